Background: an optimization exercise with open tools, aiming at small area and a short achievable clock period. Do not read the settings as production practice. At most, simulation tests tie the RTL to the original design; equivalence was not proved. The runs stand in the order in which they began. Some may have run side by side, so a run need not build on the results above it, and the first need not be the original design. Not every run is shown, and edits may drop behaviour that the tests do not exercise. Function not checked in runs 1 and 2: the RTL went through the layout flow alone. Power is estimated from default activity; no workload was simulated.

==> design/flow/design.v <==
module xgmii_crossbar_n #(
  parameter int NUM_PORTS = 4,
  parameter int CNT_W     = 16,
  localparam int IDX_W    = (NUM_PORTS > 2) ? $clog2(NUM_PORTS) : 1
) (
  input  logic                         clk,
  input  logic                         reset,
  input  logic [8*NUM_PORTS-1:0]       eth_in_xgmii_ctrl,
  input  logic [64*NUM_PORTS-1:0]      eth_in_xgmii_data,
  input  logic [IDX_W*NUM_PORTS-1:0]   route_map,
  output logic [8*NUM_PORTS-1:0]       eth_out_xgmii_ctrl,
  output logic [64*NUM_PORTS-1:0]      eth_out_xgmii_data,
  output logic [CNT_W*NUM_PORTS-1:0]   drop_cnt,
  output logic [CNT_W*NUM_PORTS-1:0]   err_cnt,
  output logic [NUM_PORTS-1:0]         fwd_state
);
  localparam int NP  = NUM_PORTS;
  localparam int CW  = IDX_W + 1;    
  logic [NP-1:0] sof, eof;
  for (genvar i = 0; i < NP; i++) begin : g_delim
    logic [7:0] fd;
    for (genvar k = 0; k < 8; k++) begin : g_lane
      assign fd[k] = eth_in_xgmii_ctrl[8*i+k] && (eth_in_xgmii_data[64*i+8*k +: 8] == 8'hFD);
    end
    assign sof[i] = eth_in_xgmii_ctrl[8*i] && (eth_in_xgmii_data[64*i +: 8] == 8'hFB);
    assign eof[i] = |fd;
  end
  logic [8*NP-1:0]  in_c_q;
  logic [64*NP-1:0] in_d_q;
  always_ff @(posedge clk) begin
    in_c_q <= eth_in_xgmii_ctrl;
    in_d_q <= eth_in_xgmii_data;
  end
  logic [NP-1:0]       fwd_q;             
  logic [NP*NP-1:0]    sel_q;             
  logic [NP-1:0]       idle_q, err_q;     
  logic [IDX_W*NP-1:0] last_q;            
  logic [NP-1:0] drop_q, drop_d;
  logic [NP-1:0] busy, fresh, granted, lost;
  logic [NP*NP-1:0] gwin;                 
  for (genvar i = 0; i < NP; i++) begin : g_busy
    logic [NP-1:0] hit;
    for (genvar e = 0; e < NP; e++) begin : g_e
      assign hit[e] = fwd_q[e] && sel_q[NP*e+i];
    end
    assign busy[i] = |hit;
  end
  assign fresh = sof & ~drop_q;
  for (genvar e = 0; e < NP; e++) begin : g_egress
    logic [NP-1:0]    req, aim, win, sq;
    logic [IDX_W-1:0] lq, wi;
    logic [NP-1:0]    lhot;
    logic             found, eofw, sofs, eofs, err_inc;
    logic             fwd_d, idle_d, err_d;
    logic [NP-1:0]    sel_d;
    logic [IDX_W-1:0] last_d;
    logic [CNT_W-1:0] dcnt_q, ecnt_q;
    logic [CW-1:0]    naim, inc;
    logic [CNT_W:0]   dsum;
    assign lq = last_q[IDX_W*e +: IDX_W];
    assign sq = sel_q[NP*e +: NP];
    for (genvar i = 0; i < NP; i++) begin : g_req
      assign aim[i]  = fresh[i] && (route_map[IDX_W*i +: IDX_W] == IDX_W'(e));
      assign req[i]  = aim[i] && !busy[i];
      assign lhot[i] = (lq == IDX_W'(i));
    end
    for (genvar i = 0; i < NP; i++) begin : g_rr
      logic [NP-1:0] ok;
      for (genvar l = 0; l < NP; l++) begin : g_l
        logic [NP-1:0] blk;
        for (genvar j = 0; j < NP; j++) begin : g_j
          localparam int DJ = (j - l + NP) % NP;
          localparam int DI = (i - l + NP) % NP;
          localparam int DIW = (DI == 0) ? NP : DI;
          if (DJ > 0 && DJ < DIW) begin : g_b
            assign blk[j] = req[j];
          end else begin : g_n
            assign blk[j] = 1'b0;
          end
        end
        assign ok[l] = lhot[l] && !(|blk);
      end
      assign win[i] = req[i] && (|ok);
    end
    assign found = |req;
    assign eofw  = |(win & eof);
    assign sofs  = |(sq & sof);
    assign eofs  = |(sq & eof);
    always_comb begin
      wi = '0;
      for (int i = 0; i < NP; i++) if (win[i]) wi = wi | IDX_W'(i);
    end
    always_comb begin
      if (!fwd_q[e]) begin
        sel_d   = win;
        idle_d  = !found;
        err_d   = 1'b0;
        fwd_d   = found && !eofw;
        last_d  = found ? wi : lq;
        err_inc = 1'b0;
      end else begin
        sel_d   = sofs ? '0 : sq;
        idle_d  = 1'b0;
        err_d   = sofs;
        fwd_d   = !sofs && !eofs;
        last_d  = lq;
        err_inc = sofs;
      end
    end
    assign gwin[NP*e +: NP] = fwd_q[e] ? '0 : win;
    always_comb begin
      naim = '0;
      for (int i = 0; i < NP; i++) naim = naim + CW'(aim[i]);
    end
    assign inc  = naim - CW'(found && !fwd_q[e]);
    assign dsum = {1'b0, dcnt_q} + {{(CNT_W+1-CW){1'b0}}, inc};
    always_ff @(posedge clk or negedge reset) begin
      if (!reset) begin
        fwd_q[e]                 <= 1'b0;
        sel_q[NP*e +: NP]        <= '0;
        idle_q[e]                <= 1'b1;
        err_q[e]                 <= 1'b0;
        last_q[IDX_W*e +: IDX_W] <= IDX_W'(NP - 1);
        dcnt_q <= '0;
        ecnt_q <= '0;
      end else begin
        fwd_q[e]                 <= fwd_d;
        sel_q[NP*e +: NP]        <= sel_d;
        idle_q[e]                <= idle_d;
        err_q[e]                 <= err_d;
        last_q[IDX_W*e +: IDX_W] <= last_d;
        dcnt_q <= dsum[CNT_W] ? {CNT_W{1'b1}} : dsum[CNT_W-1:0];
        if (err_inc && !(&ecnt_q)) ecnt_q <= ecnt_q + 1'b1;
      end
    end
    for (genvar b = 0; b < 8; b++) begin : g_oc
      logic [NP-1:0] t;
      for (genvar i = 0; i < NP; i++) begin : g_i
        assign t[i] = sq[i] && in_c_q[8*i+b];
      end
      assign eth_out_xgmii_ctrl[8*e+b] = (|t) || idle_q[e] || err_q[e];
    end
    for (genvar b = 0; b < 64; b++) begin : g_od
      logic [NP-1:0] t;
      for (genvar i = 0; i < NP; i++) begin : g_i
        assign t[i] = sq[i] && in_d_q[64*i+b];
      end
      assign eth_out_xgmii_data[64*e+b] = (|t) || (idle_q[e] && ((b % 8) < 3)) ||
                                          (err_q[e] && ((b % 8) >= 1));
    end
    assign drop_cnt[CNT_W*e +: CNT_W] = dcnt_q;
    assign err_cnt[CNT_W*e +: CNT_W]  = ecnt_q;
    assign fwd_state[e] = fwd_q[e];
  end
  for (genvar i = 0; i < NP; i++) begin : g_grant
    logic [NP-1:0] hit;
    for (genvar e = 0; e < NP; e++) begin : g_e
      assign hit[e] = gwin[NP*e+i];
    end
    assign granted[i] = |hit;
  end
  assign lost   = fresh & ~granted;
  assign drop_d = (drop_q | lost) & ~eof;
  always_ff @(posedge clk or negedge reset) begin
    if (!reset) drop_q <= '0;
    else        drop_q <= drop_d;
  end
endmodule
==> design/flow/run.sh <==
#!/bin/bash
# synth_recipe.tcl (not shown) runs the flow's synth.tcl, then flattens the netlist and writes it again
# the make line also repeats each setting of config.mk as NAME=value (left out here)
make -C /OpenROAD-flow-scripts/flow DESIGN_CONFIG=/design/flow/config.mk WORK_HOME=/design/flow/orfs CLKGATE_MAP_FILE= SYNTH_SCRIPT=/design/flow/synth_recipe.tcl finish
==> design/flow/config.mk <==
export PLATFORM = sky130hd
export DESIGN_NAME = xgmii_crossbar_n
export DESIGN_NICKNAME = xgmii_crossbar_n
export VERILOG_FILES = /design/flow/design.v
export SDC_FILE = /design/flow/constraint.sdc
export NUM_CORES = 4
export LEC_CHECK = 0
export CAP_MARGIN = 20
export CORE_MARGIN = 2
export CORE_UTILIZATION = 35
export PLACE_DENSITY = 0.6
export SLEW_MARGIN = 20
==> design/flow/constraint.sdc <==
create_clock -name core_clock -period 6.6 [get_ports {clk}]
set_input_delay 1.3200 -clock core_clock [delete_from_list [all_inputs] [get_ports {clk}]]
set_output_delay 1.3200 -clock core_clock [all_outputs]
set_load 0.01 [all_outputs]
==> results of run 1 <==
## cells in the final DEF (no fill, tap or decap), drive strengths merged, types with 22 or more instances in the layout
cell	n
a22oi	201
xnor2	64
nor4	44
ha	24
inv	45
nand3	170
nor3	22
a21oi	233
xor2	39
dfrtp	156
nor2	83
clkdlybuf4s50	716
and3	26
clkbuf	75
buf	70
dfxtp	288
a222oi	195
nand4	61
nand2	384
## synthesized netlist by cell type (21+ instances only)
cell type	n
inv_1	44
a22oi_1	201
dfxtp_1	288
nor3_1	21
clkbuf_1	134
nand4_1	60
nor4_1	44
a21oi_1	233
xnor2_1	64
xor2_1	39
buf_1	38
a222oi_1	195
nand3_1	170
nand2_1	383
nor2_1	81
and3_1	26
dfrtp_1	156
ha_1	24
## final cells by class
type | count | area [um2] | share of cell area [%]
inverter | 44 | 165 | 0.517
sequential | 456 | 10000 | 31.5
clock buffer | 75 | 1560 | 4.89
multi-input combinational | 1741 | 11100 | 34.6
clock inverter | 22 | 318 | 0.995
timing repair buffer | 786 | 7710 | 24.1
tap | 837 | 1050 | 3.28
antenna | 13 | 32.5 | 0.102
## flip-flops by register name, indices dropped and copies added (netlist names)
signal / count
g_egress.ecnt_q: 64
idle_q: 4
err_q: 4
in_c_q: 32
drop_q: 4
last_q: 8
in_d_q: 256
g_egress.dcnt_q: 64
sel_q: 16
fwd_q: 4
## per-layer routing
layer	vias to the layer above	track usage, %	part of all wire (%)	routed length, um
met5	-	0	0.087	110
met4	16	22.5	6.9	8700
met3	472	13.8	14	18400
met2	2137	55.1	42	53700
met1	12000	46.9	36	46000
li1	10600	-	-	-
## stage by stage
stage / instances / area, um2 / setup TNS (ps) / hold slack, ps
finish: 3974 / 31900 / 0 / 483
detailed placement: 3864 / 30000 / -38.6 / 477
CTS: 3961 / 31900 / 0 / 487
global route: 3970 / 31900 / 0 / 518
floorplan: 2419 / 21900 / 0 / 486
global placement: 3864 / 30000 / 0 / 475
## kinds of logic after synthesis
family / synth area share, %
AO/OA/AOI/OAI: 24.2
XOR/XNOR: 4.12
adder cells (fa/ha/maj): 2.47
buffers and inverters: 3.88
flip-flops: 45.7
AND/OR/NAND/NOR: 19.1
multiplexers: 0.561
## critical path, cell delays in order
cell and delay [ps]:
clkdlybuf4s50_1 500, nand4_1 230, buf_4 260, nor4_1 360, buf_4 220, nand2_1 80, a41oi_1 270, ha_1 310
fa_1 540, inv_1 50, ha_1 210, fa_1 520, fa_1 410, a21oi_1 220, nor2_1 100, and3_1 200
inv_1 70, nor2_1 60, and3_1 200, nand3_1 140, buf_12 150, nand2_1 60
## path summary, 6_finish.rpt
kind / from / endpoint / slack (ps)
max: eth_in_xgmii_data[69] / g_egress[2].dcnt_q[5] / 630
min: g_egress[0].ecnt_q[9] / g_egress[0].ecnt_q[9] / 480
max reg2reg: fwd_q[2] / g_egress[2].dcnt_q[5] / 1020
min reg2reg: g_egress[0].ecnt_q[9] / g_egress[0].ecnt_q[9] / 480
max in group asynchronous: reset / sel_q[8] / 4490
min in group asynchronous: reset / g_egress[0].ecnt_q[15] / 730
## power by group through the flow
stage | clock (mW) | combinational (mW) | sequential (mW)
after detailed placement | 0 | 0.428 | 3.05
after CTS | 3.22 | 0.434 | 2.99
after global routing | 3.33 | 0.458 | 3.01
after global placement | 0 | 0.432 | 3.04
after floorplan | 0 | 0.0765 | 3.01
final | 3.20 | 0.442 | 3.00
==> flow_summary_export.csv, run 1 <==
group,metric,value,unit
grt,grt_start_max_net_pins,88,
sta,drv_slew,0,
synth,ys_ff_latch,456,
power,swShare,24.3,%
run,max_cap_violations,0,
grt,track_usage,37.5,%
routing,ant_nets,0,
routing,wl,127000,um
synth,async_flop_share,36.8,%
outcome,outcome,"complete, no violations",
finish,layout.nets,3416,
grt,antenna_found_initial,19,
critical_path,cp.required,7100,ps
synth,ys_warn_count,1,
power,p_clk_share,48.1,%
sta,layout_setup_ws,626,ps
clocking,root_buffer,"clkbuf_16",
sta,layout_min_cycle_time,5970,ps
power,p_switching,1.61,mW
sta,period_share,90.5,%
power,p_total,6.64,mW
synth,netlist.area_leader.share,26.4,%
clocking,cts_tree,"done",
sta,finClkSkew,12.6,ps
critical_path,path_class,"input pin to register",
routing,dr.pass1.iters,13,
place,dpl.hpwl,87400,um
synth,synth_edf_count,0,
routing,via_count,25300,
synth,synth.area.top_cells,"dfxtp_1 26%, dfrtp_1 18%, a222oi_1 8.9%",
sta,setup_viol,0,
clocking,cts_buffer_depth,3,
worst_hold_path,worst_hold_path_type,"register to register",
synth,netlist_area,21900,um2
finish,fillers,5733,
power,pwr-share-seq,45.2,%
synth,syn_area_per_cell,9.04,um2
floorplan,die_w,254,um
clocking,cts_htree_levels,2,
finish,syn2layout_area_growth,46.1,%
clocking,cts_setup_buffers,0,
critical_path,critPathCaptureType,"register",
critical_path,rr_worst_depth,18,
grt,first_global_vias,24200,
clocking,hold_buffers,0,
worst_hold_path,min_path_cells,1,
sta,slew_headroom,15.0,%
floorplan,fp.coreArea,61700,um2
clocking,cts_num_sinks,456,
synth,synthFlopType,"dfxtp_1",
synth,yosysTopAreaCell,"dfxtp_1",
power,leakagePower,13.6,nW
finish,final_util,51.8,%
critical_path,cp_max_fo,13,
synth,synth-seq-area-share,45.7,%
routing,wl_per_cell,32.0,um
place,io_buffers,717,
floorplan,rows,91,
synth,synth_cell_type_count,77,
floorplan,die_h,254,um
floorplan,initial_utilization,35.4,%
sta,tightest_slew,1270,ps
grt,gr-total-overflow,0,
power,power.density,208,nW/um2
power,combinationalPowerShare,6.7,%
power,peakVddDrop,0.000174,V
clocking,cts_made_buffers,53,
floorplan,dieArea,64500,um2
routing,drc_errors,0,
clocking,cts.repair.resized,0,
place,gp_congestion,0.985,
critical_path,critPathLaunchType,"input pin",
clocking,clkLatencyLatePin,620,ps
grt,grt_pass1_wl,177000,um
routing,via_per_inst,6.36,
critical_path,arrival,6470,ps
place,pre_cts_slack,-9.61,ps
routing,drt_iter0_markers,4454,
clocking,clkTransAtPathRegs,60,ps
floorplan,ios,718,
finish,drive_gt1_share,7.30,%
sta,rsz0062_at_grt,"false",
sta,hold_violations,0,
sta,max_freq,167,MHz
synth,syn-num-nets,2753,
synth,synthCells,2419,
power,p_int,5.03,mW
==> inputs of run 2 (changes only) <==
==> design/flow/flow/run.sh (new file) <==
#!/bin/bash
# Standard ORFS layout, with the port buffers made of plain buf_1 cells
# instead of the delay buffers buffer_ports picks by default.
set -euo pipefail
bash standard.sh "BUFFER_PORTS_ARGS=-buffer_cell sky130_fd_sc_hd__buf_1" finish > standard_flow.log 2>&1
==> design/flow/standard.sh (new file) <==
#!/bin/bash
# synth_recipe.tcl (not shown) runs the flow's synth.tcl, then flattens the netlist and writes it again
# the make line also repeats each setting of config.mk as NAME=value (left out here)
make -C /OpenROAD-flow-scripts/flow DESIGN_CONFIG=/design/flow/config.mk WORK_HOME=/design/flow/orfs CLKGATE_MAP_FILE= SYNTH_SCRIPT=/design/flow/synth_recipe.tcl "${@:-finish}"
removed: design/flow/run.sh
==> run 2 against run 1 <==
Effect of this change:
- still clean on timing, DRC and antenna
- clock skew is 16 ps higher
- clock power is 5% lower
- global-route usage is 2.7 points lower
- wire length is 7.1% lower
- non-clock buffer count is 22 lower
- critical endpoint is now g_egress[2].dcnt_q[1]
==> flow_summary_export.csv, run 2 <==
group,metric,value,unit
routing,drc_errors,0,
finish,multi_input_area,11100,um2
sta,tightest_slew,1240,ps
routing,drt_iter0_markers,4837,
synth,synth-seq-area-share,45.7,%
clocking,cts.repair.resized,0,
outcome,outcome,"complete, no violations",
grt,track_usage,34.8,%
sta,rsz0062_at_grt,"false",
sta,fin_tns_setup,0,ps
clocking,cts_htree_levels,2,
critical_path,critical_path.cell_chain,"buf_1 -> nand4_1 -> buf_4 -> nor4_1 -> nand2_1 -> a41oi_1 -> ha_1 -> fa_1 -> inv_1 -> ha_1 -> fa_1 -> xor2_1 -> ha_1 -> a21oi_1 -> nor2_1 -> and3_1 -> inv_1 -> nor2_1 -> and3_1 -> nand3_1 -> nand2b_1",
critical_path,cp_max_fo,13,
synth,synthFlopType,"dfxtp_1",
place,io_buffers,717,
finish,syn2layout_area_growth,24.3,%
synth,ys_warn_count,1,
critical_path,arrival,6470,ps
critical_path,cp.required,7130,ps
critical_path,path_class,"input pin to register",
finish,largest_reg_flops,256,
sta,layout_setup_ws,663,ps
sta,setup_viol,0,
critical_path,critPathLaunchType,"input pin",
clocking,cts_num_sinks,456,
grt,grt_pass1_wl,165000,um
critical_path,critPathSlowestCell,"nor4_1",
clocking,clkTransAtPathRegs,60,ps
place,pre_cts_slack,73.6,ps
synth,ys_ff_latch,456,
synth,async_flop_share,36.8,%
synth,syn_area_per_cell,9.04,um2
synth,synthTopCellsByCount,"383 x nand2_1, 288 x dfxtp_1, 233 x a21oi_1, 201 x a22oi_1, 195 x a222oi_1",
routing,dr.pass1.iters,15,
floorplan,fp.coreArea,61700,um2
synth,synth_cell_type_count,77,
clocking,cts_buffer_depth,3,
sta,period_share,89.9,%
grt,gr-total-overflow,0,
finish,fillers,6275,
finish,layout_common_cells,"716 x buf_1, 383 x nand2_1, 288 x dfxtp_1",
clocking,cts_tree,"done",
critical_path,cp_common_cell,"ha_1",
grt,first_global_vias,23300,
routing,ant_nets,0,
place,dpl.hpwl,79900,um
synth,yosysTopAreaCell,"dfxtp_1",
synth,synthCells,2419,
synth,netlist.area_leader.share,26.4,%
place,gp_congestion,0.952,
place,numPlacedInstances,3842,
synth,synth.most_common_cell,"nand2_1",
floorplan,die_h,254,um
sta,hold_violations,0,
finish,drive_gt1_share,6.39,%
floorplan,rows,91,
floorplan,dieArea,64500,um2
worst_hold_path,worst_hold_path_type,"register to register",
power,power.density,233,nW/um2
sta,drv_slew,0,
synth,synth_edf_count,0,
critical_path,crit_buf_inv,4,
critical_path,critPathCaptureType,"register",
power,leakagePower,11.6,nW
finish,regArea,10000,um2
synth,synth.area.top_cells,"dfxtp_1 26%, dfrtp_1 18%, a222oi_1 8.9%",
sta,slew_headroom,16.7,%
clocking,cts_made_buffers,51,
floorplan,ios,718,
finish,layout.nets,3392,
place,placed_cell_area,25400,um2
finish,stdcell_count,3944,
run,max_cap_violations,0,
finish,final_cell_area,27200,um2
finish,top_regs,"in_d_q: 256 flops, g_egress.dcnt_q: 64 flops, g_egress.ecnt_q: 64 flops",
grt,grt_start_max_net_pins,169,
routing,via_count,24900,
synth,syn-num-nets,2753,
sta,layout_min_cycle_time,5940,ps
floorplan,initial_utilization,35.4,%
routing,via_per_inst,6.30,
floorplan,die_w,254,um
sta,finClkSkew,28.7,ps
sta,max_freq,168,MHz
grt,antenna_found_initial,19,
finish,layout_commonest_cell,"buf_1",
critical_path,critical_path.top_delay_family,"simple AND/OR/NAND/NOR gates",
clocking,cts_setup_buffers,0,
routing,wl,118000,um
power,peakVddDrop,0.000181,V
clocking,clkLatencyLatePin,610,ps
critical_path,cpPeakStageDelay,550,ps
clocking,hold_buffers,0,
finish,largest-register,"in_d_q",
synth,netlist_area,21900,um2
routing,wl_per_cell,29.9,um
clocking,root_buffer,"clkbuf_16",
==> run 2: cell counts after synthesis <==
Identical to the previous run, type by type.
==> run 2: cells by family (layout without fill, tap and decap cells) <==
| kind of cell | Yosys count | count (layout) | synth area share, % |
|---|---|---|---|
| AOI/OAI and AO/OA | 718 | 718 | 24.2 |
| xor gates and xnor gates | 103 | 103 | 4.12 |
| adders and majority gates | 36 | 36 | 2.47 |
| buffers and inverters | 222 | 903 | 3.88 |
| DFF | 456 | 456 | 45.7 |
| muxes | 11 | 11 | 0.561 |
| other | 0 | 7 | 0 |
| and+or+nand+nor | 873 | 873 | 19.1 |
==> run 2: per-stage QoR <==
| stage | power (mW) | util (%) | hold WS, ps |
|---|---|---|---|
| 2_1_floorplan | 3.09 | - | 486 |
| 3_3_place_gp | 3.33 | 41.1 | 475 |
| 3_5_place_dp | 3.32 | 41.1 | 480 |
| 4_1_cts | 6.35 | 44.0 | 492 |
| 5_1_grt | 6.49 | 44.0 | 509 |
| 6_report | 6.33 | 44.1 | 491 |
==> run 2: routing by layer <==
layer / share of wire (%) / global-route usage [%]
met3: 15 / 14.3
met4: 7.0 / 20.7
met1: 36 / 43.8
met2: 42 / 49.6
met5: 0.11 / 0
==> run 2: power breakdown <==
part	total [mW]	internal, mW	switching (mW)
logic	0.285	0.0826	0.203
clock network	3.04	1.81	1.23
registers	3.00	2.88	0.126
==> run 2: final timing paths <==
| check | depth (start not counted) | end | slack (ps) | start |
|---|---|---|---|---|
| max in group asynchronous | 2 | sel_q[14] | 4870 | reset |
| worst min register to register | 1 | g_egress[3].ecnt_q[5] | 490 | g_egress[3].ecnt_q[5] |
| worst max-delay path | 21 | g_egress[2].dcnt_q[1] | 660 | eth_in_xgmii_data[71] |
| min in group asynchronous | 2 | g_egress[0].ecnt_q[1] | 900 | reset |
| worst max register to register | 19 | g_egress[2].dcnt_q[1] | 990 | fwd_q[0] |
| worst min-delay path | 1 | g_egress[3].ecnt_q[5] | 490 | g_egress[3].ecnt_q[5] |
==> run 2: cell type report <==
cell class,count,share of cell area [%]
Multi-Input combinational cell,1741,40.7
Sequential cell,456,37.0
Inverter,44,0.607
Tap cell,837,3.85
Clock buffer,82,5.88
Clock inverter,13,0.667
Timing Repair Buffer,764,11.3
Antenna cell,7,0.0644
==> inputs of run 3 (changes only) <==
--- a/design/flow/design.v
+++ b/design/flow/design.v
@@ -57,4 +57,5 @@
     logic [CNT_W-1:0] dcnt_q, ecnt_q;
-    logic [CW-1:0]    naim, inc;
-    logic [CNT_W:0]   dsum;
+    logic [2:0]       dlow;
+    logic             dcy, dsat, dtop, dcye, einc;
+    logic [CNT_W-1:0] dpre, epre, dpfx, epfx, dcnt_d, ecnt_d;
     assign lq = last_q[IDX_W*e +: IDX_W];
@@ -110,8 +111,36 @@
     assign gwin[NP*e +: NP] = fwd_q[e] ? '0 : win;
-    always_comb begin
-      naim = '0;
-      for (int i = 0; i < NP; i++) naim = naim + CW'(aim[i]);
-    end
-    assign inc  = naim - CW'(found && !fwd_q[e]);
-    assign dsum = {1'b0, dcnt_q} + {{(CNT_W+1-CW){1'b0}}, inc};
+    logic [NP+1:0] age;         
+    logic [NP:0]   nge;         
+    logic          g;
+    logic [3:0]    chot;        
+    logic [1:0]    m;           
+    assign age = thresholds(aim);
+    assign g = found && !fwd_q[e];
+    always_comb begin
+      for (int k = 0; k <= NP; k++) nge[k] = g ? age[k+1] : age[k];
+    end
+    assign m = count_mod4(nge);
+    for (genvar v = 0; v < 4; v++) begin : g_chot
+      assign chot[v] = (dcnt_q[1:0] == 2'(v));
+    end
+    assign dcy = (chot[0] && nge[4]) || (chot[1] && nge[3]) ||
+                 (chot[2] && nge[2]) || (chot[3] && nge[1]);
+    assign dlow[0] = dcnt_q[0] ^ m[0];
+    assign dlow[1] = dcnt_q[1] ^ m[1] ^ (dcnt_q[0] & m[0]);
+    assign dlow[2] = dcy;
+    assign dpre = {dpfx[CNT_W-4:0], 3'b100};
+    assign dpfx = prefix_and({2'b00, dcnt_q[CNT_W-1:2]});
+    assign dtop = dpre[CNT_W-1] && dcnt_q[CNT_W-1];
+    assign dsat = dcy && dtop;
+    assign dcye = dcy && !dtop;
+    always_comb begin
+      dcnt_d[1:0] = dsat ? 2'b11 : dlow[1:0];
+      for (int j = 2; j < CNT_W; j++) dcnt_d[j] = dcnt_q[j] ^ (dcye & dpre[j]);
+    end
+    assign epre = {epfx[CNT_W-2:0], 1'b1};
+    assign epfx = prefix_and(ecnt_q);
+    assign einc = err_inc && !(epre[CNT_W-1] && ecnt_q[CNT_W-1]);
+    always_comb begin
+      for (int j = 0; j < CNT_W; j++) ecnt_d[j] = ecnt_q[j] ^ (einc & epre[j]);
+    end
     always_ff @(posedge clk or negedge reset) begin
@@ -131,4 +160,4 @@
         last_q[IDX_W*e +: IDX_W] <= last_d;
-        dcnt_q <= dsum[CNT_W] ? {CNT_W{1'b1}} : dsum[CNT_W-1:0];
-        if (err_inc && !(&ecnt_q)) ecnt_q <= ecnt_q + 1'b1;
+        dcnt_q <= dcnt_d;
+        ecnt_q <= ecnt_d;
       end
@@ -167,2 +196,23 @@
   end
+  function automatic logic [NP+1:0] thresholds(input logic [NP-1:0] x);
+    logic [NP+1:0] a;
+    a = '0;
+    a[0] = 1'b1;
+    for (int i = 0; i < NP; i++)
+      for (int k = NP; k >= 1; k--) a[k] = a[k] | (a[k-1] & x[i]);
+    thresholds = a;
+  endfunction
+  function automatic logic [1:0] count_mod4(input logic [NP:0] t);
+    logic [1:0] r;
+    r = 2'b00;
+    for (int k = 1; k <= NP; k++)
+      if (t[k] && !(k < NP && t[k+1])) r = 2'(k);
+    count_mod4 = r;
+  endfunction
+  function automatic logic [CNT_W-1:0] prefix_and(input logic [CNT_W-1:0] x);
+    logic [CNT_W-1:0] r;
+    r[0] = x[0];
+    for (int j = 1; j < CNT_W; j++) r[j] = r[j-1] & x[j];
+    prefix_and = r;
+  endfunction
 endmodule
--- a/design/flow/config.mk
+++ b/design/flow/config.mk
@@ -10,3 +10,5 @@
 export CORE_UTILIZATION = 35
+export CTS_BUF_LIST = sky130_fd_sc_hd__clkbuf_4 sky130_fd_sc_hd__clkbuf_8
 export PLACE_DENSITY = 0.6
+export SETUP_SLACK_MARGIN = 2.5
 export SLEW_MARGIN = 20
==> run 3 against run 2 <==
Effect of this change:
- still clean on timing, DRC and antenna
- clock skew up 13 ps
- critical path depth down 9
- area after synthesis is 1.7% higher
- count of clock-buffer cells in the layout grew 52
- design area is 1.9% higher
- utilization is 0.062 points lower
- maximum frequency up 46%
- non-clock buffer count fell by 13
- sequential power hardly changed
- largest cell class unchanged
- largest power group unchanged
==> flow_summary_export.csv, run 3 <==
group,metric,value,unit
outcome,outcome,"complete, no violations",
synth,yosysTopAreaCell,"dfxtp_1",
critical_path,rr_worst_depth,9,
floorplan,fp.coreArea,63000,um2
clocking,clkTransAtPathRegs,60,ps
worst_hold_path,hold_end,"g_egress[0].ecnt_q[15]",
critical_path,critical_path.top_delay_family,"simple AND/OR/NAND/NOR gates",
critical_path,cp_max_fo,12,
critical_path,critPathSlowestCell,"nor2_1",
routing,drc_errors,0,
place,numPlacedInstances,3841,
clocking,cts_made_buffers,82,
critical_path,r2r-end,"g_egress[2].dcnt_q[3]",
run,max_cap_violations,0,
sta,hold_violations,0,
finish,layout_common_cells,"715 x buf_1, 354 x nand2_1, 288 x dfxtp_1",
place,io_buffers,717,
clocking,clkLatencyLatePin,680,ps
floorplan,die_h,256,um
critical_path,critical_path.cell_chain,"buf_1 -> nor3b_2 -> nand3_1 -> nor2_1 -> or2_2 -> a21oi_1 -> a211oi_1 -> o31ai_4 -> buf_12 -> buf_4 -> nor3b_1 -> xor2_1",
synth,synth_cell_type_count,97,
worst_hold_path,min_path_cells,1,
critical_path,cp.required,7210,ps
critical_path,crit_buf_inv,3,
finish,drive_gt1_share,8.59,%
synth,synth.most_common_cell,"nand2_1",
power,p_clk_share,48.3,%
critical_path,regToRegSetupSlack,2660,ps
routing,via_count,25500,
critical_path,cpPeakStageDelay,580,ps
floorplan,rows,92,
synth,async_flop_share,36.8,%
critical_path,path_class,"input pin to register",
synth,netlist_area,22200,um2
synth,synthTopCellsByCount,"354 x nand2_1, 288 x dfxtp_1, 216 x a21oi_1, 213 x a22oi_1, 192 x a222oi_1",
power,p_switching,1.57,mW
routing,via_per_inst,6.35,
place,dpl.hpwl,80500,um
synth,synth_edf_count,0,
sta,finClkSkew,42.1,ps
worst_hold_path,hp-start,"g_egress[0].ecnt_q[15]",
sta,slew_headroom,29.9,%
synth,syn_area_per_cell,9.14,um2
power,pwr-share-seq,48.1,%
critical_path,critPathLaunchType,"input pin",
synth,synthCells,2434,
place,placed_cell_area,25600,um2
grt,grt_start_max_net_pins,105,
critical_path,rr_startpoint,"sel_q[10]",
sta,period_share,61.8,%
grt,first_global_vias,23300,
routing,drt_iter0_markers,4794,
grt,gr-total-overflow,0,
clocking,cts_htree_levels,3,
synth,syn-num-nets,2744,
routing,wl_per_cell,29.8,um
synth,ys_ff_latch,456,
sta,max_freq,245,MHz
finish,top_regs,"in_d_q: 256 flops, g_egress.dcnt_q: 64 flops, g_egress.ecnt_q: 64 flops",
clocking,cts_num_sinks,456,
finish,largest_reg_flops,256,
power,leakagePower,11.6,nW
sta,layout_min_cycle_time,4080,ps
floorplan,dieArea,65600,um2
synth,ys_warn_count,5,
place,gp_congestion,0.987,
power,peakVddDrop,0.000144,V
sta,tightest_slew,1040,ps
routing,ant_nets,0,
grt,antenna_found_initial,13,
routing,wl,119000,um
clocking,hold_buffers,0,
sta,setup_viol,0,
worst_hold_path,worst_hold_path_type,"register to register",
critical_path,arrival,4690,ps
grt,track_usage,34.2,%
critical_path,critPathCaptureType,"register",
finish,stdcell_count,4008,
power,combinationalPowerShare,3.7,%
power,p_total,6.23,mW
finish,layout.nets,3399,
routing,dr.pass1.iters,20,
power,swShare,25.2,%
floorplan,die_w,256,um
synth,synth.area.top_cells,"dfxtp_1 26%, dfrtp_1 18%, a222oi_1 8.6%",
finish,largest-register,"in_d_q",
synth,synthFlopType,"dfxtp_1",
finish,final_cell_area,27700,um2
clocking,cts_buffer_depth,3,
power,power.density,225,nW/um2
finish,fillers,6401,
floorplan,ios,718,
clocking,root_buffer,"clkbuf_8",
clocking,cts_tree,"done",
grt,grt_pass1_wl,168000,um
synth,netlist.area_leader.share,25.9,%
finish,layout_commonest_cell,"buf_1",
sta,drv_slew,0,
power,p_int,4.66,mW
synth,synth-seq-area-share,44.9,%
floorplan,initial_utilization,35.3,%
finish,syn2layout_area_growth,24.5,%
sta,rsz0062_at_grt,"true",
sta,fin_tns_setup,0,ps
-- run 3: cell type report --
cell class | count | area [um2] | share of cell area [%]
clock buffers | 134 | 1660 | 6.00
diodes | 6 | 15.0 | 0.0542
well taps | 846 | 1060 | 3.82
flip-flops and latches | 456 | 10000 | 36.3
inverters | 26 | 97.6 | 0.352
multi-input cells | 1772 | 11500 | 41.6
repair buffers | 751 | 3110 | 11.2
clock inverters | 17 | 181 | 0.655
-- run 3: what timing repair did --
action / in CTS / in global routing
pin swaps: 2 / 1
setup buffers: 2 / 6
endpoints found under the setup margin: 70 / 17
cloned: 2 / 0
resized for setup: 20 / 10
-- run 3: logic make-up after synthesis --
group                    after synthesis  share of synthesized area [%]
multiplexers                           2                          0.101
AND/OR/NAND/NOR                      852                           19.4
flip-flops                           456                           44.9
adder cells (fa/ha/maj)               20                           1.04
buffers and inverters                208                           3.68
AO/OA/AOI/OAI                        778                           26.2
XOR/XNOR                             118                           4.65
-- run 3: worst max-delay path by stage --
stage	start	end	slack [ps]	cells past startpoint
floorplan	eth_in_xgmii_data[3]	g_egress[3].dcnt_q[1]	2610	12
global route	eth_in_xgmii_data[70]	g_egress[1].dcnt_q[13]	2440	12
global placement	eth_in_xgmii_data[65]	g_egress[2].dcnt_q[3]	1580	10
detailed placement	eth_in_xgmii_data[65]	g_egress[1].dcnt_q[3]	1560	11
finish	eth_in_xgmii_data[65]	g_egress[1].dcnt_q[13]	2520	12
CTS	sel_q[6]	eth_out_xgmii_data[99]	2450	4
-- run 3: power by group through the flow --
stage	Sequential, mW	Combinational [mW]	Clock, mW
floorplan	3.01	0.0498	0
global placement	3.04	0.219	0
detailed placement	3.04	0.218	0
CTS	2.98	0.221	3.05
global route	3.00	0.242	3.17
finish	2.99	0.229	3.01
-- run 3: metrics by stage --
step	setup slack, ps	util (%)	hold slack, ps
2_1_floorplan	2610	-	493
3_3_place_gp	1580	40.6	466
3_5_place_dp	1560	40.6	467
4_1_cts	2450	43.8	484
5_1_grt	2440	44.0	504
6_report	2520	44.0	479
-- run 3: layer usage --
metal | part of all wire, % | vias up | global-route usage [%]
li1 | - | 10800 | -
met1 | 36 | 11900 | 42.9
met4 | 6.3 | 16 | 17.5
met3 | 14 | 475 | 12.0
met5 | 0.090 | - | 0
met2 | 43 | 2264 | 51.8
==> inputs of run 4 (changes only) <==
--- a/design/flow/config.mk
+++ b/design/flow/config.mk
@@ -10,3 +10,4 @@
 export CORE_UTILIZATION = 35
-export CTS_BUF_LIST = sky130_fd_sc_hd__clkbuf_4 sky130_fd_sc_hd__clkbuf_8
+export CTS_CLUSTER_DIAMETER = 100
+export CTS_CLUSTER_SIZE = 30
 export PLACE_DENSITY = 0.6
==> run 4 against run 3 <==
Effect of this change:
- area after synthesis did not move
- setup slack worse by 7.4 ps
- via count decreased by 1.8%
- highest routed layer unchanged
- die area did not move
- largest cell class unchanged
- worst hold slack gained 13 ps
- first-iteration DRC count increased by 6.8%
- sequential power is essentially flat
- maximum frequency is 0.18% lower
- non-clock buffer count grew 4
- count of clock-buffer cells in the layout fell by 105
==> flow_summary_export.csv, run 4 <==
group,metric,value,unit
grt,gr-total-overflow,0,
floorplan,rows,92,
sta,tightest_slew,1130,ps
critical_path,crit_buf_inv,2,
grt,grt_pass1_wl,165000,um
sta,max_freq,245,MHz
critical_path,critical_path.cell_chain,"buf_4 -> nor2_2 -> nand3_1 -> buf_1",
routing,drt_iter0_markers,5118,
power,leakagePower,11.1,nW
finish,layout_commonest_cell,"buf_1",
finish,largest-register,"in_d_q",
synth,yosysTopAreaCell,"dfxtp_1",
routing,via_count,25000,
finish,layout.nets,3345,
clocking,cts_buffer_depth,3,
floorplan,die_w,256,um
floorplan,die_h,256,um
sta,fin_tns_setup,0,ps
finish,largest_reg_flops,256,
critical_path,critPathLaunchType,"register",
critical_path,cpPeakStageDelay,900,ps
critical_path,arrival,2770,ps
synth,synth.most_common_cell,"nand2_1",
clocking,root_buffer,"clkbuf_16",
grt,grt_start_max_net_pins,105,
sta,setup_viol,0,
sta,slew_headroom,23.6,%
place,io_buffers,717,
outcome,outcome,"complete, no violations",
routing,ant_nets,0,
clocking,clkTransAtPathRegs,120,ps
routing,dr.pass1.iters,17,
routing,wl,118000,um
critical_path,cp.required,5280,ps
synth,synth.area.top_cells,"dfxtp_1 26%, dfrtp_1 18%, a222oi_1 8.6%",
routing,drc_errors,0,
power,power.density,191,nW/um2
grt,first_global_vias,22800,
synth,async_flop_share,36.8,%
critical_path,critical_path.top_delay_family,"simple AND/OR/NAND/NOR gates",
finish,drive_gt1_share,5.47,%
clocking,cts_tree,"done",
sta,drv_slew,0,
synth,syn_area_per_cell,9.14,um2
clocking,cts_num_sinks,456,
sta,layout_setup_ws,2510,ps
synth,netlist_area,22200,um2
grt,track_usage,33.4,%
synth,syn-num-nets,2744,
power,peakVddDrop,0.000160,V
finish,syn2layout_area_growth,20.2,%
critical_path,critPathSlowestCell,"nor2_2",
grt,antenna_found_initial,12,
critical_path,critPathCaptureType,"output pin",
sta,rsz0062_at_grt,"false",
finish,top_regs,"in_d_q: 256 flops, g_egress.dcnt_q: 64 flops, g_egress.ecnt_q: 64 flops",
synth,synthFlopType,"dfxtp_1",
floorplan,ios,718,
worst_hold_path,worst_hold_path_type,"register to register",
floorplan,dieArea,65600,um2
critical_path,path_class,"register to output pin",
clocking,cts_htree_levels,1,
floorplan,initial_utilization,35.3,%
synth,synth_cell_type_count,97,
place,dpl.hpwl,80500,um
sta,period_share,61.9,%
sta,hold_violations,0,
place,gp_congestion,0.987,
synth,netlist.area_leader.share,25.9,%
synth,synthCells,2434,
sta,layout_min_cycle_time,4090,ps
synth,synth_edf_count,0,
run,max_cap_violations,0,
finish,layout_common_cells,"714 x buf_1, 354 x nand2_1, 288 x dfxtp_1",
synth,ys_ff_latch,456,
routing,via_per_inst,6.40,
critical_path,cp_max_fo,42,
floorplan,fp.coreArea,63000,um2
clocking,clkLatencyLatePin,610,ps
synth,ys_warn_count,5,
clocking,cts_made_buffers,24,
place,pre_cts_slack,1560,ps
routing,wl_per_cell,30.1,um
synth,synth-seq-area-share,44.9,%
sta,finClkSkew,23.0,ps
synth,synthTopCellsByCount,"354 x nand2_1, 288 x dfxtp_1, 216 x a21oi_1, 213 x a22oi_1, 192 x a222oi_1",
run 4: area by class of cell:
class	count	area, um2
Fill cell	6446	36200
Multi-Input combinational cell	1772	11600
Sequential cell	456	10000
Timing Repair Buffer	755	3100
Tap cell	846	1060
Clock buffer	29	651
Clock inverter	13	208
Inverter	26	97.6
Antenna cell	8	20.0
run 4: cell families after synthesis:
group           count (synthesis)  share of synthesized area, %
mux                             2                         0.101
compound gates                778                          26.2
fa+ha+maj                      20                          1.04
xor+xnor                      118                          4.65
buf+inv                       208                          3.68
simple gates                  852                          19.4
flops                         456                          44.9
run 4: path summary, 6_finish.rpt:
kind                                             start                 endpoint  slack, ps  depth (start not counted)
min in group asynchronous                        reset    g_egress[0].dcnt_q[2]        870                          1
worst min-delay path            g_egress[0].ecnt_q[15]   g_egress[0].ecnt_q[15]        490                          1
worst max-delay path                          err_q[2]  eth_out_xgmii_data[161]       2510                          4
max in group asynchronous                        reset                 sel_q[4]       4570                          2
worst max register to register                sel_q[0]   g_egress[0].dcnt_q[14]       2870                         10
worst min register to register  g_egress[0].ecnt_q[15]   g_egress[0].ecnt_q[15]        490                          1
run 4: worst register-to-register path, cell delays in order, from the launching register on:
cell and delay (ps):
dfrtp_4 770, a22oi_1 560, nand4bb_4 230, nor4_4 320, buf_4 190, o31a_2 210
o21ai_0 180, and4b_1 250, a211o_1 380, o21ai_0 230, mux2_2 350
run 4: power breakdown:
part / switching, mW / leakage, nW / internal (mW)
clock: 1.12 / 0.410 / 0.775
combinational: 0.159 / 6.03 / 0.0707
sequential: 0.120 / 4.65 / 2.87
total: 1.40 / 11.1 / 3.72
run 4: repair_timing:
| item | CTS | global route |
|---|---|---|
| hold buffers | 0 | 0 |
| cloned | 1 | 1 |
| resized for setup | 14 | 17 |
| pin swaps | 1 | 3 |
| setup buffers | 0 | 12 |
| endpoints found under the setup margin | 56 | 51 |
run 4: metal layers:
| layer | global-route usage (%) | wire (um) |
|---|---|---|
| met1 | 42.6 | 43400 |
| met3 | 10.9 | 16400 |
| met4 | 14.9 | 6880 |
| met5 | 0 | 64 |
| met2 | 51.6 | 50900 |
run 4: stage by stage:
step                      cell area (um2)  hold WS (ps)  util (%)  power (mW)  instances
final                               26700           492      42.5        5.12       3905
after global routing                26700           515      42.5        5.26       3903
after CTS                           26500           495      42.1        5.12       3884
after detailed placement            25600           467      40.6        3.26       3841
after global placement              25600           466      40.6        3.26       3841
after floorplan                     22200           493         -        3.06       2434
==> inputs of run 5 (changes only) <==
--- a/design/flow/design.v
+++ b/design/flow/design.v
@@ -36,2 +36,3 @@
   logic [NP-1:0]       idle_q, err_q;     
+  logic [NP-1:0]       frc_q;             
   logic [IDX_W*NP-1:0] last_q;            
@@ -151,2 +152,3 @@
         err_q[e]                 <= 1'b0;
+        frc_q[e]                 <= 1'b1;
         last_q[IDX_W*e +: IDX_W] <= IDX_W'(NP - 1);
@@ -159,2 +161,3 @@
         err_q[e]                 <= err_d;
+        frc_q[e]                 <= idle_d || err_d;
         last_q[IDX_W*e +: IDX_W] <= last_d;
@@ -169,3 +172,3 @@
       end
-      assign eth_out_xgmii_ctrl[8*e+b] = (|t) || idle_q[e] || err_q[e];
+      assign eth_out_xgmii_ctrl[8*e+b] = (|t) || frc_q[e];
     end
@@ -176,4 +179,9 @@
       end
-      assign eth_out_xgmii_data[64*e+b] = (|t) || (idle_q[e] && ((b % 8) < 3)) ||
-                                          (err_q[e] && ((b % 8) >= 1));
+      if ((b % 8) == 0) begin : g_f0
+        assign eth_out_xgmii_data[64*e+b] = (|t) || idle_q[e];
+      end else if ((b % 8) < 3) begin : g_f12
+        assign eth_out_xgmii_data[64*e+b] = (|t) || frc_q[e];
+      end else begin : g_f37
+        assign eth_out_xgmii_data[64*e+b] = (|t) || err_q[e];
+      end
     end
--- a/design/flow/config.mk
+++ b/design/flow/config.mk
@@ -10,6 +10,4 @@
 export CORE_UTILIZATION = 35
-export CTS_CLUSTER_DIAMETER = 100
-export CTS_CLUSTER_SIZE = 30
 export PLACE_DENSITY = 0.6
-export SETUP_SLACK_MARGIN = 2.5
+export SETUP_SLACK_MARGIN = 2.8
 export SLEW_MARGIN = 20
==> run 5 against run 4 <==
Effect of this change:
- still clean on timing, DRC and antenna
- first-iteration DRC count increased by 18%
- maximum frequency increased by 6.5%
- die area increased by 3.3%
- sequential share of layout area is 2.7 points lower
- area after synthesis rose by 3.3%
- clock power rose by 65%
- sequential cell count increased by 4
- critical path type unchanged
- largest power group is now the clock network
- highest routed layer unchanged
==> flow_summary_export.csv, run 5 <==
group,metric,value,unit
routing,wl,131000,um
synth,yosysTopAreaCell,"dfxtp_1",
synth,ys_ff_latch,460,
power,peakVddDrop,0.000162,V
routing,wl_per_cell,31.7,um
floorplan,dieArea,67700,um2
sta,period_share,58.1,%
grt,first_global_vias,24800,
floorplan,ios,718,
floorplan,initial_utilization,35.5,%
finish,layout_common_cells,"699 x buf_1, 456 x nand2_1, 330 x a21oi_1",
routing,wl_met2,56500,um
synth,synthCells,2603,
worst_hold_path,worst_hold_path_type,"register to register",
grt,antenna_found_initial,23,
critical_path,path_class,"register to output pin",
finish,largest_reg_flops,256,
floorplan,die_h,260,um
routing,drt_iter0_markers,6048,
critical_path,critPathCaptureType,"output pin",
sta,setup_viol,0,
synth,ys_warn_count,5,
routing,top_layer,"met5",
finish,drive_gt1_share,9.09,%
routing,via_per_inst,6.58,
critical_path,rr_worst_depth,9,
synth,syn-num-nets,2913,
floorplan,fp.coreArea,64700,um2
place,dpl.hpwl,90500,um
clocking,clkTransAtPathRegs,60,ps
critical_path,critPathLaunchType,"register",
grt,grt_pass1_wl,179000,um
place,placed_cell_area,26400,um2
grt,track_usage,36.0,%
critical_path,cp.required,5280,ps
routing,ant_nets,0,
synth,netlist_area,23000,um2
grt,gr-total-overflow,0,
finish,fillers,6567,
sta,fin_tns_setup,0,ps
synth,synth.area.top_cells,"dfxtp_1 25%, dfrtp_1 17%, a222oi_1 13%",
critical_path,r2r-end,"fwd_q[0]",
worst_hold_path,hp-start,"g_egress[3].ecnt_q[3]",
synth,synthTopCellsByCount,"459 x nand2_1, 330 x a21oi_1, 288 x a222oi_1, 288 x dfxtp_1, 174 x clkbuf_1",
synth,synth-seq-area-share,43.9,%
finish,layout_commonest_cell,"buf_1",
place,gp_congestion,1.05,
clocking,cts_buffer_depth,3,
finish,layout.nets,3545,
power,power.density,220,nW/um2
clocking,cts_num_sinks,460,
clocking,cts_htree_levels,2,
critical_path,regToRegSetupSlack,2890,ps
critical_path,cp_max_fo,52,
clocking,hold_buffers,0,
outcome,outcome,"complete, no violations",
synth,synthFlopType,"dfxtp_1",
sta,drv_slew,0,
worst_hold_path,hold_end,"g_egress[3].ecnt_q[3]",
finish,largest-register,"in_d_q",
sta,hold_slack,488,ps
finish,final_cell_area,29100,um2
clocking,cts_made_buffers,54,
synth,syn_area_per_cell,8.83,um2
routing,dr.pass1.iters,15,
floorplan,die_w,260,um
routing,wl_met1,45800,um
worst_hold_path,min_path_cells,1,
clocking,root_buffer,"clkbuf_16",
synth,synth.most_common_cell,"nand2_1",
synth,netlist.area_leader.share,25.1,%
sta,hold_violations,0,
critical_path,rr_startpoint,"fwd_q[0]",
sta,max_freq,261,MHz
finish,top_regs,"in_d_q: 256 flops, g_egress.dcnt_q: 64 flops, g_egress.ecnt_q: 64 flops",
run,max_cap_violations,0,
sta,tightest_slew,1280,ps
place,io_buffers,717,
routing,drc_errors,0,
sta,layout_min_cycle_time,3840,ps
power,leakagePower,12.4,nW
floorplan,rows,93,
clocking,clkLatencyLatePin,600,ps
synth,synth_edf_count,0,
finish,syn2layout_area_growth,26.7,%
critical_path,arrival,2520,ps
sta,slew_headroom,12.6,%
clocking,cts_tree,"done",
synth,synth_cell_type_count,95,
synth,async_flop_share,37.4,%
routing,via_count,27300,
routing,met3WireLength,17900,um
sta,finClkSkew,12.0,ps
sta,rsz0062_at_grt,"true",
grt,grt_start_max_net_pins,72,
-- run 5: cell count changes after synthesis, sizes merged, moves of 7 or more --
cell,before,now
nor4,52,60
xor2,35,42
nor2,69,99
a222oi,192,288
xnor2,83,76
a21oi,216,330
nand3,156,70
clkbuf,148,174
a211oi,6,13
a22oi,213,20
nand2,355,459
a2111oi,2,9
nand4,56,67
inv,26,34
-- run 5: power breakdown --
group	leakage [nW]	total (mW)	switching [mW]	internal (mW)
Combinational	6.80	0.259	0.185	0.0742
Sequential	4.69	3.02	0.120	2.90
Clock	0.895	3.14	1.28	1.85
Total	12.4	6.41	1.59	4.82
-- run 5: worst max path at each step --
stage	from	endpoint	slack [ps]	cells past startpoint
finish	sel_q[10]	eth_out_xgmii_data[166]	2760	4
global route	eth_in_xgmii_data[129]	g_egress[1].dcnt_q[3]	2740	12
CTS	route_map[3]	g_egress[2].dcnt_q[3]	2790	10
detailed placement	eth_in_xgmii_data[198]	g_egress[1].dcnt_q[3]	1290	11
global placement	eth_in_xgmii_data[198]	g_egress[1].dcnt_q[3]	1380	11
floorplan	eth_in_xgmii_data[2]	g_egress[3].dcnt_q[14]	2460	11
-- run 5: worst max-delay path, stage by stage (launching register included) --
cell and delay [ps]:
dfrtp_4 620, buf_8 300, a222oi_1 400, nand2_1 280
buf_1 230
-- run 5: cells by family (layout without fill, tap and decap cells) --
group | Yosys count | in the layout | share of synthesized area [%]
AOI/OAI and AO/OA | 833 | 833 | 27.1
xor gates and xnor gates | 118 | 118 | 4.50
adders and majority gates | 17 | 17 | 0.871
buffers and inverters | 240 | 915 | 4.06
DFF | 460 | 460 | 43.9
muxes | 4 | 4 | 0.185
other | 0 | 16 | 0
and+or+nand+nor | 931 | 931 | 19.4
-- run 5: timing repair --
action / CTS / global route
pin swaps: 6 / 12
endpoints found under the setup margin: 301 / 100
resized for setup: 44 / 68
setup buffers: 15 / 17
-- run 5: metrics by stage --
step / instances / setup slack, ps / total power [mW] / utilization (%)
final: 4149 / 2760 / 6.41 / 45.0
after global routing: 4141 / 2740 / 6.58 / 45.0
after CTS: 4116 / 2790 / 6.41 / 44.2
after detailed placement: 4002 / 1290 / 3.30 / 40.9
after global placement: 4002 / 1380 / 3.30 / 40.9
after floorplan: 2603 / 2460 / 3.09 / -
-- run 5: cell type report --
type	count	area, um2	area share [%]
Multi-Input combinational cell	1903	12400	42.7
Tap cell	855	1070	3.67
Antenna cell	16	40.0	0.138
Timing Repair Buffer	782	3460	11.9
Inverter	34	131	0.451
Clock buffer	75	1530	5.26
Clock inverter	24	289	0.993
Sequential cell	460	10200	34.9
-- run 5: layer usage --
layer	vias up	GRT usage, %
li1	11400	-
met4	22	22.5
met2	2358	55.6
met1	12900	43.7
met5	-	0
met3	614	11.3
==> inputs of run 6 (changes only) <==
--- a/design/flow/design.v
+++ b/design/flow/design.v
@@ -17,3 +17,3 @@
   localparam int NP  = NUM_PORTS;
-  localparam int CW  = IDX_W + 1;    
+  localparam int NB  = (CNT_W - 3) / 4;    
   logic [NP-1:0] sof, eof;
@@ -58,5 +58,9 @@
     logic [CNT_W-1:0] dcnt_q, ecnt_q;
-    logic [2:0]       dlow;
-    logic             dcy, dsat, dtop, dcye, einc;
-    logic [CNT_W-1:0] dpre, epre, dpfx, epfx, dcnt_d, ecnt_d;
+    logic [CNT_W-1:0] dpre, epre, dcnt_d, ecnt_d;
+    logic [1:0]       m_q;              
+    logic             dcy_q, dsat_q;    
+    logic             dcy_n, dtop_n;
+    logic [NB-1:0]    dblk_q, dblk_d;   
+    logic             einc_q;           
+    logic [NB-1:0]    eblk_q, eblk_d;   
     assign lq = last_q[IDX_W*e +: IDX_W];
@@ -115,4 +119,3 @@
     logic          g;
-    logic [3:0]    chot;        
-    logic [1:0]    m;           
+    logic [1:0]    nlow;        
     assign age = thresholds(aim);
@@ -122,25 +125,21 @@
     end
-    assign m = count_mod4(nge);
-    for (genvar v = 0; v < 4; v++) begin : g_chot
-      assign chot[v] = (dcnt_q[1:0] == 2'(v));
-    end
-    assign dcy = (chot[0] && nge[4]) || (chot[1] && nge[3]) ||
-                 (chot[2] && nge[2]) || (chot[3] && nge[1]);
-    assign dlow[0] = dcnt_q[0] ^ m[0];
-    assign dlow[1] = dcnt_q[1] ^ m[1] ^ (dcnt_q[0] & m[0]);
-    assign dlow[2] = dcy;
-    assign dpre = {dpfx[CNT_W-4:0], 3'b100};
-    assign dpfx = prefix_and({2'b00, dcnt_q[CNT_W-1:2]});
-    assign dtop = dpre[CNT_W-1] && dcnt_q[CNT_W-1];
-    assign dsat = dcy && dtop;
-    assign dcye = dcy && !dtop;
-    always_comb begin
-      dcnt_d[1:0] = dsat ? 2'b11 : dlow[1:0];
-      for (int j = 2; j < CNT_W; j++) dcnt_d[j] = dcnt_q[j] ^ (dcye & dpre[j]);
-    end
-    assign epre = {epfx[CNT_W-2:0], 1'b1};
-    assign epfx = prefix_and(ecnt_q);
-    assign einc = err_inc && !(epre[CNT_W-1] && ecnt_q[CNT_W-1]);
-    always_comb begin
-      for (int j = 0; j < CNT_W; j++) ecnt_d[j] = ecnt_q[j] ^ (einc & epre[j]);
+    assign nlow = count_mod4(nge);
+    assign dpre = block_prefix(dcnt_q, dblk_q, 2);
+    always_comb begin
+      dcnt_d[0] = dsat_q | (dcnt_q[0] ^ m_q[0]);
+      dcnt_d[1] = dsat_q | (dcnt_q[1] ^ m_q[1] ^ (dcnt_q[0] & m_q[0]));
+      for (int j = 2; j < CNT_W; j++) dcnt_d[j] = dcnt_q[j] ^ (dcy_q & dpre[j]);
+    end
+    assign dcy_n  = (dcnt_d[1:0] == 2'd0 && nge[4]) || (dcnt_d[1:0] == 2'd1 && nge[3]) ||
+                    (dcnt_d[1:0] == 2'd2 && nge[2]) || (dcnt_d[1:0] == 2'd3 && nge[1]);
+    assign dtop_n = &dcnt_d[CNT_W-1:2];
+    for (genvar k = 0; k < NB; k++) begin : g_dblk
+      assign dblk_d[k] = &dcnt_d[4*k+5 : 4*k+2];
+    end
+    assign epre = block_prefix(ecnt_q, eblk_q, 0);
+    always_comb begin
+      for (int j = 0; j < CNT_W; j++) ecnt_d[j] = ecnt_q[j] ^ (einc_q & epre[j]);
+    end
+    for (genvar k = 0; k < NB; k++) begin : g_eblk
+      assign eblk_d[k] = &ecnt_d[4*k+3 : 4*k];
     end
@@ -156,2 +155,8 @@
         ecnt_q <= '0;
+        m_q    <= '0;
+        dcy_q  <= 1'b0;
+        dsat_q <= 1'b0;
+        dblk_q <= '0;
+        einc_q <= 1'b0;
+        eblk_q <= '0;
       end else begin
@@ -165,2 +170,8 @@
         ecnt_q <= ecnt_d;
+        m_q    <= nlow;
+        dcy_q  <= dcy_n && !dtop_n;
+        dsat_q <= dcy_n && dtop_n;
+        dblk_q <= dblk_d;
+        einc_q <= err_inc && !(&ecnt_d);
+        eblk_q <= eblk_d;
       end
@@ -187,4 +198,4 @@
     end
-    assign drop_cnt[CNT_W*e +: CNT_W] = dcnt_q;
-    assign err_cnt[CNT_W*e +: CNT_W]  = ecnt_q;
+    assign drop_cnt[CNT_W*e +: CNT_W] = dcnt_d;
+    assign err_cnt[CNT_W*e +: CNT_W]  = ecnt_d;
     assign fwd_state[e] = fwd_q[e];
@@ -219,7 +230,13 @@
   endfunction
-  function automatic logic [CNT_W-1:0] prefix_and(input logic [CNT_W-1:0] x);
+  function automatic logic [CNT_W-1:0] block_prefix(input logic [CNT_W-1:0] q,
+                                                    input logic [NB-1:0] blk,
+                                                    input int lo);
     logic [CNT_W-1:0] r;
-    r[0] = x[0];
-    for (int j = 1; j < CNT_W; j++) r[j] = r[j-1] & x[j];
-    prefix_and = r;
+    r = '0;
+    for (int j = lo; j < CNT_W; j++) begin
+      r[j] = 1'b1;
+      for (int k = 0; k < (j - lo) / 4; k++) r[j] = r[j] & blk[k];
+      for (int i = 4 * ((j - lo) / 4) + lo; i < j; i++) r[j] = r[j] & q[i];
+    end
+    block_prefix = r;
   endfunction
--- a/design/flow/config.mk
+++ b/design/flow/config.mk
@@ -10,2 +10,4 @@
 export CORE_UTILIZATION = 35
+export CTS_CLUSTER_DIAMETER = 100
+export CTS_CLUSTER_SIZE = 30
 export PLACE_DENSITY = 0.6
==> run 6 against run 5 <==
Effect of this change:
- largest power group is now registers
- final cell count decreased by 3.5%
- highest routed layer unchanged
- still clean
- register-to-register slack improved by 100 ps
- critical path type unchanged
- sequential cell count increased by 44
- global-route usage increased by 0.61 points
- maximum frequency decreased by 1.1%
- first-iteration DRC count decreased by 0.78%
==> flow_summary_export.csv, run 6 <==
group,metric,value,unit
sta,fin_tns_setup,0,ps
sta,layout_min_cycle_time,3880,ps
synth,synth_edf_count,0,
routing,wl_per_cell,33.4,um
synth,netlist_area,23400,um2
synth,synth.area.top_cells,"dfxtp_1 25%, dfrtp_1 21%, a222oi_1 12%",
sta,period_share,58.8,%
power,peakVddDrop,0.000176,V
power,p_switching,1.55,mW
sta,hold_violations,0,
routing,via_per_inst,6.58,
synth,synth_cell_type_count,87,
synth,synthCells,2509,
worst_hold_path,worst_hold_path_type,"register to register",
sta,rsz0062_at_grt,"false",
power,p_clk_share,37.1,%
critical_path,critical_path.cell_chain,"buf_8 -> a222oi_1 -> nand2_1 -> buf_1",
grt,antenna_found_initial,36,
power,leakagePower,12.0,nW
floorplan,rows,94,
sta,drv_slew,0,
finish,final_util,42.9,%
critical_path,cpPeakStageDelay,730,ps
sta,tightest_slew,959,ps
grt,grt_start_max_net_pins,139,
critical_path,arrival,2560,ps
place,io_buffers,717,
sta,max_freq,258,MHz
floorplan,fp.coreArea,66000,um2
grt,grt_pass1_wl,186000,um
synth,synthTopCellsByCount,"452 x nand2_1, 318 x a21oi_1, 288 x a222oi_1, 288 x dfxtp_1, 200 x dfrtp_1",
place,gp_congestion,1.01,
sta,setup_viol,0,
synth,synth-seq-area-share,47.8,%
clocking,cts_htree_levels,1,
synth,netlist.area_leader.share,24.6,%
routing,drt_iter0_markers,6001,
power,power.density,202,nW/um2
synth,ys_warn_count,5,
power,swShare,27.2,%
clocking,clkLatencyLatePin,630,ps
power,combinationalPowerShare,5.0,%
power,p_int,4.17,mW
finish,largest-register,"in_d_q",
critical_path,cp_max_fo,53,
grt,gr-total-overflow,0,
critical_path,path_class,"register to output pin",
clocking,clkTransAtPathRegs,110,ps
sta,finClkSkew,14.5,ps
finish,layout.nets,3414,
critical_path,crit_buf_inv,2,
floorplan,initial_utilization,35.5,%
clocking,hold_buffers,0,
finish,layout_common_cells,"708 x buf_1, 452 x nand2_1, 318 x a21oi_1",
grt,first_global_vias,24700,
clocking,cts_buffer_depth,3,
sta,slew_headroom,35.5,%
synth,yosysTopAreaCell,"dfxtp_1",
run,max_cap_violations,0,
critical_path,cp.required,5280,ps
synth,async_flop_share,42.9,%
routing,via_count,26400,
finish,syn2layout_area_growth,20.8,%
finish,drive_gt1_share,5.51,%
synth,synth.most_common_cell,"nand2_1",
finish,layout_commonest_cell,"buf_1",
floorplan,ios,718,
clocking,cts_made_buffers,26,
place,dpl.hpwl,90900,um
floorplan,die_h,263,um
clocking,cts_tree,"done",
clocking,root_buffer,"clkbuf_16",
routing,ant_nets,0,
synth,synthFlopType,"dfxtp_1",
critical_path,critPathCaptureType,"output pin",
synth,syn_area_per_cell,9.33,um2
routing,dr.pass1.iters,17,
critical_path,critPathSlowestCell,"dfrtp_4",
floorplan,die_w,263,um
critical_path,critical_path.top_delay_family,"buffers and inverters",
finish,largest_reg_flops,256,
routing,drc_errors,0,
finish,top_regs,"in_d_q: 256 flops, g_egress.dcnt_q: 64 flops, g_egress.ecnt_q: 64 flops",
routing,wl,134000,um
floorplan,dieArea,69000,um2
clocking,cts_num_sinks,504,
synth,ys_ff_latch,504,
outcome,outcome,"complete, no violations",
power,pwr-share-seq,57.9,%
grt,track_usage,36.7,%
critical_path,critPathLaunchType,"register",
synth,syn-num-nets,2819,
power,p_total,5.72,mW
## run 6: cell count changes after synthesis, sizes merged, moves of 12 or more
| cell | delta |
|---|---|
| clkbuf | -16 |
| nor2 | -33 |
| nor3 | -14 |
| dfrtp | +44 |
| and4 | +16 |
| nor4 | -14 |
| xnor2 | +21 |
| inv | -12 |
## run 6: power groups by stage
stage               registers, mW  clock network [mW]  logic, mW
finish                       3.32                2.12      0.286
CTS                          3.31                2.14      0.283
global route                 3.33                2.26      0.307
detailed placement           3.37                   0      0.280
floorplan                    3.33                   0     0.0868
global placement             3.37                   0      0.278
## run 6: kinds of logic after synthesis
logic type / share of synthesized area (%)
compound gates: 24.7
xor+xnor: 4.96
fa+ha+maj: 0.903
buf+inv: 3.57
flops: 47.8
mux: 0.256
simple gates: 17.8
## run 6: layer usage
metal / vias to the layer above / GRT usage (%) / share of wire (%)
li1: 10900 / - / -
met3: 637 / 13.6 / 15
met4: 30 / 26.8 / 9.8
met1: 12400 / 42.7 / 33
met5: - / 0 / 0.15
met2: 2385 / 55.3 / 42
## run 6: per-stage QoR
| step | std cells | hold WS, ps | instance area (um2) | setup WS (ps) |
|---|---|---|---|---|
| detailed placement | 3919 | 467 | 26700 | 2560 |
| floorplan | 2509 | 480 | 23400 | 3160 |
| global route | 3997 | 501 | 28300 | 2800 |
| CTS | 3985 | 485 | 28100 | 2680 |
| finish | 4004 | 481 | 28300 | 2720 |
| global placement | 3919 | 467 | 26700 | 2610 |
## run 6: final timing paths
path / startpoint / slack, ps / cells after the start / end
setup / recovery: sel_q[15] / 2720 / 4 / eth_out_xgmii_data[222]
hold / removal: g_egress[1].ecnt_q[15] / 480 / 1 / g_egress[1].ecnt_q[15]
max in group asynchronous: reset / 4720 / 2 / err_q[3]
hold reg to reg: g_egress[1].ecnt_q[15] / 480 / 1 / g_egress[1].ecnt_q[15]
min in group asynchronous: reset / 660 / 1 / g_egress[2].dcnt_q[7]
setup reg to reg: sel_q[1] / 2990 / 9 / drop_q[2]
## run 6: layout make-up
cell class | instances | area (um2)
Inverter | 22 | 82.6
Antenna cell | 16 | 40.0
Tap cell | 864 | 1080
Timing Repair Buffer | 763 | 3410
Fill cell | 6712 | 37700
Clock inverter | 18 | 293
Clock buffer | 30 | 687
Multi-Input combinational cell | 1787 | 11400
Sequential cell | 504 | 11300
## run 6: timing repair
action / CTS / global route
setup endpoints to repair: 266 / 17
pin swaps: 0 / 0
setup buffers: 18 / 3
resized for setup: 22 / 9
endpoints found under the hold margin: 0 / 0
==> inputs of run 7 (changes only) <==
--- a/design/flow/config.mk
+++ b/design/flow/config.mk
@@ -13,3 +13,3 @@
 export PLACE_DENSITY = 0.6
-export SETUP_SLACK_MARGIN = 2.8
+export SETUP_SLACK_MARGIN = 3.0
 export SLEW_MARGIN = 20
==> run 7 against run 6 <==
Effect of this change:
- via count rose by 0.54%
- clock power barely moved
- die area did not move
- maximum frequency rose by 5.6%
- count of clock-buffer cells in the layout did not move
- utilization rose by 0.71 points
- critical path type unchanged
==> flow_summary_export.csv, run 7 <==
group,metric,value,unit
worst_hold_path,min_path_cells,1,
sta,finClkSkew,18.2,ps
finish,stdcell_count,4030,
sta,drv_slew,0,
clocking,clkLatencyLatePin,640,ps
synth,async_flop_share,42.9,%
power,pwr-share-seq,57.9,%
finish,regArea,11300,um2
place,numPlacedInstances,3919,
floorplan,dieArea,69000,um2
place,gp_congestion,1.01,
clocking,root_buffer,"clkbuf_16",
critical_path,critical_path.cell_chain,"buf_6 -> a21oi_1 -> nand2_1 -> buf_1",
clocking,cts_buffer_depth,3,
finish,largest-register,"in_d_q",
grt,gr-total-overflow,0,
worst_hold_path,hold_end,"g_egress[1].ecnt_q[15]",
floorplan,initial_utilization,35.5,%
finish,multi_input_area,11500,um2
grt,grt_start_max_net_pins,139,
sta,max_freq,272,MHz
power,leakagePower,12.3,nW
finish,final_cell_area,28700,um2
power,combinationalPowerShare,5.0,%
finish,top_regs,"in_d_q: 256 flops, g_egress.dcnt_q: 64 flops, g_egress.ecnt_q: 64 flops",
synth,yosysTopAreaCell,"dfxtp_1",
synth,ys_warn_count,5,
critical_path,regToRegSetupSlack,3150,ps
synth,netlist.area_leader.share,24.6,%
floorplan,die_h,263,um
place,pre_cts_slack,2560,ps
clocking,clkTransAtPathRegs,120,ps
sta,hold_slack,481,ps
clocking,cts_num_sinks,504,
synth,syn_area_per_cell,9.33,um2
routing,wl,134000,um
sta,tightest_slew,1030,ps
floorplan,rows,94,
synth,synth_cell_type_count,87,
synth,netlist_area,23400,um2
sta,rsz0062_at_grt,"true",
worst_hold_path,worst_hold_path_type,"register to register",
critical_path,critPathCaptureType,"output pin",
power,swShare,27.2,%
sta,layout_setup_ws,2930,ps
critical_path,cp.required,5280,ps
critical_path,critical_path.top_delay_family,"buffers and inverters",
floorplan,die_w,263,um
floorplan,fp.coreArea,66000,um2
synth,synthCells,2509,
routing,via_count,26500,
place,io_buffers,717,
finish,final_util,43.6,%
critical_path,cpPeakStageDelay,620,ps
sta,period_share,55.7,%
finish,layout.nets,3443,
grt,antenna_found_initial,31,
synth,synth.most_common_cell,"nand2_1",
finish,largest_reg_flops,256,
outcome,outcome,"complete, no violations",
clocking,hold_buffers,0,
synth,synth_edf_count,0,
grt,grt_pass1_wl,187000,um
critical_path,r2r-end,"drop_q[2]",
run,max_cap_violations,0,
clocking,cts_tree,"done",
clocking,cts_htree_levels,1,
finish,layout_common_cells,"699 x buf_1, 452 x nand2_1, 318 x a21oi_1",
power,power.density,199,nW/um2
worst_hold_path,hp-start,"g_egress[1].ecnt_q[15]",
power,p_switching,1.55,mW
critical_path,rr_worst_depth,9,
sta,fin_tns_setup,0,ps
routing,drc_errors,0,
synth,synthFlopType,"dfxtp_1",
critical_path,cp_max_fo,26,
synth,synth-seq-area-share,47.8,%
routing,drt_iter0_markers,5715,
critical_path,critPathLaunchType,"register",
routing,wl_per_cell,33.4,um
power,peakVddDrop,0.000178,V
place,dpl.hpwl,90900,um
power,p_total,5.72,mW
critical_path,rr_startpoint,"sel_q[9]",
finish,syn2layout_area_growth,22.8,%
sta,layout_min_cycle_time,3670,ps
clocking,cts_made_buffers,26,
floorplan,ios,718,
synth,synth.area.top_cells,"dfxtp_1 25%, dfrtp_1 21%, a222oi_1 12%",
grt,track_usage,37.1,%
finish,fillers,6662,
finish,layout_commonest_cell,"buf_1",
critical_path,arrival,2350,ps
sta,hold_violations,0,
power,p_clk_share,37.1,%
routing,via_per_inst,6.58,
critical_path,path_class,"register to output pin",
critical_path,crit_buf_inv,2,
power,p_int,4.17,mW
sta,slew_headroom,30.8,%
grt,first_global_vias,24800,
critical_path,critPathSlowestCell,"dfrtp_4",
finish,drive_gt1_share,6.95,%
routing,dr.pass1.iters,15,
routing,ant_nets,0,
synth,ys_ff_latch,504,
sta,setup_viol,0,
synth,synthTopCellsByCount,"452 x nand2_1, 318 x a21oi_1, 288 x a222oi_1, 288 x dfxtp_1, 200 x dfrtp_1",
place,placed_cell_area,26700,um2
synth,syn-num-nets,2819,
[run 7: cell counts after synthesis]
No cell type changed its count.
[run 7: power groups by stage]
stage / clock network, mW / logic (mW) / registers, mW
after global placement: 0 / 0.278 / 3.37
final: 2.12 / 0.287 / 3.32
after global routing: 2.25 / 0.307 / 3.33
after detailed placement: 0 / 0.280 / 3.37
after CTS: 2.14 / 0.283 / 3.31
after floorplan: 0 / 0.0868 / 3.33
[run 7: worst max path at each step]
stage,start,endpoint,depth (start not counted)
floorplan,eth_in_xgmii_data[70],g_egress[3].dsat_q,11
global placement,eth_in_xgmii_data[70],g_egress[2].dcy_q,9
detailed placement,route_map[3],g_egress[2].dsat_q,9
CTS,sel_q[6],eth_out_xgmii_data[120],4
global route,g_egress[0].einc_q,err_cnt[15],5
finish,err_q[0],eth_out_xgmii_data[29],4
[run 7: repair_timing]
item	4_1_cts	5_1_grt
setup endpoints to repair	273	45
setup buffers	42	8
pin swaps	2	7
resized for setup	53	20
[run 7: area by class of cell]
cell class	count	area share [%]
Antenna cell	13	0.113
Sequential cell	504	39.2
Inverter	22	0.287
Tap cell	864	3.76
Multi-Input combinational cell	1787	39.8
Clock inverter	18	1.02
Clock buffer	30	2.39
Timing Repair Buffer	792	13.3
[run 7: layer usage]
layer	GRT usage (%)	routed length, um
met2	55.8	56400
met4	27.7	13400
met5	0.139	205
met1	43.7	45000
met3	12.8	19400
[run 7: cell families (layout without fill, tap and decap cells)]
| family | Yosys count | in the layout | share of synthesized area [%] |
|---|---|---|---|
| simple gates | 855 | 855 | 17.8 |
| compound gates | 777 | 777 | 24.7 |
| flops | 504 | 504 | 47.8 |
| buf+inv | 218 | 862 | 3.57 |
| xor+xnor | 131 | 131 | 4.96 |
| fa+ha+maj | 18 | 18 | 0.903 |
| mux | 6 | 6 | 0.256 |
| other cells | 0 | 13 | 0 |
==> inputs of run 8 (changes only) <==
--- a/design/flow/config.mk
+++ b/design/flow/config.mk
@@ -9,7 +9,7 @@
 export CORE_MARGIN = 2
-export CORE_UTILIZATION = 35
-export CTS_CLUSTER_DIAMETER = 100
-export CTS_CLUSTER_SIZE = 30
-export PLACE_DENSITY = 0.6
-export SETUP_SLACK_MARGIN = 3.0
+export CORE_UTILIZATION = 40
+export CTS_CLUSTER_DIAMETER = 90
+export CTS_CLUSTER_SIZE = 25
+export PLACE_DENSITY = 0.62
+export SETUP_SLACK_MARGIN = 2.9
 export SLEW_MARGIN = 20
==> run 8 against run 7 <==
Effect of this change:
- clock skew rose by 9.3 ps
- via count rose by 1.1%
- global-route usage rose by 4.6 points
- sequential power barely moved
- largest cell class unchanged
- wire length fell by 0.70%
- clock power rose by 8%
- highest routed layer unchanged
- sequential cell count did not move
- still clean on timing, DRC and antenna
- sequential share of layout area rose by 0.29 points
- design area fell by 0.90%
- register-to-register slack got worse by 70 ps
==> flow_summary_export.csv, run 8 <==
group,metric,value,unit
routing,drt_iter0_markers,5577,
critical_path,path_class,"register to output pin",
routing,ant_nets,0,
routing,wl_met1,45500,um
synth,synthFlopType,"dfxtp_1",
worst_hold_path,min_path_cells,1,
routing,met3WireLength,20200,um
critical_path,arrival,2420,ps
clocking,cts_htree_levels,1,
grt,track_usage,41.6,%
critical_path,r2r-end,"g_egress[2].dsat_q",
routing,top_layer,"met5",
floorplan,die_w,246,um
clocking,cts_num_sinks,504,
sta,drv_slew,0,
power,swShare,27.1,%
clocking,cts_made_buffers,31,
worst_hold_path,hp-start,"g_egress[0].ecnt_q[15]",
synth,syn_area_per_cell,9.33,um2
floorplan,fp.coreArea,57800,um2
critical_path,critical_path.cell_chain,"buf_6 -> a222oi_1 -> nand2_1 -> buf_1",
clocking,clkLatencyLatePin,630,ps
finish,layout_commonest_cell,"buf_1",
clocking,clkTransAtPathRegs,90,ps
grt,gr-total-overflow,0,
synth,ys_warn_count,5,
floorplan,dieArea,60500,um2
grt,antenna_found_initial,13,
synth,synth.most_common_cell,"nand2_1",
clocking,root_buffer,"clkbuf_16",
synth,synth-compound-area-share,24.7,%
finish,layout_common_cells,"702 x buf_1, 448 x nand2_1, 318 x a21oi_1",
synth,muxShareOfSynthArea,0.256,%
finish,largest_reg_flops,256,
synth,synth.area.top_cells,"dfxtp_1 25%, dfrtp_1 21%, a222oi_1 12%",
worst_hold_path,worst_hold_path_type,"register to register",
routing,via_count,26800,
synth,synthCells,2509,
place,gp_congestion,1.06,
place,numPlacedInstances,3821,
critical_path,cp.required,5280,ps
clocking,hold_buffers,0,
clocking,cts_buffer_depth,3,
floorplan,die_h,246,um
grt,grt_pass1_wl,183000,um
sta,fin_tns_setup,0,ps
power,power.density,208,nW/um2
power,pwr-share-seq,56.2,%
critical_path,rr_worst_depth,9,
sta,finClkSkew,27.5,ps
synth,yosys.area_share.simple,17.8,%
finish,layout.nets,3441,
place,pre_cts_slack,2480,ps
sta,max_freq,268,MHz
synth,synth-xor-area-share,4.96,%
worst_hold_path,hold_end,"g_egress[0].ecnt_q[15]",
critical_path,crit_buf_inv,2,
power,peakVddDrop,0.000203,V
synth,synth_edf_count,0,
synth,netlist_area,23400,um2
critical_path,cpPeakStageDelay,650,ps
power,p_int,4.31,mW
routing,wl,133000,um
grt,grt_start_max_net_pins,99,
sta,layout_min_cycle_time,3740,ps
floorplan,initial_utilization,40.5,%
place,io_buffers,717,
outcome,outcome,"complete, no violations",
synth,synth_cell_type_count,87,
synth,yosysTopAreaCell,"dfxtp_1",
routing,wl_met2,56800,um
critical_path,critPathSlowestCell,"dfrtp_4",
critical_path,critPathLaunchType,"register",
synth,async_flop_share,42.9,%
power,p_clk_share,38.9,%
floorplan,rows,88,
place,dpl.hpwl,92200,um
routing,drc_errors,0,
finish,final_cell_area,28500,um2
power,leakagePower,12.2,nW
floorplan,ios,718,
synth,netlist.area_leader.share,24.6,%
routing,via_per_inst,6.82,
routing,dr.pass1.iters,14,
critical_path,critPathCaptureType,"output pin",
finish,stdcell_count,3930,
power,p_switching,1.60,mW
sta,slew_headroom,9.02,%
sta,layout_setup_ws,2860,ps
finish,largest-register,"in_d_q",
synth,synthAdderAreaFrac,0.903,%
sta,hold_violations,0,
sta,rsz0062_at_grt,"true",
place,placed_cell_area,26600,um2
synth,synthTopCellsByCount,"452 x nand2_1, 318 x a21oi_1, 288 x a222oi_1, 288 x dfxtp_1, 200 x dfrtp_1",
critical_path,regToRegSetupSlack,3080,ps
sta,period_share,56.6,%
power,combinationalPowerShare,5.0,%
run,max_cap_violations,0,
critical_path,crit_cells,4,
sta,tightest_slew,1350,ps
critical_path,critical_path.top_delay_family,"buffers and inverters",
synth,synth_comb_area_leader,"compound AO/OA/AOI/OAI gates",
routing,wl_per_cell,34.0,um
synth,syn-num-nets,2819,
finish,top_regs,"in_d_q: 256 flops, g_egress.dcnt_q: 64 flops, g_egress.ecnt_q: 64 flops",
critical_path,rr_startpoint,"sel_q[15]",
finish,syn2layout_area_growth,21.7,%
clocking,cts_tree,"done",
synth,ys_ff_latch,504,
grt,first_global_vias,24900,
finish,drive_gt1_share,6.82,%
critical_path,cp_max_fo,33,
sta,setup_viol,0,
synth,synth-seq-area-share,47.8,%
finish,final_util,49.3,%
run 8: changes by cell type in the layout (fill, tap and decap cells not counted), moves of 4 or more:
| cell | change |
|---|---|
| buf_4 | +7 |
| nand2_2 | +4 |
| dfstp_4 | -4 |
| dfstp_2 | +4 |
| buf_6 | -7 |
| buf_2 | -5 |
| buf_12 | -10 |
| clkbuf_16 | +4 |
| nand2_1 | -4 |
run 8: worst max path at each step:
stage	to	start	slack, ps
2_1_floorplan	g_egress[3].dsat_q	eth_in_xgmii_data[70]	3160
3_3_place_gp	g_egress[3].dsat_q	route_map[4]	2520
6_report	eth_out_xgmii_data[26]	sel_q[2]	2860
4_1_cts	eth_out_xgmii_data[42]	sel_q[3]	2910
3_5_place_dp	g_egress[3].dsat_q	route_map[4]	2480
5_1_grt	eth_out_xgmii_data[234]	sel_q[15]	2900
run 8: kinds of logic after synthesis:
group           Yosys count
simple gates            855
xor+xnor                131
fa+ha+maj                18
compound gates          777
buf+inv                 218
mux                       6
flops                   504
run 8: metal layers:
layer / track usage [%] / vias up
met2: 62.3 / 2458
met1: 50.3 / 12800
li1: - / 11000
met5: 0 / -
met3: 15.8 / 540
met4: 26.1 / 10
run 8: final cells by class:
cell class / count / area [um2]
multi-input cells: 1787 / 11400
well taps: 765 / 957
diodes: 11 / 27.5
repair buffers: 785 / 3630
flip-flops and latches: 504 / 11300
clock buffers: 36 / 826
fillers: 5564 / 29300
inverters: 22 / 82.6
clock inverters: 20 / 279
run 8: metrics by stage:
step / total power [mW] / hold WS [ps]
floorplan: 3.42 / 480
global placement: 3.65 / 469
detailed placement: 3.66 / 469
CTS: 5.91 / 483
global route: 6.07 / 501
finish: 5.91 / 485
run 8: power groups by stage:
stage	sequential [mW]	clock, mW	combinational (mW)
after global routing	3.33	2.43	0.310
after CTS	3.31	2.31	0.286
after detailed placement	3.37	0	0.283
final	3.32	2.30	0.293
after global placement	3.37	0	0.278
after floorplan	3.33	0	0.0868
run 8: what timing repair did:
action	4_1_cts	5_1_grt
pin swaps	1	7
gates resized for setup	40	18
endpoints found under the setup margin	252	32
setup buffers	18	24
endpoints found under the hold margin	0	0

[static timing again, ports no longer ideal]
The flow's constraints put no driver on any port. The routed layouts listed below were extracted and timed again, unchanged, in two steps. Step 1 sets driving cells, clkbuf_16 on the clock port and buf_2 on the other inputs (assumed; they add their load-dependent delay and slew). Step 2 also shifts input and output timing later by t, the mid clock arrival at the registers, as if the neighbouring blocks saw the same clock. Slacks: ideal ports / drivers / drivers and shift; pairs: ideal ports / drivers.
run | t, ns | setup WS [ns] | slew at the worst register clock pin (ns)
run 1 | 0.673 | 0.626 / 0.656 / -0.017 | 0.06 / 0.06
run 2 | 0.662 | 0.663 / 0.704 / 0.042 | 0.07 / 0.07
run 3 | 0.728 | 2.521 / 2.486 / 1.783 | 0.07 / 0.07
run 4 | 0.667 | 2.514 / 2.453 / 1.986 | 0.12 / 0.12
run 5 | 0.671 | 2.763 / 2.701 / 2.169 | 0.07 / 0.07
run 6 | 0.682 | 2.720 / 2.658 / 2.447 | 0.12 / 0.12
run 7 | 0.688 | 2.926 / 2.862 / 2.566 | 0.12 / 0.12
run 8 | 0.687 | 2.863 / 2.799 / 2.386 | 0.11 / 0.11
With both steps, setup timing fails in run 1, where it was met with ideal ports. For run 3, which loses most, drivers alone change the setup slack by -0.035 ns; drivers and shift together by -0.738 ns.
